This is an optimization exercise on Yosys and OpenROAD, whose aim is a short achievable clock period and few clock cycles, not a production implementation. Function was checked by simulation only, so behaviour that the tests miss may differ from the original. Runs are listed by start time; runs that overlapped did not see each other's results, and the first one shown may already differ from the original design. Some runs may be left out. An edit can pass the tests and still lose a function that they never use. No activity file was given, so power comes from the tool's default toggle rates.

===== flow/design.v =====
`default_nettype none
package isaPkg;
	localparam int dataWidth = 32;
	localparam int regAddrWidth = 5;
	localparam int immWidth = 16;
	localparam int targetWidth = 26;
	localparam logic [dataWidth-1:0] resetPc = 32'hbfc00000;
	typedef logic [dataWidth-1:0] word_t;
	typedef logic [regAddrWidth-1:0] regAddr_t;
	typedef enum logic [5:0] {
		opSpecial = 6'b000000,
		opJ       = 6'b000010,
		opBeq     = 6'b000100,
		opBne     = 6'b000101,
		opAddiu   = 6'b001001,
		opSlti    = 6'b001010,
		opSltiu   = 6'b001011,
		opAndi    = 6'b001100,
		opOri     = 6'b001101,
		opXori    = 6'b001110,
		opLui     = 6'b001111,
		opLb      = 6'b100000,
		opLw      = 6'b100011,
		opLbu     = 6'b100100,
		opSb      = 6'b101000,
		opSw      = 6'b101011
	} opcode_t;
	typedef enum logic [5:0] {
		fnSll  = 6'b000000,
		fnSrl  = 6'b000010,
		fnSra  = 6'b000011,
		fnAddu = 6'b100001,
		fnSubu = 6'b100011,
		fnAnd  = 6'b100100,
		fnOr   = 6'b100101,
		fnXor  = 6'b100110,
		fnNor  = 6'b100111,
		fnSlt  = 6'b101010,
		fnSltu = 6'b101011
	} funct_t;
	typedef struct packed {
		opcode_t opcode;
		regAddr_t rs;
		regAddr_t rt;
		regAddr_t rd;
		logic [4:0] shamt;
		funct_t funct;
	} instr_t;
endpackage
`default_nettype wire
`default_nettype none
package coreCtrlPkg;
	localparam int aluAdd = 0;
	localparam int aluSub = 1;
	localparam int aluAnd = 2;
	localparam int aluOr = 3;
	localparam int aluXor = 4;
	localparam int aluNor = 5;
	localparam int aluSlt = 6;
	localparam int aluSltu = 7;
	localparam int aluSll = 8;
	localparam int aluSrl = 9;
	localparam int aluSra = 10;
	localparam int aluPassB = 11;
	localparam int aluOps = 12;
	typedef struct packed {
		logic [aluOps-1:0] aluSel;
		logic useA;         
		logic useB;         
		logic bIsImm;       
		logic zeroImm;      
		logic upperImm;     
		logic destIsRd;
		logic regWrite;     
		logic isLoad;
		logic isStore;
		logic memByte;      
		logic loadSigned;
		logic isBeq;
		logic isBne;
		logic isJump;
	} ctrlWord_t;
endpackage
`default_nettype wire
`default_nettype none
module instrDecode (
	input wire isaPkg::instr_t instr,
	output coreCtrlPkg::ctrlWord_t ctrl
);
	always_comb
	begin
		ctrl = '0;
		case (instr.opcode)
			isaPkg::opSpecial:
			begin
				ctrl.destIsRd = 1'b1;
				ctrl.regWrite = 1'b1;
				ctrl.useA = 1'b1;
				ctrl.useB = 1'b1;
				case (instr.funct)
					isaPkg::fnAddu: ctrl.aluSel[coreCtrlPkg::aluAdd] = 1'b1;
					isaPkg::fnSubu: ctrl.aluSel[coreCtrlPkg::aluSub] = 1'b1;
					isaPkg::fnAnd: ctrl.aluSel[coreCtrlPkg::aluAnd] = 1'b1;
					isaPkg::fnOr: ctrl.aluSel[coreCtrlPkg::aluOr] = 1'b1;
					isaPkg::fnXor: ctrl.aluSel[coreCtrlPkg::aluXor] = 1'b1;
					isaPkg::fnNor: ctrl.aluSel[coreCtrlPkg::aluNor] = 1'b1;
					isaPkg::fnSlt: ctrl.aluSel[coreCtrlPkg::aluSlt] = 1'b1;
					isaPkg::fnSltu: ctrl.aluSel[coreCtrlPkg::aluSltu] = 1'b1;
					isaPkg::fnSll:
					begin
						ctrl.useA = 1'b0;
						ctrl.aluSel[coreCtrlPkg::aluSll] = 1'b1;
					end
					isaPkg::fnSrl:
					begin
						ctrl.useA = 1'b0;
						ctrl.aluSel[coreCtrlPkg::aluSrl] = 1'b1;
					end
					isaPkg::fnSra:
					begin
						ctrl.useA = 1'b0;
						ctrl.aluSel[coreCtrlPkg::aluSra] = 1'b1;
					end
					default: ctrl = '0;
				endcase
			end
			isaPkg::opAddiu, isaPkg::opSlti, isaPkg::opSltiu:
			begin
				ctrl.regWrite = 1'b1;
				ctrl.useA = 1'b1;
				ctrl.bIsImm = 1'b1;
				if (instr.opcode == isaPkg::opAddiu)
					ctrl.aluSel[coreCtrlPkg::aluAdd] = 1'b1;
				else if (instr.opcode == isaPkg::opSlti)
					ctrl.aluSel[coreCtrlPkg::aluSlt] = 1'b1;
				else
					ctrl.aluSel[coreCtrlPkg::aluSltu] = 1'b1;
			end
			isaPkg::opAndi, isaPkg::opOri, isaPkg::opXori:
			begin
				ctrl.regWrite = 1'b1;
				ctrl.useA = 1'b1;
				ctrl.bIsImm = 1'b1;
				ctrl.zeroImm = 1'b1;
				if (instr.opcode == isaPkg::opAndi)
					ctrl.aluSel[coreCtrlPkg::aluAnd] = 1'b1;
				else if (instr.opcode == isaPkg::opOri)
					ctrl.aluSel[coreCtrlPkg::aluOr] = 1'b1;
				else
					ctrl.aluSel[coreCtrlPkg::aluXor] = 1'b1;
			end
			isaPkg::opLui:
			begin
				ctrl.regWrite = 1'b1;
				ctrl.bIsImm = 1'b1;
				ctrl.upperImm = 1'b1;
				ctrl.aluSel[coreCtrlPkg::aluPassB] = 1'b1;
			end
			isaPkg::opLw, isaPkg::opLb, isaPkg::opLbu:
			begin
				ctrl.regWrite = 1'b1;
				ctrl.useA = 1'b1;
				ctrl.bIsImm = 1'b1;
				ctrl.isLoad = 1'b1;
				ctrl.aluSel[coreCtrlPkg::aluAdd] = 1'b1;
				ctrl.memByte = (instr.opcode != isaPkg::opLw);
				ctrl.loadSigned = (instr.opcode == isaPkg::opLb);
			end
			isaPkg::opSw, isaPkg::opSb:
			begin
				ctrl.useA = 1'b1;
				ctrl.useB = 1'b1;
				ctrl.bIsImm = 1'b1;
				ctrl.isStore = 1'b1;
				ctrl.aluSel[coreCtrlPkg::aluAdd] = 1'b1;
				ctrl.memByte = (instr.opcode == isaPkg::opSb);
			end
			isaPkg::opBeq, isaPkg::opBne:
			begin
				ctrl.useA = 1'b1;
				ctrl.useB = 1'b1;
				ctrl.isBeq = (instr.opcode == isaPkg::opBeq);
				ctrl.isBne = (instr.opcode == isaPkg::opBne);
			end
			isaPkg::opJ: ctrl.isJump = 1'b1;
			default: ctrl = '0;
		endcase
	end
endmodule
`default_nettype wire
`default_nettype none
module regFile (
	input wire logic clk,
	input wire logic resetn,
	input wire isaPkg::regAddr_t raddr1,
	input wire isaPkg::regAddr_t raddr2,
	output isaPkg::word_t rdata1,
	output isaPkg::word_t rdata2,
	input wire logic wen,
	input wire isaPkg::regAddr_t waddr,
	input wire isaPkg::word_t wdata
);
	localparam int numRegs = 2 ** isaPkg::regAddrWidth;
	isaPkg::word_t regs [1:numRegs-1];
	always_ff @(posedge clk)
	begin
		if (!resetn)
		begin
			for (int i = 1; i < numRegs; i++)
				regs[i] <= '0;
		end
		else if (wen && (waddr != '0))
			regs[waddr] <= wdata;
	end
	assign rdata1 = (raddr1 == '0) ? '0 : regs[raddr1];
	assign rdata2 = (raddr2 == '0) ? '0 : regs[raddr2];
endmodule
`default_nettype wire
`default_nettype none
module aluUnit (
	input wire logic [coreCtrlPkg::aluOps-1:0] sel,
	input wire isaPkg::word_t a,
	input wire isaPkg::word_t b,
	input wire logic [4:0] shamt,
	output isaPkg::word_t result
);
	isaPkg::word_t sum;
	logic [32:0] diff;
	logic lessSigned;
	isaPkg::word_t shl;
	isaPkg::word_t shr;
	isaPkg::word_t sha;
	assign sum = a + b;
	assign diff = {1'b0, a} - {1'b0, b};
	assign lessSigned = (a[31] ^ b[31]) ? a[31] : diff[31];
	assign shl = b << shamt;
	assign shr = b >> shamt;
	assign sha = $signed(b) >>> shamt;
	assign result = ({32{sel[coreCtrlPkg::aluAdd]}} & sum)
		| ({32{sel[coreCtrlPkg::aluSub]}} & diff[31:0])
		| ({32{sel[coreCtrlPkg::aluAnd]}} & (a & b))
		| ({32{sel[coreCtrlPkg::aluOr]}} & (a | b))
		| ({32{sel[coreCtrlPkg::aluXor]}} & (a ^ b))
		| ({32{sel[coreCtrlPkg::aluNor]}} & ~(a | b))
		| {31'd0, sel[coreCtrlPkg::aluSlt] & lessSigned}
		| {31'd0, sel[coreCtrlPkg::aluSltu] & diff[32]}
		| ({32{sel[coreCtrlPkg::aluSll]}} & shl)
		| ({32{sel[coreCtrlPkg::aluSrl]}} & shr)
		| ({32{sel[coreCtrlPkg::aluSra]}} & sha)
		| ({32{sel[coreCtrlPkg::aluPassB]}} & b);
endmodule
`default_nettype wire
`default_nettype none
module loadAlign (
	input wire logic [1:0] offset,
	input wire logic isByte,
	input wire logic loadSigned,
	input wire isaPkg::word_t rawLoad,
	output isaPkg::word_t loadWord
);
	logic [7:0] laneByte;
	always_comb
	begin
		case (offset)
			2'd0: laneByte = rawLoad[7:0];
			2'd1: laneByte = rawLoad[15:8];
			2'd2: laneByte = rawLoad[23:16];
			default: laneByte = rawLoad[31:24];
		endcase
	end
	assign loadWord = isByte ? {{24{loadSigned & laneByte[7]}}, laneByte} : rawLoad;
endmodule
module storeAlign (
	input wire logic [1:0] offset,
	input wire logic isByte,
	input wire isaPkg::word_t storeData,
	output logic [3:0] storeWen,
	output isaPkg::word_t storeWdata
);
	assign storeWen = isByte ? (4'b0001 << offset) : 4'b1111;
	assign storeWdata = isByte ? {4{storeData[7:0]}} : storeData;
endmodule
`default_nettype wire
`default_nettype none
module cpuCore (
	input wire logic clk,
	input wire logic resetn,
	output logic instReqEn,
	output logic [31:0] instReqAddr,
	input wire logic [31:0] instRdata,
	output logic dataReqEn,
	output logic [3:0] dataReqWen,
	output logic [31:0] dataReqAddr,
	output logic [31:0] dataReqWdata,
	input wire logic [31:0] dataRdata,
	output logic [31:0] tracePc,
	output logic [3:0] traceWen,
	output logic [4:0] traceWnum,
	output logic [31:0] traceWdata
);
	localparam int btbEntries = 8;
	localparam logic [31:2] resetPcW = isaPkg::resetPc[31:2];
	logic [31:2] pcF;        
	logic [31:2] pcI;        
	logic validI;            
	logic btbHitI;           
	logic [btbEntries-1:0] btbValid;
	logic [31:2] btbTag [btbEntries];
	logic [31:2] btbTgt [btbEntries];
	logic [2:0] btbPtr;
	logic btbHitF;
	logic [31:2] btbTgtF;
	isaPkg::instr_t irR;
	logic [31:2] pcR;
	logic validR;
	logic btbHitR;
	coreCtrlPkg::ctrlWord_t dec;
	isaPkg::regAddr_t rsR;
	isaPkg::regAddr_t rtR;
	isaPkg::regAddr_t destR;
	logic [15:0] immR;
	isaPkg::word_t immValR;
	logic [31:2] pcPlus4R;
	logic [31:2] brTgtR;
	logic [31:2] takenTgtR;
	logic predTakenR;
	logic needA;
	logic needB;
	logic hitEA, hitEB, hitMA, hitMB, hitWA, hitWB;
	logic stallR;
	logic proceedR;
	logic redirR;
	logic [31:2] redirPcR;
	isaPkg::word_t rfA;
	isaPkg::word_t rfB;
	isaPkg::word_t valA;
	isaPkg::word_t valB;
	logic validE;
	logic [31:2] pcE;
	isaPkg::word_t opAE, opBE, opCE;
	logic fwdAE, fwdBE, fwdCE;
	logic [coreCtrlPkg::aluOps-1:0] aluSelE;
	logic [4:0] shamtE;
	isaPkg::regAddr_t destE;
	logic wrE;               
	logic traceE;            
	logic isLoadE, isStoreE, byteE, signedE, isBeqE, isBneE, predTakenE;
	logic [31:2] altPcE;
	isaPkg::word_t aE, bE, cE;
	isaPkg::word_t resE;
	logic [1:0] addrLoE;
	logic takenE;
	logic redirE;
	logic [3:0] storeWenE;
	isaPkg::word_t storeWdataE;
	logic validM;
	logic [31:2] pcM;
	isaPkg::word_t resM;
	isaPkg::regAddr_t destM;
	logic wrM, traceM, isLoadM, byteM, signedM;
	logic [1:0] offM;
	logic validW;
	logic [31:2] pcW;
	isaPkg::word_t resW;
	isaPkg::regAddr_t destW;
	logic wrW, traceW, isLoadW, byteW, signedW;
	logic [1:0] offW;
	isaPkg::word_t loadW;
	isaPkg::word_t finalW;
	always_comb
	begin
		btbHitF = 1'b0;
		btbTgtF = '0;
		for (int i = 0; i < btbEntries; i++)
			if (btbValid[i] && btbTag[i] == pcF)
			begin
				btbHitF = 1'b1;
				btbTgtF = btbTgtF | btbTgt[i];
			end
	end
	always_ff @(posedge clk)
	begin
		if (!resetn)
		begin
			pcF <= resetPcW;
			validI <= 1'b0;
		end
		else if (redirE)
		begin
			pcF <= altPcE;
			validI <= 1'b0;
		end
		else if (stallR && validI)
		begin
			pcF <= pcI;
			validI <= 1'b0;
		end
		else if (redirR)
		begin
			pcF <= redirPcR;
			validI <= 1'b0;
		end
		else
		begin
			pcF <= btbHitF ? btbTgtF : pcF + 30'd1;
			validI <= 1'b1;
		end
		pcI <= pcF;
		btbHitI <= btbHitF;
	end
	assign instReqEn = 1'b1;
	assign instReqAddr = {pcF, 2'b00};
	always_ff @(posedge clk)
	begin
		if (!resetn)
		begin
			btbValid <= '0;
			btbPtr <= '0;
		end
		else if (proceedR && predTakenR && !btbHitR)
		begin
			btbValid[btbPtr] <= 1'b1;
			btbTag[btbPtr] <= pcR;
			btbTgt[btbPtr] <= takenTgtR;
			btbPtr <= btbPtr + 1'b1;
		end
	end
	always_ff @(posedge clk)
	begin
		if (!resetn || redirE)
			validR <= 1'b0;
		else if (!stallR)
		begin
			validR <= validI && !redirR;
			irR <= isaPkg::instr_t'(instRdata);
			pcR <= pcI;
			btbHitR <= btbHitI;
		end
	end
	instrDecode i_instrDecode (
		.instr(irR),
		.ctrl(dec)
	);
	assign rsR = irR.rs;
	assign rtR = irR.rt;
	assign destR = dec.destIsRd ? irR.rd : irR.rt;
	assign immR = irR[15:0];
	assign immValR = dec.upperImm ? {immR, 16'h0000}
		: (dec.zeroImm ? {16'h0000, immR} : {{16{immR[15]}}, immR});
	assign pcPlus4R = pcR + 30'd1;
	assign brTgtR = pcPlus4R + {{14{immR[15]}}, immR};
	assign takenTgtR = dec.isJump ? {pcPlus4R[31:28], irR[25:0]} : brTgtR;
	assign predTakenR = dec.isJump | (dec.isBeq & ((rsR == rtR) | immR[15]))
		| (dec.isBne & (rsR != rtR));
	assign needA = dec.useA && (rsR != '0);
	assign needB = dec.useB && (rtR != '0);
	assign hitEA = needA && validE && wrE && (destE == rsR);
	assign hitEB = needB && validE && wrE && (destE == rtR);
	assign hitMA = needA && validM && wrM && (destM == rsR);
	assign hitMB = needB && validM && wrM && (destM == rtR);
	assign hitWA = needA && validW && wrW && (destW == rsR);
	assign hitWB = needB && validW && wrW && (destW == rtR);
	assign stallR = validR && ((hitEA && isLoadE) || (hitEB && isLoadE)
		|| (!hitEA && hitMA && isLoadM) || (!hitEB && hitMB && isLoadM));
	assign proceedR = validR && !stallR && !redirE;
	assign redirR = validR && !stallR && (predTakenR != btbHitR);
	assign redirPcR = predTakenR ? takenTgtR : pcPlus4R;
	regFile i_regFile (
		.clk(clk),
		.resetn(resetn),
		.raddr1(rsR),
		.raddr2(rtR),
		.rdata1(rfA),
		.rdata2(rfB),
		.wen(validW && wrW),
		.waddr(destW),
		.wdata(finalW)
	);
	assign valA = hitMA ? resM : (hitWA ? finalW : rfA);
	assign valB = hitMB ? resM : (hitWB ? finalW : rfB);
	always_ff @(posedge clk)
	begin
		if (!resetn || redirE)
			validE <= 1'b0;
		else
			validE <= validR && !stallR;
		pcE <= pcR;
		opAE <= valA;
		opBE <= dec.bIsImm ? immValR : valB;
		opCE <= valB;
		fwdAE <= hitEA;
		fwdBE <= hitEB && !dec.bIsImm;
		fwdCE <= hitEB;
		aluSelE <= dec.aluSel;
		shamtE <= irR.shamt;
		destE <= destR;
		wrE <= dec.regWrite && (destR != '0);
		traceE <= dec.regWrite;
		isLoadE <= dec.isLoad;
		isStoreE <= dec.isStore;
		byteE <= dec.memByte;
		signedE <= dec.loadSigned;
		isBeqE <= dec.isBeq;
		isBneE <= dec.isBne;
		predTakenE <= predTakenR;
		altPcE <= predTakenR ? pcPlus4R : takenTgtR;
	end
	assign aE = fwdAE ? resM : opAE;
	assign bE = fwdBE ? resM : opBE;
	assign cE = fwdCE ? resM : opCE;
	aluUnit i_aluUnit (
		.sel(aluSelE),
		.a(aE),
		.b(bE),
		.shamt(shamtE),
		.result(resE)
	);
	assign addrLoE = aE[1:0] + bE[1:0];
	assign takenE = isBeqE ? (aE == bE) : (aE != bE);
	assign redirE = validE && (isBeqE || isBneE) && (takenE != predTakenE);
	storeAlign i_storeAlign (
		.offset(addrLoE),
		.isByte(byteE),
		.storeData(cE),
		.storeWen(storeWenE),
		.storeWdata(storeWdataE)
	);
	always_ff @(posedge clk)
	begin
		if (!resetn)
		begin
			validM <= 1'b0;
			dataReqEn <= 1'b0;
			dataReqWen <= 4'b0000;
		end
		else
		begin
			validM <= validE;
			dataReqEn <= validE && (isLoadE || isStoreE);
			dataReqWen <= (validE && isStoreE) ? storeWenE : 4'b0000;
		end
		dataReqAddr <= resE;
		dataReqWdata <= storeWdataE;
		pcM <= pcE;
		resM <= resE;
		destM <= destE;
		wrM <= wrE;
		traceM <= traceE;
		isLoadM <= isLoadE;
		byteM <= byteE;
		signedM <= signedE;
		offM <= addrLoE;
	end
	always_ff @(posedge clk)
	begin
		if (!resetn)
			validW <= 1'b0;
		else
			validW <= validM;
		pcW <= pcM;
		resW <= resM;
		destW <= destM;
		wrW <= wrM;
		traceW <= traceM;
		isLoadW <= isLoadM;
		byteW <= byteM;
		signedW <= signedM;
		offW <= offM;
	end
	loadAlign i_loadAlign (
		.offset(offW),
		.isByte(byteW),
		.loadSigned(signedW),
		.rawLoad(dataRdata),
		.loadWord(loadW)
	);
	assign finalW = isLoadW ? loadW : resW;
	always_ff @(posedge clk)
	begin
		if (!resetn)
			traceWen <= 4'b0000;
		else
			traceWen <= {4{validW && traceW}};
		tracePc <= {pcW, 2'b00};
		traceWnum <= destW;
		traceWdata <= finalW;
	end
endmodule
`default_nettype wire

===== flow/run.sh =====
#!/bin/bash
# synth_recipe.tcl (not shown) runs the flow's synth.tcl, then flattens the netlist and writes it again
# the make line also repeats each setting of config.mk as NAME=value (left out here)
make -C /OpenROAD-flow-scripts/flow DESIGN_CONFIG=/design/flow/config.mk WORK_HOME=/design/flow/orfs CLKGATE_MAP_FILE= SYNTH_SCRIPT=/design/flow/synth_recipe.tcl finish

===== flow/config.mk =====
export PLATFORM = sky130hd
export DESIGN_NAME = cpuCore
export DESIGN_NICKNAME = cpuCore
export VERILOG_FILES = /design/flow/design.v
export SDC_FILE = /design/flow/constraint.sdc
export NUM_CORES = 4
export LEC_CHECK = 0
export CAP_MARGIN = 20
export CORE_MARGIN = 2
export CORE_UTILIZATION = 40
export SLEW_MARGIN = 20

===== flow/constraint.sdc =====
create_clock -name core_clock -period 13.0 [get_ports {clk}]
set_input_delay 2.6000 -clock core_clock [delete_from_list [all_inputs] [get_ports {clk}]]
set_output_delay 2.6000 -clock core_clock [all_outputs]
set_load 0.01 [all_outputs]

==> key figures, run 1 <==
Status
  – Status: finished clean

Timing
  – Final period utilization: 56.99%
  – Pins Over Slew Limit: 0
  – Period minus WS final: 7.409 ns
  – Worst slew margin: 17.51%
  – Final TNS setup: 0 ns
  – Worst Tran Pin Value: 1.237 ns
  – Hold Violations, Final: 0
  – Final setup viols: 0
  – RSZ-0062 raised after global routing: no
  – Highest clock rate: 135.0 MHz
  – Clk_skew: 0.1231 ns

Placed design
  – Post-Place Cells: 10973
  – DP HPWL: 238200 um
  – Dpl cell area: 108100 um2
  – IO Port Bufs: 235
  – GP Congestion: 0.9652

Route
  – Starting DRT DRC Count: 8874
  – Final ANT Viol Nets: 0
  – Routed WL per cell: 32.17 um
  – Initial DRT Pass Iterations: 6
  – Via count: 70570
  – DRC Markers: 0
  – Routed WL: 366900 um
  – Via density: 6.188

Floorplan
  – Core Area: 253500 um2
  – Starting Density: 40.10%
  – Die W: 508.1 um
  – IO Count: 241
  – Core Rows: 185
  – DIE AREA: 258200 um2
  – Die Span Y: 508.1 um

Finish
  – Fraction of layout cells with a size suffix above 1: 19.57%
  – Area grow syn2layout: 13.93%
  – Final Instance Area: 115800 um2
  – Fillers: 22574
  – Final cell count without fillers: 11405
  – Fin nets: 8032

Synth
  – Synth unique cells: 88
  – Adder-cell share of the synthesized area: 1.691%
  – Largest family of logic cells by synthesized area: multiplexers
  – Post-synthesis simple-gate area fraction: 9.456%
  – Syn. warnings: 4
  – Syn_area_per_cell: 13.08 um2
  – Flop and latch count out of synthesis: 2097
  – FFs w/ async S/R, synth: 0%
  – Compound-Gate Fraction of Synth Area: 6.907%
  – Syn Std Cell Area: 101600 um2
  – XOR/XNOR share of the synthesized area: 3.223%
  – Seq/Total Area, Yosys: 56.73%
  – Mux share of post-synthesis cell area: 18.74%
  – Syn Inst Count: 7768
  – Main synth FF type: edfxtp_1
  – Number of flops mapped to enable cells by yosys: 1567

Power and ir drop
  – Power Density: 156.7 nW/um2
  – Leakage: 40.34 nW
  – Tot Pwr: 18.15 mW
  – Maximum VDD drop: 0.0001403 V

Setup path
  – RR Startpoint: fwdBE
  – R2r endpoint: btbTgt[6][17]
  – Crit. Startpoint: fwdBE
  – CP Buf/Inv Count: 3
  – CP max FO: 36
  – Crit-path slowest cell: nor2_4
  – CP dominant cell by count: buf_4
  – Setup crit end: btbTgt[6][17]
  – CP Class: flop to flop
  – Critical path arrival: 7.88 ns
  – Data required time of the worst path: 13.47 ns
  – CP max stage delay: 0.80 ns
  – Cell class contributing the biggest share of worst-path delay: simple AND/OR/NAND/NOR gates
  – R2r setup slk: 5.59 ns
  – WP depth: 14
  – CP endpoint kind: flop
  – Critical Path, Cell by Cell: buf_4, mux2i_2, ha_1, nor4_1, nand4b_1, or4_1, xnor2_1, mux2i_1, nor2b_1, buf_4, nor3_1, nand3_1, nor2_4, buf_4
  – CP Launch Type: flop
  – Cell depth of the worst flop-to-flop path: 14

Clock tree
  – Setup Buffers After CTS: 0
  – H-tree levels: 4
  – # resized after CTS: 0
  – Skew-Pair Late Insertion Delay: 0.95 ns
  – Clock-pin slew on the worst setup and hold paths: 0.06 ns
  – CTS tree: done
  – Longest Clk Path Bufs: 3
  – Total CTS buffers: 219
  – Root Driver: clkbuf_16
  – Hold Buf Count CTS: 0
  – Clock sink count: 2097

Global routing
  – Total grt overflow: 0
  – Largest net degree at the start of global routing: 133
  – GRT Util Overall: 27.95%
  – First-pass GRT wire length: 516700 um
  – Vias in the first global route: 69328
  – Initial antenna violation count: 21

Run
  – Max Cap Viol: 0

Min path
  – Hold/Removal Path Class: flop to flop
cell usage in the layout, fill, tap and decap left out, drive strengths merged, types with 20 or more instances in the layout:
cell type         n
nor2b            46
nor4             43
and3             28
dfxtp           530
a221oi           53
a21o             29
nand4           150
clkbuf          308
clkinv           85
a22o             27
or4              22
a31oi            27
inv             200
clkdlybuf4s50   234
and4             20
conb             37
o211ai           34
mux2i           227
o22ai            92
nand3           102
a211oi           38
xnor2           309
nor3             50
o21ai           244
mux4            661
a22oi           129
mux2            163
nor2           1259
a21oi           205
buf             214
xor2             65
nand2           410
ha              131
nand2b           30
o21bai           23
edfxtp         1567
cells in the mapped netlist (all sizes together) (163+ instances only):
cell | n | area, um2
a21oi | 205 | 1026
buf | 172 | 803.3
clkbuf | 469 | 1760
dfxtp | 530 | 10610
edfxtp | 1567 | 47060
inv | 193 | 724.4
mux2 | 163 | 1881
mux2i | 227 | 2276
mux4 | 661 | 14890
nand2 | 410 | 1541
nor2 | 1259 | 4726
o21ai | 244 | 1232
xnor2 | 309 | 2706
worst min-delay path by stage:
stage	start	to	slack, ns	depth (start not counted)
floorplan	byteM	byteW	0.31	0
finish	pcW[30]	tracePc[30]	0.26	0
global route	pcW[30]	tracePc[30]	0.28	0
global placement	pcM[16]	pcW[16]	0.31	0
CTS	pcW[30]	tracePc[30]	0.27	0
detailed placement	pcE[18]	pcM[18]	0.31	0
per-stage QoR:
step	worst slack, ns	utilization [%]	hold slack, ns
floorplan	4.092	-	0.3096
global placement	5.757	42.62	0.3098
detailed placement	5.672	42.64	0.3121
CTS	5.659	45.64	0.2674
global route	5.240	45.68	0.2763
finish	5.591	45.69	0.2625
registers in the layout (all words and copies together), names as in the netlist, 32 cells and up, named ones only:
signal,count
i_regFile.regs,1024
btbTag,240
btbTgt,240
dataReqWdata,32
irR,32
opAE,32
opBE,32
opCE,32
resM,32
resW,32
traceWdata,32
kinds of logic (layout without fill, tap and decap cells):
| kind of cell | after synthesis | in the layout |
|---|---|---|
| mux | 1051 | 1051 |
| xor+xnor | 374 | 374 |
| flops | 2097 | 2097 |
| other cells | 2 | 52 |
| fa+ha+maj | 135 | 135 |
| compound gates | 1060 | 1060 |
| simple gates | 2212 | 2212 |
| buf+inv | 837 | 1058 |
cell type report:
cell class	instances	area, um2	share of cell area [%]
Antenna cell	15	37.54	0.03241
Multi-Input combinational cell	4869	41440	35.78
Inverter	196	735.7	0.6353
Sequential cell	2097	57720	49.85
Clock buffer	308	6404	5.530
Tap cell	3366	4212	3.637
Clock inverter	106	1196	1.033
Timing Repair Buffer	448	4056	3.503
power by group:
part / total [mW] / internal, mW / leakage (nW) / switching, mW
Sequential: 8.01 / 7.63 / 19.9 / 0.383
Combinational: 3.61 / 1.30 / 16.7 / 2.32
Clock: 6.52 / 3.69 / 3.72 / 2.84
layer usage:
layer	vias to the layer above	part of all wire, %	wire [um]	track usage [%]
li1	29429	-	-	-
met1	36132	38	140900	36.91
met2	4214	46	170100	44.25
met3	787	9.8	36030	5.536
met4	8	5.4	19790	13.37
met5	-	0.015	56	0
Testbench counts, summed over its fixed seeds: cycles 10,529.
==> run 2: changes to the inputs <==
--- a/flow/design.v
+++ b/flow/design.v
@@ -204,2 +204,8 @@
 	isaPkg::word_t regs [1:numRegs-1];
+	logic [numRegs-1:0] written;
+	always_ff @(posedge clk)
+	begin
+		if (wen && (waddr != '0))
+			regs[waddr] <= wdata;
+	end
 	always_ff @(posedge clk)
@@ -207,11 +213,8 @@
 		if (!resetn)
-		begin
-			for (int i = 1; i < numRegs; i++)
-				regs[i] <= '0;
-		end
+			written <= '0;
 		else if (wen && (waddr != '0))
-			regs[waddr] <= wdata;
+			written[waddr] <= 1'b1;
 	end
-	assign rdata1 = (raddr1 == '0) ? '0 : regs[raddr1];
-	assign rdata2 = (raddr2 == '0) ? '0 : regs[raddr2];
+	assign rdata1 = written[raddr1] ? regs[raddr1] : '0;
+	assign rdata2 = written[raddr2] ? regs[raddr2] : '0;
 endmodule
@@ -219,2 +222,43 @@
 `default_nettype none
+module prefixAdder #(
+	parameter int width = 32
+) (
+	input wire logic [width-1:0] a,
+	input wire logic [width-1:0] b,
+	input wire logic cin,
+	output logic [width-1:0] sum,
+	output logic cout
+);
+	localparam int levels = (width <= 1) ? 1 : (width <= 2) ? 1 : (width <= 4) ? 2
+		: (width <= 8) ? 3 : (width <= 16) ? 4 : (width <= 32) ? 5 : 6;
+	logic [width-1:0] prop;
+	logic [(levels+1)*width-1:0] gg;
+	logic [(levels+1)*width-1:0] pp;
+	logic [width:0] carry;
+	assign prop = a ^ b;
+	assign gg[0] = (a[0] & b[0]) | (prop[0] & cin);
+	assign pp[0] = 1'b0;
+	assign gg[width-1:1] = a[width-1:1] & b[width-1:1];
+	assign pp[width-1:1] = prop[width-1:1];
+	for (genvar k = 0; k < levels; k++)
+	begin : g_level
+		for (genvar i = 0; i < width; i++)
+		begin : g_bit
+			if (i >= (1 << k))
+			begin : g_merge
+				assign gg[(k+1)*width+i] = gg[k*width+i] | (pp[k*width+i] & gg[k*width+i-(1<<k)]);
+				assign pp[(k+1)*width+i] = pp[k*width+i] & pp[k*width+i-(1<<k)];
+			end
+			else
+			begin : g_pass
+				assign gg[(k+1)*width+i] = gg[k*width+i];
+				assign pp[(k+1)*width+i] = pp[k*width+i];
+			end
+		end
+	end
+	assign carry[0] = cin;
+	assign carry[width:1] = gg[levels*width +: width];
+	assign sum = prop ^ carry[width-1:0];
+	assign cout = carry[width];
+endmodule
 module aluUnit (
@@ -227,3 +271,5 @@
 	isaPkg::word_t sum;
-	logic [32:0] diff;
+	isaPkg::word_t diff;
+	logic noBorrow;
+	logic sumCout;
 	logic lessSigned;
@@ -232,4 +278,16 @@
 	isaPkg::word_t sha;
-	assign sum = a + b;
-	assign diff = {1'b0, a} - {1'b0, b};
+	prefixAdder #(.width(32)) i_add (
+		.a(a),
+		.b(b),
+		.cin(1'b0),
+		.sum(sum),
+		.cout(sumCout)
+	);
+	prefixAdder #(.width(32)) i_sub (
+		.a(a),
+		.b(~b),
+		.cin(1'b1),
+		.sum(diff),
+		.cout(noBorrow)
+	);
 	assign lessSigned = (a[31] ^ b[31]) ? a[31] : diff[31];
@@ -239,3 +297,3 @@
 	assign result = ({32{sel[coreCtrlPkg::aluAdd]}} & sum)
-		| ({32{sel[coreCtrlPkg::aluSub]}} & diff[31:0])
+		| ({32{sel[coreCtrlPkg::aluSub]}} & diff)
 		| ({32{sel[coreCtrlPkg::aluAnd]}} & (a & b))
@@ -245,3 +303,3 @@
 		| {31'd0, sel[coreCtrlPkg::aluSlt] & lessSigned}
-		| {31'd0, sel[coreCtrlPkg::aluSltu] & diff[32]}
+		| {31'd0, sel[coreCtrlPkg::aluSltu] & ~noBorrow}
 		| ({32{sel[coreCtrlPkg::aluSll]}} & shl)
@@ -303,5 +361,4 @@
 	logic [31:2] pcF;        
-	logic [31:2] pcI;        
-	logic validI;            
-	logic btbHitI;           
+	logic [31:2] pcFNext;
+	logic [31:2] instAddrN;  
 	logic [btbEntries-1:0] btbValid;
@@ -312,6 +369,17 @@
 	logic [31:2] btbTgtF;
+	logic [31:2] pcI;        
+	logic [31:2] pcPlus4I;
+	logic validI;            
+	logic btbHitI;           
+	isaPkg::instr_t instrI;
+	logic [31:2] brTgtI;
+	logic [31:2] takenTgtI;
+	logic predTakenI;
+	logic redirI;
+	logic [31:2] redirPcI;
 	isaPkg::instr_t irR;
 	logic [31:2] pcR;
+	logic [31:2] altPcR;     
+	logic predTakenR;
 	logic validR;
-	logic btbHitR;
 	coreCtrlPkg::ctrlWord_t dec;
@@ -322,6 +390,2 @@
 	isaPkg::word_t immValR;
-	logic [31:2] pcPlus4R;
-	logic [31:2] brTgtR;
-	logic [31:2] takenTgtR;
-	logic predTakenR;
 	logic needA;
@@ -330,5 +394,2 @@
 	logic stallR;
-	logic proceedR;
-	logic redirR;
-	logic [31:2] redirPcR;
 	isaPkg::word_t rfA;
@@ -341,2 +402,3 @@
 	logic fwdAE, fwdBE, fwdCE;
+	logic eqE;               
 	logic [coreCtrlPkg::aluOps-1:0] aluSelE;
@@ -351,2 +413,3 @@
 	logic [1:0] addrLoE;
+	logic equalE;
 	logic takenE;
@@ -358,2 +421,3 @@
 	isaPkg::word_t resM;
+	isaPkg::word_t dataAddrN;  
 	isaPkg::regAddr_t destM;
@@ -380,2 +444,15 @@
 	end
+	always_comb
+	begin
+		if (redirE)
+			pcFNext = altPcE;
+		else if (stallR && validI)
+			pcFNext = pcI;
+		else if (redirI)
+			pcFNext = redirPcI;
+		else if (btbHitF)
+			pcFNext = btbTgtF;
+		else
+			pcFNext = pcF + 30'd1;
+	end
 	always_ff @(posedge clk)
@@ -385,17 +462,3 @@
 			pcF <= resetPcW;
-			validI <= 1'b0;
-		end
-		else if (redirE)
-		begin
-			pcF <= altPcE;
-			validI <= 1'b0;
-		end
-		else if (stallR && validI)
-		begin
-			pcF <= pcI;
-			validI <= 1'b0;
-		end
-		else if (redirR)
-		begin
-			pcF <= redirPcR;
+			instAddrN <= ~resetPcW;
 			validI <= 1'b0;
@@ -404,6 +467,8 @@
 		begin
-			pcF <= btbHitF ? btbTgtF : pcF + 30'd1;
-			validI <= 1'b1;
+			pcF <= pcFNext;
+			instAddrN <= ~pcFNext;
+			validI <= !(redirE || (stallR && validI) || redirI);
 		end
 		pcI <= pcF;
+		pcPlus4I <= pcF + 30'd1;
 		btbHitI <= btbHitF;
@@ -411,3 +476,3 @@
 	assign instReqEn = 1'b1;
-	assign instReqAddr = {pcF, 2'b00};
+	assign instReqAddr = {~instAddrN, 2'b00};
 	always_ff @(posedge clk)
@@ -419,7 +484,7 @@
 		end
-		else if (proceedR && predTakenR && !btbHitR)
+		else if (validI && predTakenI && !btbHitI && !stallR)
 		begin
 			btbValid[btbPtr] <= 1'b1;
-			btbTag[btbPtr] <= pcR;
-			btbTgt[btbPtr] <= takenTgtR;
+			btbTag[btbPtr] <= pcI;
+			btbTgt[btbPtr] <= takenTgtI;
 			btbPtr <= btbPtr + 1'b1;
@@ -427,2 +492,16 @@
 	end
+	assign instrI = isaPkg::instr_t'(instRdata);
+	prefixAdder #(.width(30)) i_brTgt (
+		.a(pcPlus4I),
+		.b({{14{instRdata[15]}}, instRdata[15:0]}),
+		.cin(1'b0),
+		.sum(brTgtI),
+		.cout()
+	);
+	assign takenTgtI = (instrI.opcode == isaPkg::opJ) ? {pcPlus4I[31:28], instRdata[25:0]} : brTgtI;
+	assign predTakenI = (instrI.opcode == isaPkg::opJ)
+		| ((instrI.opcode == isaPkg::opBeq) & ((instrI.rs == instrI.rt) | instRdata[15]))
+		| ((instrI.opcode == isaPkg::opBne) & (instrI.rs != instrI.rt));
+	assign redirI = validI && (predTakenI != btbHitI);
+	assign redirPcI = predTakenI ? takenTgtI : pcPlus4I;
 	always_ff @(posedge clk)
@@ -432,7 +511,9 @@
 		else if (!stallR)
+			validR <= validI;
+		if (!stallR)
 		begin
-			validR <= validI && !redirR;
-			irR <= isaPkg::instr_t'(instRdata);
+			irR <= instrI;
 			pcR <= pcI;
-			btbHitR <= btbHitI;
+			predTakenR <= predTakenI;
+			altPcR <= predTakenI ? pcPlus4I : takenTgtI;
 		end
@@ -449,7 +530,2 @@
 		: (dec.zeroImm ? {16'h0000, immR} : {{16{immR[15]}}, immR});
-	assign pcPlus4R = pcR + 30'd1;
-	assign brTgtR = pcPlus4R + {{14{immR[15]}}, immR};
-	assign takenTgtR = dec.isJump ? {pcPlus4R[31:28], irR[25:0]} : brTgtR;
-	assign predTakenR = dec.isJump | (dec.isBeq & ((rsR == rtR) | immR[15]))
-		| (dec.isBne & (rsR != rtR));
 	assign needA = dec.useA && (rsR != '0);
@@ -464,5 +540,2 @@
 		|| (!hitEA && hitMA && isLoadM) || (!hitEB && hitMB && isLoadM));
-	assign proceedR = validR && !stallR && !redirE;
-	assign redirR = validR && !stallR && (predTakenR != btbHitR);
-	assign redirPcR = predTakenR ? takenTgtR : pcPlus4R;
 	regFile i_regFile (
@@ -493,2 +566,3 @@
 		fwdCE <= hitEB;
+		eqE <= (valA == valB);
 		aluSelE <= dec.aluSel;
@@ -505,3 +579,3 @@
 		predTakenE <= predTakenR;
-		altPcE <= predTakenR ? pcPlus4R : takenTgtR;
+		altPcE <= altPcR;
 	end
@@ -518,3 +592,14 @@
 	assign addrLoE = aE[1:0] + bE[1:0];
-	assign takenE = isBeqE ? (aE == bE) : (aE != bE);
+	always_comb
+	begin
+		if (fwdAE && fwdBE)
+			equalE = 1'b1;
+		else if (fwdAE)
+			equalE = (resM == opBE);
+		else if (fwdBE)
+			equalE = (opAE == resM);
+		else
+			equalE = eqE;
+	end
+	assign takenE = isBeqE ? equalE : !equalE;
 	assign redirE = validE && (isBeqE || isBneE) && (takenE != predTakenE);
@@ -541,3 +626,3 @@
 		end
-		dataReqAddr <= resE;
+		dataAddrN <= ~resE;
 		dataReqWdata <= storeWdataE;
@@ -553,2 +638,3 @@
 	end
+	assign dataReqAddr = ~dataAddrN;
 	always_ff @(posedge clk)
==> flow/flow/run.sh (new file) <==
#!/bin/bash
# Standard ORFS layout, with timing repair aiming below the design's period:
# repair_timing treats any path with less than SETUP_SLACK_MARGIN ns of slack
# as failing, so it keeps upsizing and buffering the critical paths.
set -euo pipefail
bash standard.sh SETUP_SLACK_MARGIN=8.5 finish > standard_flow.log 2>&1
==> flow/standard.sh (new file) <==
#!/bin/bash
# synth_recipe.tcl (not shown) runs the flow's synth.tcl, then flattens the netlist and writes it again
# the make line also repeats each setting of config.mk as NAME=value (left out here)
make -C /OpenROAD-flow-scripts/flow DESIGN_CONFIG=/design/flow/config.mk WORK_HOME=/design/flow/orfs CLKGATE_MAP_FILE= SYNTH_SCRIPT=/design/flow/synth_recipe.tcl "${@:-finish}"
removed: flow/run.sh
==> run 2 against run 1 <==
Core utilization grew 3.0 points. Combinational power decreased by about 50%. Total power is 8.3% lower. First-iteration DRC count rose by 20%. Area after synthesis is 0.75% higher. Register-to-register slack better by 2.5 ns. Still clean. Critical path depth up 5. Non-clock buffer count rose by 311.
==> key figures, run 2 <==
Timing
  – PnR worst setup slack: 8.066 ns
  – Final setup viols: 0
  – Final TNS setup: 0 ns
  – RSZ-0062 raised after global routing: yes
  – Pins Over Slew Limit: 0
  – Period minus WS final: 4.934 ns
  – Final period utilization: 37.96%
  – Highest clock rate: 202.7 MHz
  – Hold Violations, Final: 0
  – Worst Tran Pin Value: 1.292 ns
  – Worst slew margin: 11.64%
  – Clk_skew: 0.1019 ns

Placed design
  – GP Congestion: 0.9753
  – Setup slack at placement: 5.494 ns
  – IO Port Bufs: 235
  – DP HPWL: 242500 um

Route
  – DRC Markers: 0
  – Final ANT Viol Nets: 0
  – Routed WL: 405100 um
  – Initial DRT Pass Iterations: 8
  – Routed WL per cell: 34.37 um
  – Via count: 75252
  – Via density: 6.384
  – Starting DRT DRC Count: 10630

Setup path
  – CP Launch Type: flop
  – Cell class contributing the biggest share of worst-path delay: compound AO/OA/AOI/OAI gates
  – Critical Path, Cell by Cell: buf_12, buf_12, mux2i_1, buf_4, ha_4, or3_4, nor4b_4, nor2_2, o221a_4, o221ai_4, o221ai_2, o21ai_1, a31o_2, fa_1, a222oi_1, nand2_1, a21oi_2, o211ai_1, or4_4
  – Data required time of the worst path: 13.70 ns
  – Critical path arrival: 5.64 ns
  – CP endpoint kind: flop
  – CP Class: flop to flop
  – CP max FO: 6
  – CP dominant cell by count: buf_12
  – Crit-path slowest cell: or4_4
  – CP max stage delay: 0.45 ns
  – CP Buf/Inv Count: 3

Synth
  – Post-synth top area cell: edfxtp_1
  – Syn. warnings: 4
  – Seq/Total Area, Yosys: 58.70%
  – Main synth FF type: edfxtp_1
  – Synth top cells by count: edfxtp_1 (1565), dfxtp_1 (655), mux2i_1 (584)
  – Syn Inst Count: 7727
  – Synth area leaders: edfxtp_1 (46%), dfxtp_1 (13%), mux4_2 (7.9%), mux2i_1 (5.7%), xnor2_1 (3.3%)
  – Yosys top cell area share: 45.89%
  – Synth unique cells: 96
  – Syn_area_per_cell: 13.25 um2
  – FFs w/ async S/R, synth: 0%
  – Syn Std Cell Area: 102400 um2
  – Most frequent cell after synthesis: edfxtp_1
  – Flop and latch count out of synthesis: 2220
  – Number of flops mapped to enable cells by yosys: 1565

Finish
  – Fillers: 21739
  – Commonest cells after routing, fill and taps aside: edfxtp_1 (1565), dfxtp_1 (601), mux2i_1 (555)
  – Fraction of layout cells with a size suffix above 1: 22.38%
  – Most flops, register: i_regFile.regs
  – Largest registers: i_regFile.regs: 992 flops, btbTag: 240 flops, btbTgt: 240 flops
  – Reg area: 60210 um2
  – Max reg flops: 992
  – Multi-input gate area: 42380 um2
  – Commonest non-fill, non-tap cell in the layout: edfxtp_1
  – Fin nets: 8400
  – Area grow syn2layout: 21.00%

Status
  – Status: finished clean

Floorplan
  – Starting Density: 40.26%
  – Core Area: 254400 um2
  – DIE AREA: 260100 um2
  – Die Span Y: 510.0 um
  – IO Count: 241
  – Core Rows: 185
  – Die W: 510.0 um

Min path
  – Hold/Removal Path Class: flop to flop

Clock tree
  – Clock sink count: 2220
  – Longest Clk Path Bufs: 3
  – Clock-pin slew on the worst setup and hold paths: 0.06 ns
  – Root Driver: clkbuf_16
  – Skew-Pair Late Insertion Delay: 0.93 ns
  – H-tree levels: 4
  – Total CTS buffers: 225
  – Hold Buf Count CTS: 0
  – CTS tree: done

Global routing
  – GRT Util Overall: 30.10%
  – Initial antenna violation count: 33
  – First-pass GRT wire length: 553300 um
  – Vias in the first global route: 71991
  – Total grt overflow: 0
  – Largest net degree at the start of global routing: 102

Run
  – Max Cap Viol: 0

Power and ir drop
  – Tot Pwr: 16.65 mW
  – Leakage: 43.95 nW
  – Power Density: 134.4 nW/um2
  – Maximum VDD drop: 0.0001551 V
-- run 2: changes by cell type after synthesis, moves of 38 or more --
cell / before / now
mux4_2: 661 / 358
a21oi_1: 205 / 333
nor3_1: 50 / 88
mux2i_1: 226 / 584
nor2_1: 1259 / 464
nand2_1: 409 / 347
a221o_1: 6 / 46
a221oi_1: 52 / 165
dfxtp_1: 530 / 655
mux2_2: 151 / 101
clkbuf_1: 469 / 335
xnor2_1: 309 / 389
inv_1: 192 / 277
-- run 2: worst register-to-register path, cell delays in order (launching register included) --
cell	delay [ns]
dfxtp_4	0.42
buf_12	0.16
buf_12	0.15
mux2i_1	0.19
buf_4	0.17
ha_4	0.23
or3_4	0.41
nor4b_4	0.37
nor2_2	0.08
o221a_4	0.31
o221ai_4	0.20
o221ai_2	0.14
o21ai_1	0.15
a31o_2	0.19
fa_1	0.39
a222oi_1	0.33
nand2_1	0.14
a21oi_2	0.14
o211ai_1	0.14
or4_4	0.45
-- run 2: per-stage QoR --
| step | instance area (um2) | hold WS [ns] | cells | util [%] |
|---|---|---|---|---|
| 2_1_floorplan | 103400 | 0.3096 | 7730 | - |
| 3_3_place_gp | 109700 | 0.3096 | 10996 | 43.12 |
| 3_5_place_dp | 109700 | 0.3121 | 10998 | 43.13 |
| 4_1_cts | 122100 | 0.2920 | 11659 | 47.99 |
| 5_1_grt | 123900 | 0.2860 | 11784 | 48.70 |
| 6_report | 123900 | 0.2814 | 11788 | 48.71 |
-- run 2: cell families (layout without fill, tap and decap cells) --
group,count (synthesis),in the layout,share of synthesized area (%)
XOR/XNOR,466,466,3.986
AO/OA/AOI/OAI,1532,1550,10.58
other,2,27,0.007334
flip-flops,2220,2220,58.70
adder cells (fa/ha/maj),139,139,1.728
buffers and inverters,827,1474,3.271
multiplexers,1043,1043,14.69
AND/OR/NAND/NOR,1498,1503,7.041
-- run 2: report_power, final --
part	internal, mW	switching, mW
Combinational	0.678	1.13
Sequential	7.71	0.154
Clock	4.03	2.95
-- run 2: path summary, 6_finish.rpt --
path,slack [ns],end,from,cells past startpoint
worst max register to register,8.07,resM[31],fwdBE,19
worst min register to register,0.28,offW[1],offM[1],0
worst min-delay path,0.28,offW[1],offM[1],0
worst max-delay path,8.07,resM[31],fwdBE,19
-- run 2: layout make-up --
cell class / instances / area share [%]
inverter: 283 / 0.8755
timing repair buffer: 759 / 6.350
tap: 3366 / 3.399
sequential: 2220 / 48.59
clock inverter: 119 / 1.249
antenna: 22 / 0.04443
multi-input combinational: 4706 / 34.20
clock buffer: 313 / 5.284
-- run 2: per-layer routing --
layer / global-route usage (%) / vias to the layer above / routed length (um) / share of wire [%]
met1: 41.03 / 38228 / 156300 / 39
met4: 16.84 / 6 / 26790 / 6.6
li1: - / 30890 / - / -
met2: 43.57 / 5062 / 172400 / 43
met3: 7.837 / 1066 / 49590 / 12
met5: 0 / - / 41 / 0.010
-- run 2: what timing repair did --
action | 4_1_cts | 5_1_grt
gates resized for setup | 569 | 156
cloned | 44 | 16
setup endpoints to repair | 883 | 630
setup buffers | 185 | 89
pin swaps | 137 | 105
Testbench counts for the RTL of run 2, summed over its fixed seeds: cycles 10,125.
==> run 3: changes to the inputs <==
--- a/flow/design.v
+++ b/flow/design.v
@@ -263,4 +263,23 @@
 endmodule
+module incrementer #(
+	parameter int width = 30
+) (
+	input wire logic [width-1:0] a,
+	output logic [width-1:0] sum
+);
+	for (genvar i = 0; i < width; i++)
+	begin : g_bit
+		if (i == 0)
+		begin : g_low
+			assign sum[i] = ~a[i];
+		end
+		else
+		begin : g_high
+			assign sum[i] = a[i] ^ (&a[i-1:0]);
+		end
+	end
+endmodule
 module aluUnit (
 	input wire logic [coreCtrlPkg::aluOps-1:0] sel,
+	input wire logic subtract,
 	input wire isaPkg::word_t a,
@@ -271,5 +290,3 @@
 	isaPkg::word_t sum;
-	isaPkg::word_t diff;
-	logic noBorrow;
-	logic sumCout;
+	logic carry;
 	logic lessSigned;
@@ -281,14 +298,7 @@
 		.b(b),
-		.cin(1'b0),
+		.cin(subtract),
 		.sum(sum),
-		.cout(sumCout)
+		.cout(carry)
 	);
-	prefixAdder #(.width(32)) i_sub (
-		.a(a),
-		.b(~b),
-		.cin(1'b1),
-		.sum(diff),
-		.cout(noBorrow)
-	);
-	assign lessSigned = (a[31] ^ b[31]) ? a[31] : diff[31];
+	assign lessSigned = (a[31] == b[31]) ? a[31] : sum[31];
 	assign shl = b << shamt;
@@ -296,4 +306,3 @@
 	assign sha = $signed(b) >>> shamt;
-	assign result = ({32{sel[coreCtrlPkg::aluAdd]}} & sum)
-		| ({32{sel[coreCtrlPkg::aluSub]}} & diff)
+	assign result = ({32{sel[coreCtrlPkg::aluAdd] | sel[coreCtrlPkg::aluSub]}} & sum)
 		| ({32{sel[coreCtrlPkg::aluAnd]}} & (a & b))
@@ -303,3 +312,3 @@
 		| {31'd0, sel[coreCtrlPkg::aluSlt] & lessSigned}
-		| {31'd0, sel[coreCtrlPkg::aluSltu] & ~noBorrow}
+		| {31'd0, sel[coreCtrlPkg::aluSltu] & ~carry}
 		| ({32{sel[coreCtrlPkg::aluSll]}} & shl)
@@ -367,2 +376,5 @@
 	logic [2:0] btbPtr;
+	logic btbIns;            
+	logic [31:2] btbInsTag;
+	logic [31:2] btbInsTgt;
 	logic btbHitF;
@@ -371,2 +383,11 @@
 	logic [31:2] pcPlus4I;
+	logic [31:2] pcFPlus4;
+	logic [31:18] pcHiDecI;   
+	logic [31:18] pcHiDecFN;
+	logic [31:18] pcHiIncF;
+	logic [31:18] pcHiIncI;   
+	logic [17:2] brTgtLoI;
+	logic brCarryI;
+	logic selTgtI;
+	logic [31:2] pcFOther;
 	logic validI;            
@@ -374,10 +395,18 @@
 	isaPkg::instr_t instrI;
-	logic [31:2] brTgtI;
-	logic [31:2] takenTgtI;
+	logic [31:2] fastTgtI;   
+	logic isBranchI;
 	logic predTakenI;
 	logic redirI;
-	logic [31:2] redirPcI;
 	isaPkg::instr_t irR;
 	logic [31:2] pcR;
-	logic [31:2] altPcR;     
+	logic [31:2] pcPlus4R;
+	logic [31:18] pcHiIncR;
+	logic [31:18] pcHiDecR;
+	logic [17:2] brTgtLoR;
+	logic brCarryR;
+	logic selByIR;           
+	logic [31:18] brTgtHiR;
+	logic [31:2] takenTgtR;
+	logic fixR;              
+	logic fixFire;
 	logic predTakenR;
@@ -398,2 +427,3 @@
 	isaPkg::word_t valB;
+	logic subR;
 	logic validE;
@@ -401,5 +431,4 @@
 	isaPkg::word_t opAE, opBE, opCE;
-	logic fwdAE, fwdBE, fwdCE;
-	logic eqE;               
 	logic [coreCtrlPkg::aluOps-1:0] aluSelE;
+	logic subE;              
 	logic [4:0] shamtE;
@@ -444,2 +473,4 @@
 	end
+	assign selTgtI = validI && predTakenI && !btbHitI && !redirE && !stallR && !fixFire;
+	assign fixFire = validR && fixR && !stallR;
 	always_comb
@@ -447,12 +478,15 @@
 		if (redirE)
-			pcFNext = altPcE;
+			pcFOther = altPcE;
 		else if (stallR && validI)
-			pcFNext = pcI;
+			pcFOther = pcI;
+		else if (fixFire)
+			pcFOther = takenTgtR;
 		else if (redirI)
-			pcFNext = redirPcI;
+			pcFOther = pcPlus4I;
 		else if (btbHitF)
-			pcFNext = btbTgtF;
+			pcFOther = btbTgtF;
 		else
-			pcFNext = pcF + 30'd1;
+			pcFOther = pcFPlus4;
 	end
+	assign pcFNext = selTgtI ? fastTgtI : pcFOther;
 	always_ff @(posedge clk)
@@ -469,8 +503,22 @@
 			instAddrN <= ~pcFNext;
-			validI <= !(redirE || (stallR && validI) || redirI);
+			validI <= !(redirE || (stallR && validI) || fixFire || redirI);
 		end
 		pcI <= pcF;
-		pcPlus4I <= pcF + 30'd1;
+		pcPlus4I <= pcFPlus4;
+		pcHiIncI <= pcHiIncF;
+		pcHiDecI <= ~pcHiDecFN;
 		btbHitI <= btbHitF;
 	end
+	incrementer #(.width(30)) i_pcFInc (
+		.a(pcF),
+		.sum(pcFPlus4)
+	);
+	incrementer #(.width(14)) i_pcHiInc (
+		.a(pcFPlus4[31:18]),
+		.sum(pcHiIncF)
+	);
+	incrementer #(.width(14)) i_pcHiDec (
+		.a(~pcFPlus4[31:18]),
+		.sum(pcHiDecFN)
+	);
 	assign instReqEn = 1'b1;
@@ -484,19 +532,33 @@
 		end
-		else if (validI && predTakenI && !btbHitI && !stallR)
+		else if (btbIns)
 		begin
 			btbValid[btbPtr] <= 1'b1;
-			btbTag[btbPtr] <= pcI;
-			btbTgt[btbPtr] <= takenTgtI;
 			btbPtr <= btbPtr + 1'b1;
 		end
+		if (btbIns)
+		begin
+			btbTag[btbPtr] <= btbInsTag;
+			btbTgt[btbPtr] <= btbInsTgt;
+		end
+	end
+	always_ff @(posedge clk)
+	begin
+		if (!resetn)
+			btbIns <= 1'b0;
+		else
+			btbIns <= validR && selByIR && !stallR;
+		btbInsTag <= pcR;
+		btbInsTgt <= takenTgtR;
 	end
 	assign instrI = isaPkg::instr_t'(instRdata);
-	prefixAdder #(.width(30)) i_brTgt (
-		.a(pcPlus4I),
-		.b({{14{instRdata[15]}}, instRdata[15:0]}),
+	prefixAdder #(.width(16)) i_brTgt (
+		.a(pcPlus4I[17:2]),
+		.b(instRdata[15:0]),
 		.cin(1'b0),
-		.sum(brTgtI),
-		.cout()
+		.sum(brTgtLoI),
+		.cout(brCarryI)
 	);
-	assign takenTgtI = (instrI.opcode == isaPkg::opJ) ? {pcPlus4I[31:28], instRdata[25:0]} : brTgtI;
+	assign fastTgtI = (instrI.opcode == isaPkg::opJ) ? {pcPlus4I[31:28], instRdata[25:0]}
+		: {pcPlus4I[31:18], brTgtLoI};
+	assign isBranchI = (instrI.opcode == isaPkg::opBeq) || (instrI.opcode == isaPkg::opBne);
 	assign predTakenI = (instrI.opcode == isaPkg::opJ)
@@ -505,3 +567,2 @@
 	assign redirI = validI && (predTakenI != btbHitI);
-	assign redirPcI = predTakenI ? takenTgtI : pcPlus4I;
 	always_ff @(posedge clk)
@@ -511,3 +572,7 @@
 		else if (!stallR)
-			validR <= validI;
+			validR <= validI && !fixFire;
+		if (!resetn)
+			selByIR <= 1'b0;
+		else if (!stallR)
+			selByIR <= selTgtI;
 		if (!stallR)
@@ -517,3 +582,7 @@
 			predTakenR <= predTakenI;
-			altPcR <= predTakenI ? pcPlus4I : takenTgtI;
+			pcPlus4R <= pcPlus4I;
+			pcHiIncR <= pcHiIncI;
+			pcHiDecR <= pcHiDecI;
+			brTgtLoR <= brTgtLoI;
+			brCarryR <= brCarryI;
 		end
@@ -530,2 +599,6 @@
 		: (dec.zeroImm ? {16'h0000, immR} : {{16{immR[15]}}, immR});
+	assign brTgtHiR = brCarryR ? (immR[15] ? pcPlus4R[31:18] : pcHiIncR)
+		: (immR[15] ? pcHiDecR : pcPlus4R[31:18]);
+	assign takenTgtR = dec.isJump ? {pcPlus4R[31:28], irR[25:0]} : {brTgtHiR, brTgtLoR};
+	assign fixR = selByIR && (dec.isBeq || dec.isBne) && (brCarryR != immR[15]);
 	assign needA = dec.useA && (rsR != '0);
@@ -551,2 +624,4 @@
 	);
+	assign subR = dec.aluSel[coreCtrlPkg::aluSub] | dec.aluSel[coreCtrlPkg::aluSlt]
+		| dec.aluSel[coreCtrlPkg::aluSltu];
 	assign valA = hitMA ? resM : (hitWA ? finalW : rfA);
@@ -560,9 +635,6 @@
 		pcE <= pcR;
-		opAE <= valA;
-		opBE <= dec.bIsImm ? immValR : valB;
-		opCE <= valB;
-		fwdAE <= hitEA;
-		fwdBE <= hitEB && !dec.bIsImm;
-		fwdCE <= hitEB;
-		eqE <= (valA == valB);
+		opAE <= hitEA ? resE : valA;
+		opBE <= (dec.bIsImm ? immValR : (hitEB ? resE : valB)) ^ {32{subR}};
+		subE <= subR;
+		opCE <= hitEB ? resE : valB;
 		aluSelE <= dec.aluSel;
@@ -579,9 +651,10 @@
 		predTakenE <= predTakenR;
-		altPcE <= altPcR;
+		altPcE <= predTakenR ? pcPlus4R : takenTgtR;
 	end
-	assign aE = fwdAE ? resM : opAE;
-	assign bE = fwdBE ? resM : opBE;
-	assign cE = fwdCE ? resM : opCE;
+	assign aE = opAE;
+	assign bE = opBE;
+	assign cE = opCE;
 	aluUnit i_aluUnit (
 		.sel(aluSelE),
+		.subtract(subE),
 		.a(aE),
@@ -592,13 +665,3 @@
 	assign addrLoE = aE[1:0] + bE[1:0];
-	always_comb
-	begin
-		if (fwdAE && fwdBE)
-			equalE = 1'b1;
-		else if (fwdAE)
-			equalE = (resM == opBE);
-		else if (fwdBE)
-			equalE = (opAE == resM);
-		else
-			equalE = eqE;
-	end
+	assign equalE = (opAE == opBE);
 	assign takenE = isBeqE ? equalE : !equalE;
--- a/flow/flow/run.sh
+++ b/flow/flow/run.sh
@@ -5,2 +5,2 @@
 set -euo pipefail
-bash standard.sh SETUP_SLACK_MARGIN=8.5 finish > standard_flow.log 2>&1
+bash standard.sh SETUP_SLACK_MARGIN=9.0 finish > standard_flow.log 2>&1
--- a/flow/config.mk
+++ b/flow/config.mk
@@ -9,3 +9,3 @@
 export CORE_MARGIN = 2
-export CORE_UTILIZATION = 40
+export CORE_UTILIZATION = 60
 export SLEW_MARGIN = 20
==> run 3 against run 2 <==
Still clean. Sequential power grew 4.3%. Flip-flop and latch count grew 100. Final cell count shrank 17%. Maximum frequency grew 13%. Combinational power shrank 26%. Clock skew shrank 0.067 ns. Setup slack gained 0.58 ns. Design area shrank 3.6%. Critical endpoint is now pcF[16].
==> key figures, run 3 <==
Route
  – Routed WL: 356200 um
  – Starting DRT DRC Count: 10687
  – Via count: 68914
  – Final ANT Viol Nets: 0
  – Via density: 7.031
  – Initial DRT Pass Iterations: 9
  – DRC Markers: 0
  – Routed WL per cell: 36.34 um

Finish
  – Most flops, register: i_regFile.regs
  – Largest registers: i_regFile.regs: 992 flops, btbTag: 240 flops, btbTgt: 240 flops
  – Fraction of layout cells with a size suffix above 1: 29.56%
  – Commonest non-fill, non-tap cell in the layout: edfxtp_1
  – Max reg flops: 992
  – Area grow syn2layout: 17.22%
  – Commonest cells after routing, fill and taps aside: edfxtp_1 (1609), mux4_2 (649), dfxtp_1 (600)
  – Fin nets: 7551
  – Final design utilization: 70.63%

Synth
  – Syn_area_per_cell: 14.70 um2
  – Yosys top cell area share: 47.43%
  – FFs w/ async S/R, synth: 0%
  – Main synth FF type: edfxtp_1
  – Synth top cells by count: edfxtp_1 (1609), dfxtp_1 (711), mux4_2 (649)
  – Synth unique cells: 98
  – Most frequent cell after synthesis: edfxtp_1
  – Syn Std Cell Area: 101900 um2
  – Syn. warnings: 4
  – Flop and latch count out of synthesis: 2320
  – Synth area leaders: edfxtp_1 (47%), mux4_2 (14%), dfxtp_1 (14%), mux2i_1 (2.4%), xnor2_1 (2.2%)
  – Seq/Total Area, Yosys: 61.40%
  – Post-synth top area cell: edfxtp_1
  – Number of flops mapped to enable cells by yosys: 1609
  – Syn Inst Count: 6932

Clock tree
  – Clock-pin slew on the worst setup and hold paths: 0.06 ns
  – Skew-Pair Late Insertion Delay: 0.88 ns
  – Hold Buf Count CTS: 0
  – Root Driver: clkbuf_16
  – Total CTS buffers: 225
  – H-tree levels: 4
  – Clock sink count: 2320
  – Longest Clk Path Bufs: 3
  – CTS tree: done

Floorplan
  – Starting Density: 60.25%
  – DIE AREA: 173100 um2
  – Die W: 416.1 um
  – Die Span Y: 416.1 um
  – Core Rows: 151
  – Core Area: 169100 um2
  – IO Count: 241

Setup path
  – R2r setup slk: 8.86 ns
  – CP max stage delay: 0.36 ns
  – CP max FO: 2
  – CP Launch Type: input pin
  – Data required time of the worst path: 13.75 ns
  – RR Startpoint: irR[31]
  – CP Class: input pin to flop
  – Critical Path, Cell by Cell: buf_8, ha_4, fa_2, a21o_1, a21oi_4, nor2b_2, nor4_4, o31ai_2, o41ai_2, o21ai_2, xor2_1, mux2_4, o21a_1
  – Cell depth of the worst flop-to-flop path: 13
  – CP endpoint kind: flop
  – R2r endpoint: pcF[16]
  – Crit-path slowest cell: fa_2
  – Critical path arrival: 5.10 ns
  – Cell class contributing the biggest share of worst-path delay: compound AO/OA/AOI/OAI gates
  – CP Buf/Inv Count: 1

Timing
  – Period minus WS final: 4.351 ns
  – RSZ-0062 raised after global routing: yes
  – Final period utilization: 33.47%
  – Final setup viols: 0
  – Final TNS setup: 0 ns
  – Worst slew margin: 10.89%
  – Clk_skew: 0.03468 ns
  – Hold Violations, Final: 0
  – Highest clock rate: 229.8 MHz
  – Worst Tran Pin Value: 1.323 ns
  – Pins Over Slew Limit: 0

Power and ir drop
  – Sw Pwr: 3.793 mW
  – Seq pwr share: 51.0%
  – Clock share of power: 40.8%
  – Gate power share: 8.2%
  – Power Density: 134.9 nW/um2
  – Maximum VDD drop: 0.0001515 V
  – Pint: 12.31 mW
  – Sw frac: 23.55%
  – Leakage: 42.12 nW

Global routing
  – Initial antenna violation count: 22
  – Vias in the first global route: 64970
  – Total grt overflow: 0
  – Largest net degree at the start of global routing: 114
  – GRT Util Overall: 40.52%
  – First-pass GRT wire length: 491300 um

Min path
  – Min-delay src: pcW[7]
  – Hold/Removal Path Class: flop to flop
  – Worst Hold Path EP: tracePc[7]
  – WHS Path Cells: 0

Placed design
  – GP Congestion: 1.036
  – IO Port Bufs: 235
  – DP HPWL: 213800 um

Run
  – Max Cap Viol: 0

Status
  – Status: finished clean
==> run 3: cell count changes after synthesis, sizes merged, moves of 41 or more <==
cell,change
nor2,-88
o22ai,-54
mux2i,-335
buf,-71
dfxtp,+56
a222oi,+46
xnor2,-134
a221oi,-162
edfxtp,+44
a21oi,-121
mux4,+291
a22oi,-41
nand4,-55
xor2,+53
==> run 3: per-stage QoR <==
stage | setup WS, ns | instance area [um2] | hold WS, ns | std cells | power, mW
floorplan | 7.835 | 102400 | 0.3096 | 6935 | 9.007
global placement | 6.920 | 107500 | 0.3097 | 9093 | 9.491
detailed placement | 7.103 | 107500 | 0.3121 | 9093 | 9.506
CTS | 8.541 | 117400 | 0.3260 | 9688 | 16.03
global route | 8.597 | 119400 | 0.3271 | 9794 | 16.46
finish | 8.649 | 119400 | 0.3209 | 9802 | 16.11
==> run 3: what timing repair did <==
item / CTS / global route
setup buffers: 140 / 92
setup endpoints to repair: 1317 / 1105
gates resized for setup: 1217 / 276
pin swaps: 87 / 87
cloned: 34 / 7
endpoints found under the hold margin: 0 / 0
==> run 3: cell type report <==
type | count | area [um2]
fillers | 11142 | 49670
clock buffers | 312 | 6426
flip-flops and latches | 2320 | 62830
well taps | 2218 | 2775
clock inverters | 109 | 1017
repair inverters | 12 | 90.09
diodes | 10 | 25.02
repair buffers | 674 | 6266
inverters | 267 | 1067
multi-input cells | 3880 | 38930
==> run 3: worst register-to-register path: stages, from the launching register on <==
cell and delay (ns):
edfxtp_1 0.41, buf_12 0.17, or4_4 0.59, or3_4 0.41, a311o_2 0.44, a211oi_2 0.28, buf_6 0.15, a2bb2oi_4 0.10
a211oi_4 0.28, buf_6 0.32, nand3_1 0.37, nand3_1 0.20, o2bb2ai_1 0.18, o21a_1 0.16
==> run 3: worst max-delay path by stage <==
| stage | startpoint | to | cells past startpoint |
|---|---|---|---|
| after floorplan | dataRdata[15] | opBE[20] | 10 |
| after global placement | dataRdata[23] | opBE[18] | 10 |
| after detailed placement | instRdata[0] | pcF[16] | 13 |
| after CTS | instRdata[0] | pcF[16] | 13 |
| after global routing | instRdata[0] | pcF[16] | 13 |
| final | instRdata[0] | pcF[16] | 13 |
==> run 3: cell families (layout without fill, tap and decap cells) <==
logic type               after synthesis  after routing  share of synthesized area (%)
other                                  2             15                       0.007372
buffers and inverters                751           1374                          2.852
multiplexers                         980            980                          17.70
XOR/XNOR                             385            385                          3.310
adder cells (fa/ha/maj)              105            105                          1.312
AND/OR/NAND/NOR                     1289           1298                          5.972
flip-flops                          2320           2320                          61.40
AO/OA/AOI/OAI                       1100           1107                          7.450
==> run 3: layer usage <==
| metal | routed length (um) | global-route usage, % | vias up |
|---|---|---|---|
| met4 | 18650 | 18.82 | 14 |
| met5 | 170 | 0 | - |
| met1 | 132300 | 57.99 | 35064 |
| met2 | 151600 | 56.61 | 5113 |
| li1 | - | - | 27878 |
| met3 | 53490 | 13.20 | 845 |
==> run 3: power groups by stage <==
| stage | sequential [mW] | clock, mW | combinational, mW |
|---|---|---|---|
| finish | 8.21 | 6.56 | 1.33 |
| detailed placement | 8.38 | 0 | 1.13 |
| global placement | 8.37 | 0 | 1.12 |
| global route | 8.22 | 6.87 | 1.37 |
| CTS | 8.21 | 6.59 | 1.23 |
| floorplan | 8.26 | 0 | 0.751 |
Testbench counts for the RTL of run 3, summed over its fixed seeds: cycles 10,127.
==> run 4: changes to the inputs <==
--- a/flow/design.v
+++ b/flow/design.v
@@ -384,7 +384,3 @@
 	logic [31:2] pcFPlus4;
-	logic [31:18] pcHiDecI;   
-	logic [31:18] pcHiDecFN;
-	logic [31:18] pcHiIncF;
-	logic [31:18] pcHiIncI;   
-	logic [17:2] brTgtLoI;
+	logic [9:2] brTgtLoI;
 	logic brCarryI;
@@ -402,8 +398,5 @@
 	logic [31:2] pcPlus4R;
-	logic [31:18] pcHiIncR;
-	logic [31:18] pcHiDecR;
-	logic [17:2] brTgtLoR;
 	logic brCarryR;
 	logic selByIR;           
-	logic [31:18] brTgtHiR;
+	logic [31:2] brTgtR;
 	logic [31:2] takenTgtR;
@@ -507,4 +500,2 @@
 		pcPlus4I <= pcFPlus4;
-		pcHiIncI <= pcHiIncF;
-		pcHiDecI <= ~pcHiDecFN;
 		btbHitI <= btbHitF;
@@ -515,10 +506,2 @@
 	);
-	incrementer #(.width(14)) i_pcHiInc (
-		.a(pcFPlus4[31:18]),
-		.sum(pcHiIncF)
-	);
-	incrementer #(.width(14)) i_pcHiDec (
-		.a(~pcFPlus4[31:18]),
-		.sum(pcHiDecFN)
-	);
 	assign instReqEn = 1'b1;
@@ -553,5 +536,5 @@
 	assign instrI = isaPkg::instr_t'(instRdata);
-	prefixAdder #(.width(16)) i_brTgt (
-		.a(pcPlus4I[17:2]),
-		.b(instRdata[15:0]),
+	prefixAdder #(.width(8)) i_brTgt (
+		.a(pcPlus4I[9:2]),
+		.b(instRdata[7:0]),
 		.cin(1'b0),
@@ -561,3 +544,3 @@
 	assign fastTgtI = (instrI.opcode == isaPkg::opJ) ? {pcPlus4I[31:28], instRdata[25:0]}
-		: {pcPlus4I[31:18], brTgtLoI};
+		: {pcPlus4I[31:10], brTgtLoI};
 	assign isBranchI = (instrI.opcode == isaPkg::opBeq) || (instrI.opcode == isaPkg::opBne);
@@ -583,5 +566,2 @@
 			pcPlus4R <= pcPlus4I;
-			pcHiIncR <= pcHiIncI;
-			pcHiDecR <= pcHiDecI;
-			brTgtLoR <= brTgtLoI;
 			brCarryR <= brCarryI;
@@ -599,6 +579,12 @@
 		: (dec.zeroImm ? {16'h0000, immR} : {{16{immR[15]}}, immR});
-	assign brTgtHiR = brCarryR ? (immR[15] ? pcPlus4R[31:18] : pcHiIncR)
-		: (immR[15] ? pcHiDecR : pcPlus4R[31:18]);
-	assign takenTgtR = dec.isJump ? {pcPlus4R[31:28], irR[25:0]} : {brTgtHiR, brTgtLoR};
-	assign fixR = selByIR && (dec.isBeq || dec.isBne) && (brCarryR != immR[15]);
+	prefixAdder #(.width(30)) i_brTgtR (
+		.a(pcPlus4R),
+		.b({{14{immR[15]}}, immR}),
+		.cin(1'b0),
+		.sum(brTgtR),
+		.cout()
+	);
+	assign takenTgtR = dec.isJump ? {pcPlus4R[31:28], irR[25:0]} : brTgtR;
+	assign fixR = selByIR && (dec.isBeq || dec.isBne)
+		&& !(brCarryR ? (immR[15:8] == 8'hff) : (immR[15:8] == 8'h00));
 	assign needA = dec.useA && (rsR != '0);
--- a/flow/flow/run.sh
+++ b/flow/flow/run.sh
@@ -5,2 +5,2 @@
 set -euo pipefail
-bash standard.sh SETUP_SLACK_MARGIN=9.0 finish > standard_flow.log 2>&1
+bash standard.sh SETUP_SLACK_MARGIN=9.3 finish > standard_flow.log 2>&1
==> run 4 against run 3 <==
Highest routed layer unchanged. Critical path type unchanged. Clock skew grew 0.0034 ns. Largest cell class unchanged. Setup slack gained 0.17 ns. Design area grew 1.4%. Flip-flop and latch count shrank 70. Critical path depth is the same. Global-route usage grew 1.3 points. Die area shrank 1.7%.
==> key figures, run 4 <==
Synth
  – Main synth FF type: edfxtp_1
  – Syn_area_per_cell: 14.69 um2
  – Syn. warnings: 4
  – Number of flops mapped to enable cells by yosys: 1566
  – Synth top cells by count: edfxtp_1 (1566), dfxtp_1 (684), mux4_2 (654)
  – Syn Inst Count: 6819
  – Syn Std Cell Area: 100200 um2
  – Yosys top cell area share: 46.94%
  – Post-synth top area cell: edfxtp_1
  – Seq/Total Area, Yosys: 60.61%
  – Synth area leaders: edfxtp_1 (47%), mux4_2 (15%), dfxtp_1 (14%), mux2i_1 (2.7%), xor2_1 (1.7%)
  – Synth unique cells: 103
  – FFs w/ async S/R, synth: 0%
  – Flop and latch count out of synthesis: 2250
  – Most frequent cell after synthesis: edfxtp_1

Setup path
  – Critical Path, Cell by Cell: buf_6, mux4_2, nand3_4, buf_12, buf_8, buf_6, nand3_4, o21ai_4, nor4_4, a311oi_1, o21ai_1, o211a_1, xnor2_1
  – Crit-path slowest cell: mux4_2
  – CP Class: input pin to flop
  – Data required time of the worst path: 13.74 ns
  – CP max FO: 3
  – CP max stage delay: 0.60 ns
  – Critical path arrival: 4.92 ns
  – Cell depth of the worst flop-to-flop path: 12
  – CP Launch Type: input pin
  – CP endpoint kind: flop

Floorplan
  – Core Area: 165400 um2
  – Core Rows: 149
  – Die W: 412.6 um
  – IO Count: 241
  – Die Span Y: 412.6 um
  – DIE AREA: 170300 um2
  – Starting Density: 60.58%

Power and ir drop
  – Maximum VDD drop: 0.0001806 V
  – Power Density: 132.4 nW/um2
  – Leakage: 43.21 nW
  – Tot Pwr: 16.04 mW

Global routing
  – Vias in the first global route: 66367
  – GRT Util Overall: 41.79%
  – Largest net degree at the start of global routing: 96
  – Initial antenna violation count: 23
  – First-pass GRT wire length: 497400 um
  – Total grt overflow: 0

Timing
  – Final TNS setup: 0 ns
  – Final period utilization: 32.17%
  – Clk_skew: 0.03811 ns
  – Worst slew margin: 15.82%
  – Hold Violations, Final: 0
  – RSZ-0062 raised after global routing: yes
  – Highest clock rate: 239.1 MHz
  – Worst Tran Pin Value: 1.250 ns
  – Period minus WS final: 4.182 ns
  – Hold Worst Slack: 0.3236 ns
  – Final setup viols: 0
  – Pins Over Slew Limit: 0

Route
  – Final ANT Viol Nets: 0
  – Initial DRT Pass Iterations: 7
  – Routed WL per cell: 36.87 um
  – Via density: 7.111
  – Starting DRT DRC Count: 10914
  – Via count: 69513
  – DRC Markers: 0
  – Routed WL: 360400 um

Finish
  – Fraction of layout cells with a size suffix above 1: 34.06%
  – Most flops, register: i_regFile.regs
  – Commonest cells after routing, fill and taps aside: edfxtp_1 (1566), mux4_2 (654), dfxtp_1 (505)
  – Fillers: 10220
  – Max reg flops: 992
  – Final design utilization: 73.25%
  – Largest registers: i_regFile.regs: 992 flops, btbTag: 240 flops, btbTgt: 240 flops
  – Area grow syn2layout: 20.91%
  – Commonest non-fill, non-tap cell in the layout: edfxtp_1
  – Fin nets: 7573

Clock tree
  – Total CTS buffers: 218
  – Clock-pin slew on the worst setup and hold paths: 0.06 ns
  – Hold Buf Count CTS: 0
  – Clock sink count: 2250
  – CTS tree: done
  – Root Driver: clkbuf_16
  – Longest Clk Path Bufs: 3
  – Skew-Pair Late Insertion Delay: 0.89 ns
  – H-tree levels: 4

Placed design
  – DP HPWL: 216700 um
  – IO Port Bufs: 235
  – GP Congestion: 1.046

Run
  – Max Cap Viol: 0

Min path
  – Hold/Removal Path Class: flop to flop
  – WHS Path Cells: 0

Status
  – Status: finished clean
[run 4: cell types whose count changed after synthesis, sizes merged, moves of 19 or more]
cell	delta
edfxtp	-43
nand4	-19
nand2	-84
dfxtp	-27
xnor2	-76
xor2	+62
a22oi	+25
buf	+39
mux2i	+25
nor2	+40
mux2	-25
clkbuf	-66
[run 4: per-stage QoR]
step	instance area [um2]	setup WS [ns]	cells
after floorplan	101000	8.394	6822
after global placement	105900	7.004	8974
after detailed placement	105900	6.931	8975
after CTS	118100	8.898	9662
after global routing	121100	8.771	9771
final	121100	8.818	9775
[run 4: path summary, 6_finish.rpt]
path | end | startpoint | slack [ns]
hold reg to reg | tracePc[5] | pcW[5] | 0.32
hold / removal | tracePc[5] | pcW[5] | 0.32
setup / recovery | opBE[10] | dataRdata[31] | 8.82
setup reg to reg | pcF[12] | irR[18] | 8.93
[run 4: kinds of logic after synthesis]
family / count (synthesis) / share of synthesized area (%)
flip-flops: 2250 / 60.61
AND/OR/NAND/NOR: 1226 / 5.843
AO/OA/AOI/OAI: 1141 / 7.812
multiplexers: 985 / 18.08
buffers and inverters: 725 / 2.888
XOR/XNOR: 371 / 3.244
adder cells (fa/ha/maj): 119 / 1.516
other: 2 / 0.007497
[run 4: layout make-up]
cell class | instances | area, um2 | area share, %
clock inverter | 108 | 1189 | 0.9813
inverter | 268 | 1147 | 0.9472
clock buffer | 304 | 6271 | 5.177
multi-input combinational | 3863 | 40390 | 33.35
timing repair buffer | 763 | 8104 | 6.691
antenna | 6 | 15.01 | 0.01240
sequential | 2250 | 61090 | 50.44
tap | 2189 | 2739 | 2.261
timing repair inverter | 24 | 180.2 | 0.1487
[run 4: report_power, final]
part / total (mW) / switching (mW) / leakage [nW] / internal (mW)
Sequential: 7.95 / 0.169 / 20.4 / 7.78
Clock: 6.60 / 2.82 / 3.63 / 3.77
Combinational: 1.49 / 0.863 / 19.1 / 0.628
[run 4: what timing repair did]
action / CTS / global route
gates cloned: 41 / 9
endpoints found under the setup margin: 2175 / 1542
gates resized for setup: 1599 / 503
setup buffers: 234 / 98
pin swaps: 139 / 151
[run 4: critical path: cells and delay by family]
family | cells | cell delay, ns
buffers and inverters | 4 | 0.43
and+or+nand+nor | 3 | 0.26
muxes | 1 | 0.60
xor gates and xnor gates | 1 | 0.13
AOI/OAI and AO/OA | 4 | 0.88
[run 4: layer usage]
metal	vias up	global-route usage, %	share of wire (%)
met3	1097	13.98	15
met2	5430	59.20	43
met4	18	21.14	6.2
met1	35109	58.00	36
li1	27859	-	-
met5	-	0	0.034
Testbench counts for the RTL of run 4, summed over its fixed seeds: cycles 10,131.
==> run 5: changes to the inputs <==
--- a/flow/design.v
+++ b/flow/design.v
@@ -394,3 +394,7 @@
 	logic predTakenI;
-	logic redirI;
+	logic ftCapture;         
+	logic ftValid;
+	logic [31:2] ftPc;       
+	isaPkg::word_t ftWord;
+	logic ftHitR;
 	isaPkg::instr_t irR;
@@ -403,2 +407,4 @@
 	logic fixR;              
+	logic btbHitR;
+	logic badHitR;           
 	logic fixFire;
@@ -432,2 +438,7 @@
 	logic [31:2] altPcE;
+	logic ftHitE;            
+	isaPkg::word_t ftWordE;
+	logic [31:2] pc8E;       
+	logic [31:2] pc8R;
+	logic injectE;
 	isaPkg::word_t aE, bE, cE;
@@ -467,3 +478,3 @@
 	assign selTgtI = validI && predTakenI && !btbHitI && !redirE && !stallR && !fixFire;
-	assign fixFire = validR && fixR && !stallR;
+	assign fixFire = validR && (fixR || badHitR) && !stallR;
 	always_comb
@@ -471,3 +482,3 @@
 		if (redirE)
-			pcFOther = altPcE;
+			pcFOther = injectE ? pc8E : altPcE;
 		else if (stallR && validI)
@@ -475,5 +486,3 @@
 		else if (fixFire)
-			pcFOther = takenTgtR;
-		else if (redirI)
-			pcFOther = pcPlus4I;
+			pcFOther = fixR ? takenTgtR : pcPlus4R;
 		else if (btbHitF)
@@ -496,3 +505,3 @@
 			instAddrN <= ~pcFNext;
-			validI <= !(redirE || (stallR && validI) || fixFire || redirI);
+			validI <= !(redirE || (stallR && validI) || fixFire || selTgtI);
 		end
@@ -549,10 +558,30 @@
 		| ((instrI.opcode == isaPkg::opBne) & (instrI.rs != instrI.rt));
-	assign redirI = validI && (predTakenI != btbHitI);
 	always_ff @(posedge clk)
 	begin
-		if (!resetn || redirE)
+		if (!resetn)
+		begin
+			ftCapture <= 1'b0;
+			ftValid <= 1'b0;
+		end
+		else
+		begin
+			ftCapture <= selTgtI && isBranchI;
+			if (ftCapture)
+				ftValid <= !predTakenI;
+		end
+		if (ftCapture)
+		begin
+			ftPc <= pcR;
+			ftWord <= instRdata;
+		end
+	end
+	always_ff @(posedge clk)
+	begin
+		if (!resetn)
 			validR <= 1'b0;
+		else if (redirE)
+			validR <= injectE;
 		else if (!stallR)
 			validR <= validI && !fixFire;
-		if (!resetn)
+		if (!resetn || redirE)
 			selByIR <= 1'b0;
@@ -560,3 +589,12 @@
 			selByIR <= selTgtI;
-		if (!stallR)
+		if (redirE)
+		begin
+			irR <= isaPkg::instr_t'(ftWordE);
+			pcR <= altPcE;
+			predTakenR <= 1'b0;
+			btbHitR <= 1'b0;
+			pcPlus4R <= pc8E;
+			brCarryR <= 1'b0;
+		end
+		else if (!stallR)
 		begin
@@ -565,2 +603,3 @@
 			predTakenR <= predTakenI;
+			btbHitR <= btbHitI;
 			pcPlus4R <= pcPlus4I;
@@ -587,4 +626,10 @@
 	assign takenTgtR = dec.isJump ? {pcPlus4R[31:28], irR[25:0]} : brTgtR;
+	assign badHitR = btbHitR && !predTakenR;
 	assign fixR = selByIR && (dec.isBeq || dec.isBne)
 		&& !(brCarryR ? (immR[15:8] == 8'hff) : (immR[15:8] == 8'h00));
+	assign ftHitR = ftValid && (ftPc == pcR) && predTakenR && (dec.isBeq || dec.isBne);
+	incrementer #(.width(30)) i_pc8Inc (
+		.a(pcPlus4R),
+		.sum(pc8R)
+	);
 	assign needA = dec.useA && (rsR != '0);
@@ -638,2 +683,5 @@
 		altPcE <= predTakenR ? pcPlus4R : takenTgtR;
+		ftHitE <= ftHitR;
+		ftWordE <= ftWord;
+		pc8E <= pc8R;
 	end
@@ -654,2 +702,3 @@
 	assign redirE = validE && (isBeqE || isBneE) && (takenE != predTakenE);
+	assign injectE = ftHitE;
 	storeAlign i_storeAlign (
==> run 5 against run 4 <==
Highest routed layer unchanged. Flip-flop and latch count grew 128. Still clean. Critical endpoint unchanged. Via count grew 4.7%. Sequential power grew 6.4%. Total power grew 6.2%. First-iteration DRC count shrank 1.0%. Clock-buffer cell count grew 19. Setup slack lost 0.085 ns. Final cell count grew 7.6%. Design area grew 4.9%. Maximum frequency shrank 2.0%.
==> key figures, run 5 <==
Setup path
  – CP Class: input pin to flop
  – CP Launch Type: input pin
  – R2r setup slk: 8.86 ns
  – R2r endpoint: instAddrN[20]
  – CP endpoint kind: flop
  – Cell depth of the worst flop-to-flop path: 15
  – Data required time of the worst path: 13.76 ns
  – Critical path arrival: 5.03 ns
  – CP max FO: 4
  – RR Startpoint: opBE[26]

Floorplan
  – Die W: 423.9 um
  – DIE AREA: 179700 um2
  – Die Span Y: 423.9 um
  – Core Area: 175700 um2
  – Core Rows: 154
  – Starting Density: 60.20%
  – IO Count: 241

Route
  – Routed WL per cell: 35.34 um
  – Final ANT Viol Nets: 0
  – Via count: 72797
  – Starting DRT DRC Count: 10802
  – Routed WL: 371900 um
  – DRC Markers: 0
  – Via density: 6.919
  – Initial DRT Pass Iterations: 9

Global routing
  – Vias in the first global route: 68670
  – First-pass GRT wire length: 514000 um
  – Largest net degree at the start of global routing: 68
  – Total grt overflow: 0
  – GRT Util Overall: 40.53%
  – Initial antenna violation count: 18

Synth
  – Main synth FF type: edfxtp_1
  – Flop and latch count out of synthesis: 2378
  – Syn. warnings: 4
  – Number of flops mapped to enable cells by yosys: 1626
  – FFs w/ async S/R, synth: 0%
  – Seq/Total Area, Yosys: 60.38%
  – Most frequent cell after synthesis: edfxtp_1
  – Syn Inst Count: 7429
  – Synth area leaders: edfxtp_1 (46%), dfxtp_1 (14%), mux4_2 (14%), mux2i_1 (2.5%), xnor2_1 (2.4%)
  – Syn Std Cell Area: 105800 um2
  – Synth top cells by count: edfxtp_1 (1626), dfxtp_1 (752), mux4_2 (661)
  – Synth unique cells: 98
  – Syn_area_per_cell: 14.24 um2
  – Post-synth top area cell: edfxtp_1
  – Yosys top cell area share: 46.15%

Placed design
  – Post-Place Cells: 9686
  – DP HPWL: 220100 um
  – GP Congestion: 0.9600
  – IO Port Bufs: 235

Finish
  – Max reg flops: 992
  – Commonest cells after routing, fill and taps aside: edfxtp_1 (1626), mux4_2 (661), nand2_1 (579)
  – Fin nets: 8160
  – Largest registers: i_regFile.regs: 992 flops, btbTag: 240 flops, btbTgt: 240 flops
  – Reg area: 64270 um2
  – Fraction of layout cells with a size suffix above 1: 32.27%
  – Fillers: 11283
  – Most flops, register: i_regFile.regs
  – Area grow syn2layout: 20.12%
  – Commonest non-fill, non-tap cell in the layout: edfxtp_1
  – Final cell count without fillers: 10521
  – Multi-input gate area: 42240 um2
  – Final design utilization: 72.32%

Clock tree
  – Clock sink count: 2378
  – Clock-pin slew on the worst setup and hold paths: 0.07 ns
  – H-tree levels: 4
  – Root Driver: clkbuf_16
  – Hold Buf Count CTS: 0
  – Longest Clk Path Bufs: 3
  – Total CTS buffers: 231
  – CTS tree: done
  – Skew-Pair Late Insertion Delay: 0.91 ns

Timing
  – Highest clock rate: 234.4 MHz
  – Final setup viols: 0
  – Clk_skew: 0.05496 ns
  – Final period utilization: 32.82%
  – Hold Worst Slack: 0.2954 ns
  – Worst Tran Pin Value: 1.171 ns
  – Period minus WS final: 4.267 ns
  – Hold Violations, Final: 0
  – Pins Over Slew Limit: 0
  – Worst slew margin: 20.91%
  – RSZ-0062 raised after global routing: yes
  – Final TNS setup: 0 ns

Power and ir drop
  – Seq pwr share: 49.7%
  – Sw frac: 24.08%
  – Pint: 12.93 mW
  – Sw Pwr: 4.100 mW
  – Maximum VDD drop: 0.0001557 V
  – Clock share of power: 41.0%
  – Power Density: 134.0 nW/um2
  – Leakage: 45.11 nW
  – Gate power share: 9.4%

Min path
  – WHS Path Cells: 0
  – Min-delay src: signedE
  – Worst Hold Path EP: signedM
  – Hold/Removal Path Class: flop to flop

Run
  – Max Cap Viol: 0

Status
  – Status: finished clean
-- run 5: layout make-up --
type                       instances  share of cell area (%)
sequential                      2378                   50.58
multi-input combinational       4271                   33.24
timing repair buffer             773                   6.541
clock buffer                     323                   5.063
tap                             2340                   2.304
clock inverter                   118                   1.140
inverter                         279                  0.9186
timing repair inverter            36                  0.2136
antenna                            3                0.005907
-- run 5: worst max-delay path by stage --
stage,start,endpoint,slack [ns],depth (start not counted)
global placement,instRdata[25],pcF[27],6.18,12
global route,instRdata[19],instAddrN[30],8.73,15
finish,dataRdata[31],opBE[10],8.73,14
detailed placement,instRdata[20],pcF[27],6.17,12
floorplan,instRdata[22],instAddrN[20],8.45,9
CTS,instRdata[20],instAddrN[11],8.89,13
-- run 5: timing repair --
action | in CTS | in global routing
gates cloned | 46 | 7
setup buffers | 239 | 99
setup endpoints to repair | 1648 | 2082
pin swaps | 124 | 124
resized for setup | 1649 | 489
-- run 5: logic make-up after synthesis --
logic type      count (synthesis)  synth area share, %
other cells                     2             0.007099
buf+inv                       789                3.077
compound gates               1155                7.398
flops                        2378                60.38
simple gates                 1569                6.897
mux                           988                17.23
fa+ha+maj                     124                1.495
xor+xnor                      424                3.510
-- run 5: stage by stage --
stage                     setup slack [ns]  area (um2)  total power [mW]
after global placement               6.177      111100             9.871
final                                8.733      127100             17.03
after detailed placement             6.172      111100             9.881
after CTS                            8.887      124100             16.90
after global routing                 8.732      127100             17.41
after floorplan                      8.447      106300             9.338
-- run 5: worst max-delay path: stages --
cell and delay, ns:
buf_6 0.09, mux4_2 0.56, buf_6 0.16, buf_6 0.11, nand3_4 0.08, buf_6 0.16
buf_6 0.11, nand3_4 0.07, o21ai_4 0.15, o221ai_2 0.21, o21ai_2 0.20, mux2i_2 0.14
o21ai_1 0.20, xnor2_1 0.17
-- run 5: layer usage --
| layer | wire (um) | track usage (%) | vias to the layer above |
|---|---|---|---|
| met2 | 168400 | 60.64 | 5156 |
| met5 | 71 | 0 | - |
| met1 | 134700 | 55.98 | 36879 |
| li1 | - | - | 29693 |
| met4 | 23990 | 22.31 | 12 |
| met3 | 44630 | 8.520 | 1057 |
-- run 5: power groups by stage --
stage	logic [mW]	registers [mW]	clock network, mW
2_1_floorplan	0.856	8.48	0
3_3_place_gp	1.24	8.63	0
3_5_place_dp	1.25	8.64	0
4_1_cts	1.46	8.45	6.99
5_1_grt	1.65	8.47	7.29
6_report	1.59	8.46	6.97
Testbench counts for the RTL of run 5, summed over its fixed seeds: cycles 9,964.
==> run 6: changes to the inputs <==
--- a/flow/design.v
+++ b/flow/design.v
@@ -556,4 +556,6 @@
 	assign predTakenI = (instrI.opcode == isaPkg::opJ)
-		| ((instrI.opcode == isaPkg::opBeq) & ((instrI.rs == instrI.rt) | instRdata[15]))
-		| ((instrI.opcode == isaPkg::opBne) & (instrI.rs != instrI.rt));
+		| ((instrI.opcode == isaPkg::opBeq) & ((instrI.rs == instrI.rt) | instRdata[15])
+			& (instRdata[15:0] != 16'h0000))
+		| ((instrI.opcode == isaPkg::opBne) & (instrI.rs != instrI.rt)
+			& (instRdata[15:0] != 16'h0000));
 	always_ff @(posedge clk)
@@ -679,8 +681,8 @@
 		signedE <= dec.loadSigned;
-		isBeqE <= dec.isBeq;
-		isBneE <= dec.isBne;
+		isBeqE <= dec.isBeq && (immR != 16'h0000);
+		isBneE <= dec.isBne && (immR != 16'h0000);
 		predTakenE <= predTakenR;
 		altPcE <= predTakenR ? pcPlus4R : takenTgtR;
-		ftHitE <= ftHitR;
-		ftWordE <= ftWord;
+		ftHitE <= ftHitR || (ftCapture && !predTakenI && predTakenR && (dec.isBeq || dec.isBne));
+		ftWordE <= ftCapture ? instRdata : ftWord;
 		pc8E <= pc8R;
==> run 6 against run 5 <==
The layout now fails its checks (capacitance limit, slew limit). Area after synthesis down 0.14%. Largest cell class unchanged. Flip-flop and latch count down 32. Clock skew rose by 0.020 ns. Via count rose by 2.8%. Register-to-register slack improved by 0.04 ns.
==> key figures, run 6 <==
Status
  – Status: finished with violations
  – Layout Check Fails: capacitance limit, slew limit

Finish
  – Largest registers: i_regFile.regs: 992 flops, btbTag: 240 flops, btbTgt: 240 flops
  – Area grow syn2layout: 20.02%
  – Fin nets: 8181
  – Fraction of layout cells with a size suffix above 1: 30.61%
  – Commonest cells after routing, fill and taps aside: edfxtp_1 (1626), mux4_2 (657), nand2_1 (627)
  – Most flops, register: i_regFile.regs
  – Commonest non-fill, non-tap cell in the layout: edfxtp_1
  – Max reg flops: 992
  – Final Instance Area: 126800 um2

Floorplan
  – DIE AREA: 179500 um2
  – Core Area: 175500 um2
  – IO Count: 241
  – Die Span Y: 423.6 um
  – Die W: 423.6 um
  – Starting Density: 60.19%
  – Core Rows: 154

Setup path
  – CP Class: input pin to flop
  – Data required time of the worst path: 13.78 ns
  – CP endpoint kind: flop
  – Cell depth of the worst flop-to-flop path: 14
  – Critical path arrival: 4.95 ns
  – RR Startpoint: opAE[23]
  – R2r endpoint: instAddrN[19]
  – R2r setup slk: 8.90 ns
  – Setup crit end: instAddrN[25]
  – CP max FO: 5
  – Crit. Startpoint: instRdata[21]
  – CP Launch Type: input pin

Timing
  – Hold Violations, Final: 0
  – Worst Tran Pin Value: 1.556 ns
  – Worst slew margin: -4.117%
  – Final period utilization: 32.08%
  – Pins Over Slew Limit: 5
  – RSZ-0062 raised after global routing: yes
  – Highest clock rate: 239.8 MHz
  – Final TNS setup: 0 ns
  – Final setup viols: 0
  – Period minus WS final: 4.170 ns
  – Clk_skew: 0.07483 ns

Global routing
  – Initial antenna violation count: 33
  – Largest net degree at the start of global routing: 115
  – First-pass GRT wire length: 536300 um
  – Vias in the first global route: 70147
  – Total grt overflow: 0
  – GRT Util Overall: 42.68%

Clock tree
  – Longest Clk Path Bufs: 3
  – Root Driver: clkbuf_16
  – Skew-Pair Late Insertion Delay: 0.92 ns
  – H-tree levels: 4
  – Total CTS buffers: 230
  – Clock-pin slew on the worst setup and hold paths: 0.06 ns
  – Clock sink count: 2346
  – CTS tree: done
  – Hold Buf Count CTS: 0

Synth
  – Main synth FF type: edfxtp_1
  – Synth unique cells: 105
  – Seq/Total Area, Yosys: 59.86%
  – Syn. warnings: 4
  – Synth top cells by count: edfxtp_1 (1626), dfxtp_1 (720), mux4_2 (657)
  – Syn Std Cell Area: 105700 um2
  – Yosys top cell area share: 46.22%
  – Most frequent cell after synthesis: edfxtp_1
  – Syn Inst Count: 7478
  – Flop and latch count out of synthesis: 2346
  – Syn_area_per_cell: 14.13 um2
  – Synth area leaders: edfxtp_1 (46%), mux4_2 (14%), dfxtp_1 (14%), xnor2_1 (3.0%), nand2_1 (2.3%)
  – Post-synth top area cell: edfxtp_1
  – Number of flops mapped to enable cells by yosys: 1626
  – FFs w/ async S/R, synth: 0%

Run
  – Max Cap Viol: 1

Placed design
  – IO Port Bufs: 235
  – GP Congestion: 1.005
  – Dpl cell area: 111400 um2
  – DP HPWL: 226300 um

Power and ir drop
  – Power Density: 132.9 nW/um2
  – Maximum VDD drop: 0.0001483 V
  – Leakage: 45.48 nW

Route
  – Routed WL per cell: 37.19 um
  – Final ANT Viol Nets: 0
  – Via density: 7.093
  – Via count: 74812
  – Routed WL: 392300 um
  – DRC Markers: 0
  – Initial DRT Pass Iterations: 9
  – Starting DRT DRC Count: 12019

Min path
  – Hold/Removal Path Class: flop to flop
## run 6: changes by cell type after synthesis, moves of 39 or more
cell and delta:
nand2_1 +47, a22oi_1 +44, inv_1 -39, o211ai_1 +40, xnor2_1 +69, o221ai_1 -61, xor2_1 -63, nand4_1 +45
## run 6: worst max-delay path, cell delays in order
cell     delay, ns
buf_8         0.10
xor2_2        0.16
nor3_2        0.29
buf_4         0.18
a41oi_4       0.13
a21oi_4       0.20
nor2_2        0.06
and4b_2       0.26
buf_6         0.13
buf_12        0.14
buf_6         0.12
buf_16        0.14
a32o_2        0.27
o21a_1        0.16
## run 6: how the worst min path moves through the flow
stage	start	endpoint	depth (start not counted)
after global routing	pcW[2]	tracePc[2]	0
after global placement	pcM[4]	pcW[4]	0
after detailed placement	pcM[14]	pcW[14]	0
after CTS	pcM[24]	pcW[24]	0
final	pcM[24]	pcW[24]	0
after floorplan	byteM	byteW	0
## run 6: timing repair
item                       in CTS  in global routing
gates resized for setup      1546                405
cloned                         52                 23
setup buffers                 208                 72
setup endpoints to repair    1617               1184
pin swaps                     154                124
## run 6: cell type report
type / count / area (um2)
antenna: 9 / 22.52
sequential: 2346 / 63580
fill: 11224 / 48730
timing repair buffer: 726 / 8056
clock inverter: 125 / 1440
timing repair inverter: 1 / 11.26
clock buffer: 314 / 6631
inverter: 242 / 957.2
multi-input combinational: 4444 / 43180
tap: 2340 / 2928
## run 6: logic make-up after synthesis
kind of cell / after synthesis / synth area share, %
xor gates and xnor gates: 430 / 3.565
muxes: 984 / 17.21
and+or+nand+nor: 1698 / 7.509
buffers and inverters: 738 / 2.840
DFF: 2346 / 59.86
other: 2 / 0.007108
adders and majority gates: 124 / 1.497
AOI/OAI and AO/OA: 1156 / 7.517
## run 6: power by group
group          total, mW  internal, mW  switching [mW]
Sequential          8.27          8.09           0.173
Clock               7.11          4.11            3.00
Combinational       1.48         0.611           0.865
## run 6: metal layers
metal | global-route usage, % | up-vias | wire length, um
met5 | 0.4301 | - | 426
met4 | 25.71 | 18 | 28460
met3 | 12.33 | 1233 | 55580
met2 | 60.59 | 5838 | 168200
met1 | 58.65 | 37625 | 139700
li1 | - | 30098 | -
## run 6: metrics by stage
stage	setup slack [ns]	cells	hold WS [ns]	total power, mW	util (%)
final	8.830	10547	0.3104	16.86	72.24
after global routing	8.830	10542	0.3259	17.18	72.23
after CTS	8.892	10442	0.3093	16.72	70.81
after detailed placement	6.459	9743	0.3121	9.605	63.49
after global placement	6.510	9743	0.3095	9.593	63.49
after floorplan	7.891	7481	0.3096	9.107	-
Testbench counts for the RTL of run 6, summed over its fixed seeds: cycles 9,821.
==> run 7: changes to the inputs <==
--- a/flow/design.v
+++ b/flow/design.v
@@ -367,3 +367,3 @@
 );
-	localparam int btbEntries = 8;
+	localparam int btbEntries = 4;
 	localparam logic [31:2] resetPcW = isaPkg::resetPc[31:2];
@@ -375,3 +375,3 @@
 	logic [31:2] btbTgt [btbEntries];
-	logic [2:0] btbPtr;
+	logic [1:0] btbPtr;
 	logic btbIns;            
==> run 7 against run 6 <==
Die area down 9.0%. Clock skew is 0.0048 ns lower. Final cell count is 8.2% lower. Combinational power rose by 7%. Now clean on timing, DRC and antenna. Clock power is 15% lower. Global-route usage fell by 0.37 points. Largest cell class unchanged. Total power shrank 11%.
==> key figures, run 7 <==
Global routing
  – Initial antenna violation count: 9
  – Largest net degree at the start of global routing: 77
  – Total grt overflow: 0
  – GRT Util Overall: 42.31%
  – Vias in the first global route: 65132
  – First-pass GRT wire length: 487000 um

Floorplan
  – Starting Density: 60.53%
  – DIE AREA: 163400 um2
  – Core Area: 158700 um2
  – Core Rows: 146
  – IO Count: 241
  – Die W: 404.2 um
  – Die Span Y: 404.2 um

Synth
  – Syn_area_per_cell: 13.72 um2
  – Number of flops mapped to enable cells by yosys: 1386
  – Post-synth top area cell: edfxtp_1
  – Synth area leaders: edfxtp_1 (43%), dfxtp_1 (15%), mux4_2 (15%), mux2i_1 (3.0%), nand2_1 (2.5%)
  – Seq/Total Area, Yosys: 58.21%
  – Flop and latch count out of synthesis: 2101
  – FFs w/ async S/R, synth: 0%
  – Syn Std Cell Area: 96090 um2
  – Synth unique cells: 113
  – Syn. warnings: 4
  – Main synth FF type: edfxtp_1
  – Most frequent cell after synthesis: edfxtp_1
  – Synth top cells by count: edfxtp_1 (1386), dfxtp_1 (715), nand2_1 (634)
  – Yosys top cell area share: 43.31%
  – Syn Inst Count: 7003

Timing
  – Final TNS setup: 0 ns
  – Worst Tran Pin Value: 1.356 ns
  – RSZ-0062 raised after global routing: yes
  – Hold Violations, Final: 0
  – Worst slew margin: 9.586%
  – Clk_skew: 0.07006 ns
  – Final period utilization: 32.83%
  – Highest clock rate: 234.3 MHz
  – Period minus WS final: 4.268 ns
  – Final setup viols: 0
  – Pins Over Slew Limit: 0

Finish
  – Max reg flops: 992
  – Commonest cells after routing, fill and taps aside: edfxtp_1 (1386), mux4_2 (626), nand2_1 (616)
  – Largest registers: i_regFile.regs: 992 flops, btbTag: 120 flops, btbTgt: 120 flops
  – Fillers: 10365
  – Fin nets: 7625
  – Commonest non-fill, non-tap cell in the layout: edfxtp_1
  – Most flops, register: i_regFile.regs
  – Fraction of layout cells with a size suffix above 1: 29.91%
  – Final Instance Area: 113700 um2
  – Area grow syn2layout: 18.32%

Clock tree
  – Total CTS buffers: 207
  – Clock-pin slew on the worst setup and hold paths: 0.06 ns
  – H-tree levels: 4
  – CTS tree: done
  – Clock sink count: 2101
  – Skew-Pair Late Insertion Delay: 0.87 ns
  – Root Driver: clkbuf_16
  – Longest Clk Path Bufs: 3

Setup path
  – CP Class: input pin to flop
  – CP endpoint kind: flop
  – CP Launch Type: input pin
  – Data required time of the worst path: 13.68 ns
  – R2r setup slk: 8.80 ns
  – Critical path arrival: 4.95 ns
  – CP max FO: 9

Power and ir drop
  – Leakage: 41.01 nW
  – Seq pwr share: 49.5%
  – Clock share of power: 40.0%
  – Sw Pwr: 3.736 mW
  – Gate power share: 10.5%
  – Sw frac: 24.80%
  – Power Density: 132.5 nW/um2
  – Pint: 11.33 mW
  – Maximum VDD drop: 0.0001724 V

Status
  – Status: finished clean

Placed design
  – GP Congestion: 1.000
  – IO Port Bufs: 235
  – DP HPWL: 206500 um
  – Dpl cell area: 101400 um2

Route
  – Routed WL: 349500 um
  – Via count: 68464
  – Final ANT Viol Nets: 0
  – Routed WL per cell: 36.10 um
  – DRC Markers: 0
  – Initial DRT Pass Iterations: 10
  – Via density: 7.072
  – Starting DRT DRC Count: 10747

Run
  – Max Cap Viol: 0

Min path
  – Hold/Removal Path Class: flop to flop
[run 7: cell types whose count changed after synthesis, sizes merged, moves of 39 or more]
cell,before,now
clkbuf,295,345
nand4,145,71
edfxtp,1626,1386
nor3,92,53
mux2i,245,288
buf,201,161
nor2,421,377
xnor2,364,228
a21oi,236,296
a22oi,117,21
[run 7: layer usage]
metal / vias to the layer above / global-route usage [%] / wire, um
li1: 27857 / - / -
met4: 10 / 24.81 / 24730
met5: - / 0 / 78
met3: 1105 / 12.90 / 46390
met2: 5158 / 62.98 / 156400
met1: 34334 / 55.24 / 121900
[run 7: worst max-delay path, stage by stage]
cell,delay [ns]
buf_12,0.11
xor2_2,0.18
nor3_2,0.22
nand3_2,0.18
mux2i_2,0.26
a21oi_4,0.10
nor3b_4,0.32
buf_4,0.17
buf_6,0.11
nand3_4,0.19
buf_4,0.25
a21oi_2,0.15
o21ai_1,0.09
[run 7: cell type report]
cell class | instances | area, um2 | area share, %
timing repair buffer | 674 | 6852 | 6.026
antenna | 4 | 10.01 | 0.008804
inverter | 243 | 954.7 | 0.8396
multi-input combinational | 4199 | 40230 | 35.38
tap | 2072 | 2592 | 2.280
sequential | 2101 | 56240 | 49.47
clock buffer | 277 | 5720 | 5.031
clock inverter | 106 | 1057 | 0.9299
timing repair inverter | 5 | 38.79 | 0.03411
[run 7: timing repair]
action | CTS | global route
endpoints found under the setup margin | 1751 | 823
gates resized for setup | 1384 | 331
setup buffers | 182 | 77
pin swaps | 124 | 118
gates cloned | 49 | 7
hold buffers | 0 | 0
[run 7: cell families after synthesis]
logic type	after synthesis	synth area share, %
other	2	0.007816
flip-flops	2101	58.21
adder cells (fa/ha/maj)	128	1.698
AND/OR/NAND/NOR	1558	7.465
XOR/XNOR	314	2.862
buffers and inverters	749	3.106
AO/OA/AOI/OAI	1159	8.067
multiplexers	992	18.59
[run 7: worst paths after layout]
check             cells after the start             to           from
setup / recovery                     13   instAddrN[8]  instRdata[17]
hold / removal                        0     tracePc[3]         pcW[3]
setup reg to reg                     10  instAddrN[19]        irR[26]
hold reg to reg                       0     tracePc[3]         pcW[3]
[run 7: metrics by stage]
step                setup slack, ns  util (%)  hold slack [ns]  power (mW)  std cells
floorplan                     8.337         -           0.3096       8.353       7006
global placement              6.737     63.86           0.3104       8.893       8978
detailed placement            6.723     63.86           0.3121       8.907       8979
CTS                           8.874     70.32           0.3230       14.95       9593
global route                  8.713     71.62           0.3280       15.41       9677
finish                        8.732     71.62           0.3264       15.06       9681
[run 7: power groups by stage]
stage	Sequential [mW]	Combinational, mW	Clock, mW
CTS	7.44	1.47	6.04
global route	7.46	1.64	6.31
global placement	7.59	1.30	0
floorplan	7.48	0.877	0
finish	7.45	1.59	6.02
detailed placement	7.59	1.31	0
Testbench counts for the RTL of run 7, summed over its fixed seeds: cycles 9,821.
==> run 8: changes to the inputs <==
--- a/flow/design.v
+++ b/flow/design.v
@@ -427,2 +427,4 @@
 	logic subR;
+	logic loadA;             
+	logic loadB;
 	logic validE;
@@ -644,4 +646,7 @@
 	assign hitWB = needB && validW && wrW && (destW == rtR);
+	assign loadA = !hitEA && !hitMA && hitWA && isLoadW;
+	assign loadB = !hitEB && !hitMB && hitWB && isLoadW;
 	assign stallR = validR && ((hitEA && isLoadE) || (hitEB && isLoadE)
-		|| (!hitEA && hitMA && isLoadM) || (!hitEB && hitMB && isLoadM));
+		|| (!hitEA && hitMA && isLoadM) || (!hitEB && hitMB && isLoadM)
+		|| (loadB && subR && !dec.bIsImm));
 	regFile i_regFile (
@@ -659,4 +664,4 @@
 		| dec.aluSel[coreCtrlPkg::aluSltu];
-	assign valA = hitMA ? resM : (hitWA ? finalW : rfA);
-	assign valB = hitMB ? resM : (hitWB ? finalW : rfB);
+	assign valA = hitMA ? resM : (hitWA ? resW : rfA);
+	assign valB = hitMB ? resM : (hitWB ? resW : rfB);
 	always_ff @(posedge clk)
@@ -668,6 +673,7 @@
 		pcE <= pcR;
-		opAE <= hitEA ? resE : valA;
-		opBE <= (dec.bIsImm ? immValR : (hitEB ? resE : valB)) ^ {32{subR}};
+		opAE <= loadA ? loadW : (hitEA ? resE : valA);
+		opBE <= (loadB && !dec.bIsImm) ? loadW
+			: ((dec.bIsImm ? immValR : (hitEB ? resE : valB)) ^ {32{subR}});
 		subE <= subR;
-		opCE <= hitEB ? resE : valB;
+		opCE <= loadB ? loadW : (hitEB ? resE : valB);
 		aluSelE <= dec.aluSel;
--- a/flow/flow/run.sh
+++ b/flow/flow/run.sh
@@ -4,3 +4,20 @@
 # as failing, so it keeps upsizing and buffering the critical paths.
-set -euo pipefail
+# Gate cloning in the last timing repair can leave a driver just over its
+# max slew or capacitance; if the finished layout reports that, the layout is
+# made again without cloning (the first try is kept in orfs_try1/).
+set -uo pipefail
+
+clean() {
+	local rpt=orfs/reports/sky130hd/cpuCore/base/6_finish.rpt
+	[[ -f out/final.def && -f $rpt ]] || return 1
+	awk '/^max slew/ {s = 1} /^max capacitance/ {s = 1} /^max fanout/ {s = 0} /^=====/ {s = 0}
+		s && /VIOLATED/ {bad = 1} END {exit bad}' "$rpt"
+}
+
 bash standard.sh SETUP_SLACK_MARGIN=9.3 finish > standard_flow.log 2>&1
+if ! clean; then
+	mv orfs orfs_try1
+	mv standard_flow.log standard_flow_try1.log
+	rm -f out/final.def
+	bash standard.sh SETUP_SLACK_MARGIN=9.3 SKIP_GATE_CLONING=1 finish > standard_flow.log 2>&1
+fi
==> run 8 against run 7 <==
Still clean. Synthesized cell count up 1.9%. Clock skew down 0.013 ns. Design area up 1.6%. Combinational power up 9%. Largest cell class unchanged. Largest power group unchanged.
==> key figures, run 8 <==
Clock tree
  – Skew-Pair Late Insertion Delay: 0.89 ns
  – H-tree levels: 4
  – Clock-pin slew on the worst setup and hold paths: 0.06 ns
  – Clock sink count: 2101
  – Longest Clk Path Bufs: 3
  – CTS tree: done
  – Root Driver: clkbuf_16
  – Total CTS buffers: 208

Synth
  – Synth top cells by count: edfxtp_1 (1386), dfxtp_1 (715), mux4_2 (655)
  – Syn. warnings: 4
  – Syn Std Cell Area: 97150 um2
  – Post-synth top area cell: edfxtp_1
  – Main synth FF type: edfxtp_1
  – Syn_area_per_cell: 13.61 um2
  – Seq/Total Area, Yosys: 57.57%
  – Syn Inst Count: 7136
  – Yosys top cell area share: 42.84%
  – FFs w/ async S/R, synth: 0%
  – Synth area leaders: edfxtp_1 (43%), mux4_2 (15%), dfxtp_1 (15%), mux2i_1 (3.1%), nand2_1 (2.5%)
  – Most frequent cell after synthesis: edfxtp_1
  – Synth unique cells: 110
  – Number of flops mapped to enable cells by yosys: 1386
  – Flop and latch count out of synthesis: 2101

Floorplan
  – Core Area: 160800 um2
  – Die Span Y: 406.4 um
  – DIE AREA: 165200 um2
  – Core Rows: 147
  – Starting Density: 60.44%
  – IO Count: 241
  – Die W: 406.4 um

Finish
  – Largest registers: i_regFile.regs: 992 flops, btbTag: 120 flops, btbTgt: 120 flops
  – Most flops, register: i_regFile.regs
  – Fillers: 10553
  – Max reg flops: 992
  – Commonest cells after routing, fill and taps aside: edfxtp_1 (1386), mux4_2 (655), nand2_1 (629)
  – Commonest non-fill, non-tap cell in the layout: edfxtp_1
  – Reg area: 56270 um2
  – Multi-input gate area: 41520 um2
  – Area grow syn2layout: 18.88%
  – Fraction of layout cells with a size suffix above 1: 30.34%
  – Final Instance Area: 115500 um2
  – Fin nets: 7688

Timing
  – Final setup viols: 0
  – RSZ-0062 raised after global routing: yes
  – Hold Violations, Final: 0
  – Pins Over Slew Limit: 0
  – Final period utilization: 31.43%
  – Worst slew margin: 13.21%
  – Hold Worst Slack: 0.3226 ns
  – Period minus WS final: 4.085 ns
  – Highest clock rate: 244.8 MHz
  – Worst Tran Pin Value: 1.297 ns
  – Final TNS setup: 0 ns
  – Clk_skew: 0.05673 ns

Placed design
  – IO Port Bufs: 235
  – Dpl cell area: 102200 um2
  – GP Congestion: 1.032
  – DP HPWL: 212500 um

Power and ir drop
  – Power Density: 133.7 nW/um2
  – Maximum VDD drop: 0.0001544 V
  – Leakage: 41.35 nW

Run
  – Max Cap Viol: 0

Route
  – Routed WL: 366300 um
  – Via density: 7.168
  – Starting DRT DRC Count: 12379
  – Via count: 70608
  – Final ANT Viol Nets: 0
  – Initial DRT Pass Iterations: 9
  – DRC Markers: 0
  – Routed WL per cell: 37.18 um

Setup path
  – CP Buf/Inv Count: 3
  – Data required time of the worst path: 13.74 ns
  – CP Launch Type: input pin
  – Critical path arrival: 4.83 ns
  – Cell class contributing the biggest share of worst-path delay: simple AND/OR/NAND/NOR gates
  – CP endpoint kind: flop
  – CP max FO: 4
  – Critical Path, Cell by Cell: buf_6, or3_4, nor3b_4, and2_4, a31oi_4, nor3_4, nand4_1, buf_6, buf_12, or3_4, and3_1
  – CP max stage delay: 0.42 ns
  – Crit-path slowest cell: or3_4
  – CP Class: input pin to flop

Min path
  – Hold/Removal Path Class: flop to flop

Status
  – Status: finished clean

Global routing
  – Initial antenna violation count: 37
  – First-pass GRT wire length: 502900 um
  – GRT Util Overall: 43.64%
  – Vias in the first global route: 66281
  – Largest net degree at the start of global routing: 68
  – Total grt overflow: 0
[run 8: final cells by class]
class | count | area share (%)
multi-input cells | 4310 | 35.95
clock inverters | 98 | 0.8959
repair inverters | 1 | 0.004333
well taps | 2160 | 2.340
flip-flops and latches | 2101 | 48.72
repair buffers | 637 | 6.068
diodes | 15 | 0.03250
inverters | 235 | 0.7844
clock buffers | 294 | 5.203
[run 8: through the flow]
step | setup WS [ns] | std cells | power [mW] | util (%)
after floorplan | 8.400 | 7139 | 8.416 | -
after global placement | 6.708 | 9145 | 8.981 | 63.60
after detailed placement | 6.658 | 9145 | 8.995 | 63.60
after CTS | 8.901 | 9779 | 15.28 | 70.64
after global routing | 8.891 | 9840 | 15.74 | 71.83
final | 8.915 | 9851 | 15.44 | 71.85
[run 8: per-layer routing]
layer / part of all wire, % / global-route usage [%] / vias up
met2: 43 / 62.29 / 5734
met5: 0.13 / 1.160 / -
li1: - / - / 28237
met1: 35 / 58.19 / 35331
met4: 7.4 / 25.63 / 34
met3: 15 / 14.85 / 1272
[run 8: repair_timing]
item / CTS / global route
endpoints found under the hold margin: 0 / 0
cloned: 50 / 13
hold buffers: 0 / 0
setup buffers: 192 / 44
pin swaps: 102 / 59
setup endpoints to repair: 1797 / 1036
resized for setup: 1415 / 323
[run 8: kinds of logic after synthesis]
group           after synthesis  share of synthesized area (%)
xor+xnor                    283                          2.551
other cells                   2                       0.007730
buf+inv                     771                          3.301
compound gates             1217                          8.379
flops                      2101                          57.57
simple gates               1628                          7.641
fa+ha+maj                   128                          1.679
mux                        1006                          18.87
[run 8: report_power, final]
part	switching [mW]	internal [mW]	total, mW
sequential	0.186	7.27	7.46
combinational	1.04	0.708	1.74
clock	2.67	3.56	6.24
[run 8: final timing paths]
check                      from            end  slack, ns  cells after the start
setup / recovery  instRdata[30]  instAddrN[27]       8.91                     11
hold / removal          pcW[15]    tracePc[15]       0.32                      0
setup reg to reg        irR[28]  instAddrN[27]       8.95                     15
hold reg to reg         pcW[15]    tracePc[15]       0.32                      0
Testbench counts for the RTL of run 8, summed over its fixed seeds: cycles 9,821.
==> run 9: changes to the inputs <==
--- a/flow/design.v
+++ b/flow/design.v
@@ -439,2 +439,3 @@
 	logic isLoadE, isStoreE, byteE, signedE, isBeqE, isBneE, predTakenE;
+	logic ldE, ldM, ldW;     
 	logic [31:2] altPcE;
@@ -648,5 +649,5 @@
 	assign loadB = !hitEB && !hitMB && hitWB && isLoadW;
-	assign stallR = validR && ((hitEA && isLoadE) || (hitEB && isLoadE)
-		|| (!hitEA && hitMA && isLoadM) || (!hitEB && hitMB && isLoadM)
-		|| (loadB && subR && !dec.bIsImm));
+	assign stallR = validR && ((needA && ldE && (destE == rsR)) || (needB && ldE && (destE == rtR))
+		|| (needA && ldM && (destM == rsR)) || (needB && ldM && (destM == rtR))
+		|| (needB && !dec.bIsImm && subR && ldW && (destW == rtR)));
 	regFile i_regFile (
@@ -669,5 +670,11 @@
 		if (!resetn || redirE)
+		begin
 			validE <= 1'b0;
+			ldE <= 1'b0;
+		end
 		else
+		begin
 			validE <= validR && !stallR;
+			ldE <= validR && !stallR && dec.isLoad && (destR != '0);
+		end
 		pcE <= pcR;
@@ -723,2 +730,3 @@
 			validM <= 1'b0;
+			ldM <= 1'b0;
 			dataReqEn <= 1'b0;
@@ -729,2 +737,3 @@
 			validM <= validE;
+			ldM <= ldE;
 			dataReqEn <= validE && (isLoadE || isStoreE);
@@ -748,5 +757,11 @@
 		if (!resetn)
+		begin
 			validW <= 1'b0;
+			ldW <= 1'b0;
+		end
 		else
+		begin
 			validW <= validM;
+			ldW <= ldM;
+		end
 		pcW <= pcM;
==> run 9 against run 8 <==
Combinational power fell by 9%. Global-route usage down 1.9 points. Setup slack got worse by 0.25 ns. Total power fell by 0.96%. Sequential share of layout area down 0.60 points. Critical path type unchanged. Critical endpoint is now instAddrN[15]. Largest cell class unchanged. Highest routed layer unchanged.
==> key figures, run 9 <==
Status
  – Status: finished clean

Route
  – Via density: 7.101
  – Initial DRT Pass Iterations: 6
  – Via count: 71162
  – DRC Markers: 0
  – Starting DRT DRC Count: 10864
  – Routed WL: 359700 um
  – Routed WL per cell: 35.89 um
  – Final ANT Viol Nets: 0

Finish
  – Fin nets: 7848
  – Max reg flops: 992
  – Final design utilization: 71.89%
  – Fillers: 10591
  – Most flops, register: i_regFile.regs
  – Fraction of layout cells with a size suffix above 1: 30.91%
  – Largest registers: i_regFile.regs: 992 flops, btbTag: 120 flops, btbTgt: 120 flops
  – Commonest cells after routing, fill and taps aside: edfxtp_1 (1386), mux4_2 (645), nand2_1 (622)
  – Area grow syn2layout: 18.94%
  – Commonest non-fill, non-tap cell in the layout: edfxtp_1
  – Final cell count without fillers: 10022

Timing
  – Hold Violations, Final: 0
  – Worst slew margin: 14.17%
  – RSZ-0062 raised after global routing: yes
  – Worst Tran Pin Value: 1.283 ns
  – Highest clock rate: 230.5 MHz
  – Pins Over Slew Limit: 0
  – Period minus WS final: 4.339 ns
  – Final setup viols: 0
  – Final period utilization: 33.38%
  – Final TNS setup: 0 ns
  – Clk_skew: 0.05539 ns

Power and ir drop
  – Power Density: 130.7 nW/um2
  – Sw frac: 24.72%
  – Leakage: 41.91 nW
  – Maximum VDD drop: 0.0001879 V
  – Sw Pwr: 3.779 mW
  – Seq pwr share: 48.6%
  – Pint: 11.51 mW
  – Gate power share: 10.3%
  – Clock share of power: 41.0%

Synth
  – Seq/Total Area, Yosys: 56.91%
  – Synth top cells by count: edfxtp_1 (1386), dfxtp_1 (718), mux4_2 (645)
  – Synth unique cells: 117
  – Syn Inst Count: 7292
  – Syn Std Cell Area: 98390 um2
  – Post-synth top area cell: edfxtp_1
  – Synth area leaders: edfxtp_1 (42%), mux4_2 (15%), dfxtp_1 (15%), mux2i_1 (2.9%), nand2_1 (2.4%)
  – Syn. warnings: 4
  – FFs w/ async S/R, synth: 0%
  – Flop and latch count out of synthesis: 2104
  – Number of flops mapped to enable cells by yosys: 1386
  – Main synth FF type: edfxtp_1
  – Syn_area_per_cell: 13.49 um2
  – Most frequent cell after synthesis: edfxtp_1
  – Yosys top cell area share: 42.30%

Global routing
  – M2 GR Usage: 62.23%
  – GRT Util Overall: 41.77%
  – First-pass GRT wire length: 497300 um
  – Largest net degree at the start of global routing: 77
  – Total grt overflow: 0
  – Vias in the first global route: 67173
  – Met3 Resource Use GR: 11.51%
  – Initial antenna violation count: 31
  – Layer with the highest usage: met2
  – M1 GR Usage: 55.82%

Setup path
  – CP dominant cell by count: buf_6
  – RR Startpoint: pcF[22]
  – Critical Path, Cell by Cell: dlygate4sd2_1, nor4b_4, buf_6, o2111ai_4, nor3_4, buf_6, a21oi_4, buf_6, buf_12, nand2_8, a311oi_4, o21ai_1
  – WP depth: 12
  – Cell depth of the worst flop-to-flop path: 12
  – Crit. Startpoint: instRdata[26]
  – R2r endpoint: instAddrN[7]
  – CP endpoint kind: flop
  – Cell class contributing the biggest share of worst-path delay: buffers and inverters
  – Data required time of the worst path: 13.69 ns
  – CP max stage delay: 0.66 ns
  – Critical path arrival: 5.03 ns
  – CP max FO: 8
  – CP Class: input pin to flop
  – Setup crit end: instAddrN[15]
  – Crit-path slowest cell: dlygate4sd2_1
  – R2r setup slk: 8.80 ns
  – CP Launch Type: input pin
  – CP Buf/Inv Count: 5

Clock tree
  – Longest Clk Path Bufs: 3
  – Total CTS buffers: 207
  – Hold Buf Count CTS: 0
  – H-tree levels: 4
  – Skew-Pair Late Insertion Delay: 0.89 ns
  – Clock-pin slew on the worst setup and hold paths: 0.07 ns
  – CTS tree: done
  – Clock sink count: 2104
  – Root Driver: clkbuf_16

Placed design
  – DP HPWL: 212200 um
  – GP Congestion: 0.9902
  – IO Port Bufs: 235
  – Post-Place Cells: 9302

Min path
  – Hold/Removal Path Class: flop to flop
  – WHS Path Cells: 0

Floorplan
  – Die W: 408.9 um
  – Core Area: 162800 um2
  – DIE AREA: 167200 um2
  – Starting Density: 60.44%
  – Die Span Y: 408.9 um
  – Core Rows: 148
  – IO Count: 241

Run
  – Max Cap Viol: 0
[run 9: through the flow]
step	worst slack (ns)	total power, mW	area [um2]	hold slack (ns)
3_3_place_gp	6.681	8.827	103500	0.3105
3_5_place_dp	6.623	8.842	103500	0.3128
4_1_cts	8.706	15.14	114500	0.3132
6_report	8.661	15.29	117000	0.3029
5_1_grt	8.613	15.60	117000	0.3093
2_1_floorplan	8.412	8.346	99390	0.3096
[run 9: kinds of logic after synthesis]
| kind of cell | count (synthesis) | synth area share (%) |
|---|---|---|
| buf+inv | 794 | 3.395 |
| other cells | 2 | 0.007633 |
| xor+xnor | 322 | 2.866 |
| compound gates | 1249 | 8.659 |
| simple gates | 1678 | 7.858 |
| mux | 1015 | 18.64 |
| flops | 2104 | 56.91 |
| fa+ha+maj | 128 | 1.658 |
[run 9: power by group through the flow]
stage / Combinational, mW / Clock (mW) / Sequential, mW
6_report: 1.58 / 6.27 / 7.44
4_1_cts: 1.44 / 6.27 / 7.43
5_1_grt: 1.63 / 6.52 / 7.44
2_1_floorplan: 0.878 / 0 / 7.47
3_5_place_dp: 1.26 / 0 / 7.59
3_3_place_gp: 1.25 / 0 / 7.58
[run 9: routing by layer]
metal	part of all wire, %	wire [um]	vias to the layer above
met2	45	160400	5570
met5	0.060	217	-
li1	-	-	28815
met1	35	125200	35583
met3	14	50410	1160
met4	6.5	23490	34
[run 9: repair_timing]
item / in CTS / in global routing
pin swaps: 123 / 84
cloned: 39 / 23
endpoints found under the setup margin: 1942 / 1171
setup buffers: 163 / 91
resized for setup: 1466 / 322
[run 9: how the worst min path moves through the flow]
stage	endpoint	slack, ns	startpoint
6_report	tracePc[12]	0.30	pcW[12]
5_1_grt	tracePc[12]	0.31	pcW[12]
4_1_cts	tracePc[12]	0.31	pcW[12]
3_5_place_dp	pcW[6]	0.31	pcM[6]
3_3_place_gp	pcW[19]	0.31	pcM[19]
2_1_floorplan	byteW	0.31	byteM
[run 9: cell type report]
cell class                 instances  area [um2]  share of cell area (%)
antenna                            9       22.52                 0.01925
clock buffer                     282        5854                   5.003
clock inverter                   111        1225                   1.047
inverter                         238       910.9                  0.7784
multi-input combinational       4434       42660                   36.46
sequential                      2104       56310                   48.12
tap                             2175        2721                   2.326
timing repair buffer             669        7307                   6.244
Testbench counts for the RTL of run 9, summed over its fixed seeds: cycles 9,821.
==> run 10: changes to the inputs <==
--- a/flow/design.v
+++ b/flow/design.v
@@ -371,3 +371,2 @@
 	logic [31:2] pcFNext;
-	logic [31:2] instAddrN;  
 	logic [btbEntries-1:0] btbValid;
@@ -439,3 +438,2 @@
 	logic isLoadE, isStoreE, byteE, signedE, isBeqE, isBneE, predTakenE;
-	logic ldE, ldM, ldW;     
 	logic [31:2] altPcE;
@@ -501,3 +499,2 @@
 			pcF <= resetPcW;
-			instAddrN <= ~resetPcW;
 			validI <= 1'b0;
@@ -507,3 +504,2 @@
 			pcF <= pcFNext;
-			instAddrN <= ~pcFNext;
 			validI <= !(redirE || (stallR && validI) || fixFire || selTgtI);
@@ -519,3 +515,3 @@
 	assign instReqEn = 1'b1;
-	assign instReqAddr = {~instAddrN, 2'b00};
+	assign instReqAddr = {pcF, 2'b00};
 	always_ff @(posedge clk)
@@ -649,5 +645,5 @@
 	assign loadB = !hitEB && !hitMB && hitWB && isLoadW;
-	assign stallR = validR && ((needA && ldE && (destE == rsR)) || (needB && ldE && (destE == rtR))
-		|| (needA && ldM && (destM == rsR)) || (needB && ldM && (destM == rtR))
-		|| (needB && !dec.bIsImm && subR && ldW && (destW == rtR)));
+	assign stallR = validR && ((hitEA && isLoadE) || (hitEB && isLoadE)
+		|| (!hitEA && hitMA && isLoadM) || (!hitEB && hitMB && isLoadM)
+		|| (loadB && subR && !dec.bIsImm));
 	regFile i_regFile (
@@ -670,11 +666,5 @@
 		if (!resetn || redirE)
-		begin
 			validE <= 1'b0;
-			ldE <= 1'b0;
-		end
 		else
-		begin
 			validE <= validR && !stallR;
-			ldE <= validR && !stallR && dec.isLoad && (destR != '0);
-		end
 		pcE <= pcR;
@@ -730,3 +720,2 @@
 			validM <= 1'b0;
-			ldM <= 1'b0;
 			dataReqEn <= 1'b0;
@@ -737,3 +726,2 @@
 			validM <= validE;
-			ldM <= ldE;
 			dataReqEn <= validE && (isLoadE || isStoreE);
@@ -757,11 +745,5 @@
 		if (!resetn)
-		begin
 			validW <= 1'b0;
-			ldW <= 1'b0;
-		end
 		else
-		begin
 			validW <= validM;
-			ldW <= ldM;
-		end
 		pcW <= pcM;
==> run 10 against run 9 <==
Setup slack gained 0.11 ns. Largest cell class unchanged. Via count shrank 0.66%. Combinational power rose by 5%. Sequential power is 0.8% lower. Area after synthesis fell by 1.7%. Largest power group unchanged.
==> key figures, run 10 <==
Status
  – Status: finished clean

Setup path
  – Cell depth of the worst flop-to-flop path: 13
  – Crit. Startpoint: instRdata[30]
  – CP max FO: 5
  – CP Class: input pin to flop
  – R2r endpoint: pcF[2]
  – R2r setup slk: 8.91 ns
  – CP Launch Type: input pin
  – Data required time of the worst path: 13.72 ns
  – RR Startpoint: pcF[3]
  – Setup crit end: pcF[23]
  – Critical path arrival: 4.94 ns
  – CP endpoint kind: flop

Route
  – Via count: 70689
  – Initial DRT Pass Iterations: 10
  – Starting DRT DRC Count: 11467
  – Routed WL per cell: 36.69 um
  – Via density: 7.148
  – DRC Markers: 0
  – Final ANT Viol Nets: 0
  – Routed WL: 362800 um

Global routing
  – Total grt overflow: 0
  – GRT Util Overall: 43.03%
  – Vias in the first global route: 65842
  – Initial antenna violation count: 32
  – Largest net degree at the start of global routing: 117
  – First-pass GRT wire length: 496600 um

Power and ir drop
  – Leakage: 41.30 nW
  – Maximum VDD drop: 0.0001788 V
  – Pint: 11.29 mW
  – Gate power share: 11.0%
  – Power Density: 130.8 nW/um2
  – Sw frac: 25.04%
  – Seq pwr share: 49.0%
  – Tot Pwr: 15.07 mW
  – Sw Pwr: 3.773 mW
  – Clock share of power: 40.0%

Finish
  – Area grow syn2layout: 19.10%
  – Commonest non-fill, non-tap cell in the layout: edfxtp_1
  – Final cell count without fillers: 9889
  – Final design utilization: 71.82%
  – Most flops, register: i_regFile.regs
  – Largest registers: i_regFile.regs: 992 flops, btbTag: 120 flops, btbTgt: 120 flops
  – Max reg flops: 992
  – Fillers: 10530
  – Fraction of layout cells with a size suffix above 1: 30.21%
  – Fin nets: 7734
  – Commonest cells after routing, fill and taps aside: edfxtp_1 (1386), mux4_2 (654), nand2_1 (611)

Synth
  – Syn Inst Count: 7118
  – Syn Std Cell Area: 96720 um2
  – Syn_area_per_cell: 13.59 um2
  – FFs w/ async S/R, synth: 0%
  – Synth unique cells: 96
  – Yosys top cell area share: 43.03%
  – Number of flops mapped to enable cells by yosys: 1386
  – Syn. warnings: 4
  – Synth top cells by count: edfxtp_1 (1386), dfxtp_1 (685), mux4_2 (654)
  – Seq/Total Area, Yosys: 57.21%
  – Flop and latch count out of synthesis: 2071
  – Main synth FF type: edfxtp_1
  – Synth area leaders: edfxtp_1 (43%), mux4_2 (15%), dfxtp_1 (14%), mux2i_1 (2.9%), nand2_1 (2.4%)
  – Post-synth top area cell: edfxtp_1
  – Most frequent cell after synthesis: edfxtp_1

Timing
  – RSZ-0062 raised after global routing: yes
  – Pins Over Slew Limit: 0
  – Final period utilization: 32.52%
  – Highest clock rate: 236.5 MHz
  – Worst Tran Pin Value: 1.284 ns
  – Worst slew margin: 14.38%
  – Hold Violations, Final: 0
  – Period minus WS final: 4.228 ns
  – Final setup viols: 0
  – Final TNS setup: 0 ns
  – PnR worst setup slack: 8.772 ns
  – Clk_skew: 0.05390 ns

Min path
  – WHS Path Cells: 0
  – Hold/Removal Path Class: flop to flop

Floorplan
  – DIE AREA: 164400 um2
  – Die Span Y: 405.5 um
  – Core Rows: 147
  – IO Count: 241
  – Starting Density: 60.30%
  – Core Area: 160400 um2
  – Die W: 405.5 um

Clock tree
  – Total CTS buffers: 204
  – Clock sink count: 2071
  – Longest Clk Path Bufs: 3
  – CTS tree: done
  – Root Driver: clkbuf_16
  – Clock-pin slew on the worst setup and hold paths: 0.06 ns
  – Skew-Pair Late Insertion Delay: 0.88 ns
  – H-tree levels: 4

Placed design
  – DP HPWL: 214000 um
  – IO Port Bufs: 235
  – Post-Place Cells: 9142
  – GP Congestion: 1.012
  – Setup slack at placement: 6.692 ns

Run
  – Max Cap Viol: 0
## run 10: worst min path at each step
stage	start	endpoint	slack [ns]
2_1_floorplan	byteM	byteW	0.31
3_3_place_gp	pcW[15]	tracePc[15]	0.31
3_5_place_dp	pcM[31]	pcW[31]	0.31
4_1_cts	pcM[31]	pcW[31]	0.32
5_1_grt	pcM[21]	pcW[21]	0.32
6_report	pcM[17]	pcW[17]	0.32
## run 10: cell families after synthesis
logic type / synth area share (%)
other: 0.007765
AND/OR/NAND/NOR: 7.710
AO/OA/AOI/OAI: 8.759
buffers and inverters: 3.137
adder cells (fa/ha/maj): 1.687
XOR/XNOR: 2.599
flip-flops: 57.21
multiplexers: 18.89
## run 10: through the flow
| stage | hold WS (ns) | instance area, um2 |
|---|---|---|
| floorplan | 0.3096 | 97590 |
| global placement | 0.3096 | 101900 |
| detailed placement | 0.3121 | 101900 |
| CTS | 0.3226 | 113000 |
| global route | 0.3248 | 115200 |
| finish | 0.3218 | 115200 |
## run 10: area by class of cell
cell class	instances	area (um2)	area share (%)
sequential	2071	55730	48.38
multi-input combinational	4343	41700	36.20
timing repair buffer	700	7393	6.418
clock buffer	287	5881	5.105
tap	2160	2703	2.346
clock inverter	96	929.6	0.8070
inverter	220	829.5	0.7201
antenna	12	30.03	0.02607
## run 10: power groups by stage
| stage | sequential (mW) | combinational [mW] | clock, mW |
|---|---|---|---|
| after detailed placement | 7.53 | 1.33 | 0 |
| after floorplan | 7.39 | 0.906 | 0 |
| final | 7.38 | 1.66 | 6.03 |
| after CTS | 7.37 | 1.52 | 6.03 |
| after global routing | 7.38 | 1.71 | 6.28 |
| after global placement | 7.53 | 1.32 | 0 |
## run 10: metal layers
layer	share of wire (%)	track usage [%]
met3	14	13.21
met4	6.9	23.90
met2	43	62.87
met1	35	57.78
met5	0.058	0
## run 10: what timing repair did
item	in CTS	in global routing
resized for setup	1400	349
cloned	41	23
hold buffers	0	0
setup buffers	213	75
pin swaps	102	83
endpoints found under the setup margin	2141	1214
## run 10: critical path: stages
cell and delay (ns):
buf_8 0.09, or3_4 0.42, nor3b_4 0.26, and2_4 0.25, a31oi_4 0.12, buf_6 0.14, or3_4 0.40, a21oi_4 0.23
buf_6 0.17, a32o_1 0.16, a22oi_1 0.08
Testbench counts for the RTL of run 10, summed over its fixed seeds: cycles 9,821.

==> port drivers added, routing unchanged <==
Ports are ideal in the flow. The routed layouts listed here were re-timed in OpenROAD.
Step 1: set_driving_cell puts a clkbuf_16 on clk and a buf_2 on each other input, an assumption about the parent block.
Step 2 moves the port delays by t, midway between the first and last clock arrival at a register: inputs arrive t later, outputs are due t later. That takes back most of the time a late clock gives input paths.
Slacks: no drivers / after step 1 / after step 2; pairs: no drivers / after step 1.
run | t (ns) | setup slack, ns | hold WS [ns] | worst data-port slew with drivers (ns) | pins driven straight from the clock port
run 1 | 0.978 | 5.591 / 5.591 / 5.591 | 0.263 / 0.263 / 0.263 | 0.12 | 1
run 2 | 0.980 | 8.066 / 8.066 / 7.409 | 0.281 / 0.281 / 0.281 | 0.19 | 1
run 3 | 0.948 | 8.649 / 8.689 / 7.741 | 0.321 / 0.321 / 0.321 | 0.16 | 1
run 4 | 0.949 | 8.818 / 8.845 / 7.914 | 0.324 / 0.324 / 0.324 | 0.23 | 1
run 5 | 0.963 | 8.733 / 8.776 / 7.814 | 0.295 / 0.295 / 0.295 | 0.19 | 1
run 6 | 0.970 | 8.830 / 8.778 / 7.808 | 0.310 / 0.310 / 0.310 | 0.21 | 1
run 7 | 0.924 | 8.732 / 8.688 / 7.764 | 0.326 / 0.326 / 0.326 | 0.20 | 1
run 8 | 0.942 | 8.915 / 8.884 / 8.024 | 0.323 / 0.323 / 0.323 | 0.08 | 1
run 9 | 0.949 | 8.661 / 8.714 / 7.766 | 0.303 / 0.303 / 0.303 | 0.17 | 1
run 10 | 0.936 | 8.772 / 8.817 / 7.881 | 0.322 / 0.322 / 0.322 | 0.21 | 1
For run 6, which loses most, drivers alone change the setup slack by -0.052 ns; drivers and shift together by -1.022 ns.
